This design comes from an exercise in tuning for small area on the open sky130 flow, not from production work. At most, simulation tests tie the RTL to the original design; equivalence was not proved. Runs are listed by start time; runs that overlapped did not see each other's results, and the first one shown may already differ from the original design. The series may have gaps, and a smaller design here may also do less where the tests do not look. No functional check of the RTL was part of run 1. The flow treats the clock pin as an ideal source, which a real chip does not have.

==> flow/run.sh <==
#!/bin/bash
# synth_recipe.tcl (not shown) runs the flow's synth.tcl, then flattens the netlist and writes it again
# the make line also repeats each setting of config.mk as NAME=value (left out here)
make -C /OpenROAD-flow-scripts/flow DESIGN_CONFIG=/design/flow/config.mk WORK_HOME=/design/flow/orfs CLKGATE_MAP_FILE= SYNTH_SCRIPT=/design/flow/synth_recipe.tcl finish
==> flow/config.mk <==
export PLATFORM = sky130hd
export DESIGN_NAME = pixel_frame_loader
export DESIGN_NICKNAME = pixel_frame_loader
export VERILOG_FILES = /design/flow/design.v
export SDC_FILE = /design/flow/constraint.sdc
export NUM_CORES = 4
export LEC_CHECK = 0
export CAP_MARGIN = 20
export CORE_MARGIN = 2
export CORE_UTILIZATION = 40
export SLEW_MARGIN = 20
==> flow/constraint.sdc <==
create_clock -name core_clock -period 10.0 [get_ports {clk}]
set_input_delay 2.0000 -clock core_clock [delete_from_list [all_inputs] [get_ports {clk}]]
set_output_delay 2.0000 -clock core_clock [all_outputs]
set_load 0.01 [all_outputs]
==> flow/design.v <==
module pixel_frame_loader #(
  parameter int NUM_PIXELS = 208,
  parameter int PIX_W      = 8,
  parameter int ERR_W      = 8
) (
  input  logic                        clk,
  input  logic                        rst,
  input  logic [PIX_W-1:0]            pix_data,
  input  logic                        pix_valid,
  input  logic                        pix_sof,
  output logic                        pix_ready,
  output logic                        nn_start,
  input  logic                        nn_done,
  output logic [NUM_PIXELS*PIX_W-1:0] frame_pixels,
  output logic                        busy,
  output logic                        sync_err,
  output logic [ERR_W-1:0]            err_count
);
  localparam int IDX_W = $clog2(NUM_PIXELS);
  localparam logic [IDX_W-1:0] LAST = IDX_W'(NUM_PIXELS - 1);
  typedef enum logic [1:0] {
    L_IDLE,
    L_RUN,
    L_DRAIN
  } l_state_t;
  l_state_t         state, state_nxt;
  logic [1:0]       bank_full, full_nxt;
  logic             wr_bank, rd_bank;
  logic [IDX_W-1:0] wr_idx, wr_addr;
  logic             xfer, we, fill, err, rel;
  logic [PIX_W-1:0] mem0 [NUM_PIXELS];
  logic [PIX_W-1:0] mem1 [NUM_PIXELS];
  assign pix_ready = rst & ~bank_full[wr_bank];
  assign xfer      = pix_valid & pix_ready;
  assign err       = xfer & (pix_sof ? (wr_idx != '0) : (wr_idx == '0));
  assign we        = xfer & (pix_sof | (wr_idx != '0));
  assign wr_addr   = pix_sof ? '0 : wr_idx;
  assign fill      = xfer & ~pix_sof & (wr_idx == LAST);
  assign nn_start  = (state == L_RUN);
  assign busy      = (state != L_IDLE);
  always_comb begin
    state_nxt = state;
    rel       = 1'b0;
    unique case (state)
      L_IDLE:
        if (bank_full[rd_bank] && !nn_done)
          state_nxt = L_RUN;
      L_RUN:
        if (nn_done)
          state_nxt = L_DRAIN;
      L_DRAIN:
        if (!nn_done) begin
          state_nxt = L_IDLE;
          rel       = 1'b1;
        end
      default:
        state_nxt = L_IDLE;
    endcase
  end
  always_comb begin
    full_nxt = bank_full;
    if (rel)
      full_nxt[rd_bank] = 1'b0;
    if (fill)
      full_nxt[wr_bank] = 1'b1;
  end
  always_ff @(posedge clk) begin
    if (!rst) begin
      state     <= L_IDLE;
      rd_bank   <= 1'b0;
      bank_full <= '0;
    end else begin
      state     <= state_nxt;
      bank_full <= full_nxt;
      if (rel)
        rd_bank <= ~rd_bank;
    end
  end
  always_ff @(posedge clk) begin
    if (!rst) begin
      wr_bank   <= 1'b0;
      wr_idx    <= '0;
      sync_err  <= 1'b0;
      err_count <= '0;
    end else begin
      sync_err <= err;
      if (err && (err_count != '1))
        err_count <= err_count + 1'b1;
      if (xfer) begin
        if (pix_sof)
          wr_idx <= IDX_W'(1);
        else if (fill) begin
          wr_idx  <= '0;
          wr_bank <= ~wr_bank;
        end else if (wr_idx != '0)
          wr_idx <= wr_idx + 1'b1;
      end
    end
  end
  for (genvar g = 0; g < NUM_PIXELS; g++) begin : g_px
    always_ff @(posedge clk) begin
      if (we && (wr_addr == IDX_W'(g))) begin
        if (wr_bank)
          mem1[g] <= pix_data;
        else
          mem0[g] <= pix_data;
      end
    end
    assign frame_pixels[g*PIX_W +: PIX_W] = rd_bank ? mem1[g] : mem0[g];
  end
endmodule
==> results of run 1 <==
[cell type report]
| type | instances | area, um^2 | share of cell area |
|---|---|---|---|
| diodes | 15 | 37.5 | 0.000240 |
| clock inverters | 215 | 2240 | 0.0143 |
| flip-flops and latches | 3351 | 100000 | 0.642 |
| inverters | 9 | 33.8 | 0.000216 |
| well taps | 4100 | 5130 | 0.0328 |
| multi-input cells | 2260 | 21600 | 0.138 |
| repair buffers | 1772 | 17900 | 0.115 |
| clock buffers | 425 | 9060 | 0.0579 |
[cells in the mapped netlist, types with 4 or more instances]
cell type | instances | area share
buf_2 | 25 | 0.0010
or2_2 | 4 | 0.00020
inv_1 | 9 | 0.00028
nand4_1 | 6 | 0.00031
clkbuf_1 | 232 | 0.0071
nand2b_1 | 4 | 0.00020
edfxtp_1 | 3328 | 0.81
and3_1 | 5 | 0.00025
nand3_1 | 13 | 0.00053
nor4_1 | 7 | 0.00036
dfxtp_1 | 23 | 0.0038
ha_1 | 4 | 0.00041
mux2_2 | 1664 | 0.15
nand2_1 | 47 | 0.0014
nor2b_1 | 4 | 0.00020
nor2_1 | 430 | 0.013
o21ai_0 | 10 | 0.00041
a21oi_1 | 13 | 0.00053
[worst max-delay path, delay by kind of cell]
kind / cells / cell delay (ns)
buffers and inverters: 3 / 2.06
AND/OR/NAND/NOR: 1 / 0.56
[path summary, 6_finish.rpt]
path,start,end,slack (ns),cells after the start
worst min register to register,bank_full[1]$_SDFF_PN0_,bank_full[1]$_SDFF_PN0_,0.52,2
worst max register to register,wr_idx[0]$_SDFFE_PN0P_,mem0[177][5]$_DFFE_PP_,5.25,10
worst max-delay path,rst,pix_ready,3.35,4
worst min-delay path,bank_full[1]$_SDFF_PN0_,bank_full[1]$_SDFF_PN0_,0.52,2
[cells by family after synthesis]
group	Yosys count	share of synthesized area
flops	3351	0.818
mux	1668	0.153
simple gates	545	0.0182
buf+inv	269	0.00848
compound gates	41	0.00203
fa+ha+maj	4	0.000408
xor+xnor	2	0.000143
[state kept, by name, summed over array words and instances, names as in the netlist]
signal / flops
bank_full: 2
err_count: 8
mem0: 1664
mem1: 1664
rd_bank: 1
state: 2
sync_err: 1
wr_bank: 1
wr_idx: 8
[metrics by stage]
| step | utilization | instance area [um^2] | worst slack (ns) | hold WS [ns] |
|---|---|---|---|---|
| 2_1_floorplan | - | 123000 | 5.48 | 0.468 |
| 3_3_place_gp | 0.475 | 145000 | 3.52 | 0.495 |
| 3_5_place_dp | 0.475 | 145000 | 3.48 | 0.499 |
| 4_1_cts | 0.512 | 156000 | 3.41 | 0.512 |
| 5_1_grt | 0.512 | 156000 | 3.38 | 0.543 |
| 6_report | 0.512 | 156000 | 3.35 | 0.516 |
[routing by layer]
metal	global-route usage	vias up	share of wire	routed length, um
li1	-	26900	-	-
met1	0.304	33200	0.36	152000
met2	0.435	2928	0.48	205000
met3	0.0914	644	0.099	42200
met4	0.143	2	0.061	25800
met5	0	-	0.000019	8
==> impl_metrics.json, run 1 <==
{
  "synth_area_um2": 123000,
  "vias_per_cell": 5.23,
  "grt_max_degree": 183,
  "slew_violations": 0,
  "yosysSeqAreaShare": 0.818,
  "synth_edf_count": 3328,
  "io_pins": 1689,
  "grt_usage": 0.265,
  "die_w_um": 558,
  "maxSlewHeadroom": 0.144,
  "timing.final.crit_period_ns": 6.65,
  "dp_hpwl_mm": 283,
  "cts.sinks": 3351,
  "path_cells": "clkdlybuf4s50_1, inv_1, nor2_1, clkdlybuf4s50_1",
  "clock_skew_ns": 0.0666,
  "cp_max_fo": 16,
  "wl_per_cell_um": 34.9,
  "insertion_delay_ns": 0.93,
  "clk_pin_slew_ns": 0.06,
  "drcViolationCount": 0,
  "critPathKind": "primary input to output pin",
  "n_fill_cell": 24400,
  "initial_core_util": 0.402,
  "layout.nets": 7760,
  "tns_ns": 0,
  "synth_cells": 5880,
  "fmax_ghz": 0.150,
  "synth_cell_types": 46,
  "syn-num-nets": 5897,
  "postSynth.asyncResetShare": 0,
  "drive_above_1_share": 0.288,
  "synth_seq_cells": 3351,
  "root_buffer": "clkbuf_16",
  "area_growth_pct": 27.4,
  "antenna_found_initial": 32,
  "cts_tree": "done",
  "drt_iter0_drc": 6618,
  "final_common_cell": "edfxtp_1",
  "worst_pin_slew_ns": 1.28,
  "max_stage_delay_ns": 0.86,
  "slowest_stage": "clkdlybuf4s50_1",
  "die_y_um": 558,
  "num_vias": 63600,
  "min_period_over_period": 0.665,
  "worstSetupEndpointType": "output pin",
  "cts_made_buffers": 349,
  "setup_viol": 0,
  "cts_buffer_depth": 4,
  "grt-ovfl-total": 0,
  "avgSynthCellArea_um2": 20.9,
  "postCtsSetupRepairBufs": 0,
  "worstPathRequired_ns": 8.00,
  "drt-total-wl_mm": 424,
  "port_buffers": 1688,
  "layout_common_cells": "edfxtp_1 (3328), clkdlybuf4s50_1 (1680), mux2_2 (1664), nor2_1 (417), clkbuf_16 (351)",
  "ys.flop_type": "edfxtp_1",
  "arrival_ns": 4.65,
  "layout.cells.non_filler": 12100,
  "drv_cap": 0,
  "rows": 203,
  "firstDrtPassIters": 16,
  "gp_congestion": 0.839,
  "rsz0062_at_grt": "no",
  "hp-class": "flip-flop to flip-flop",
  "grt_pass1_wl_mm": 556,
  "core_area_um2": 306000,
  "cp-start-kind": "primary input",
  "die-area_um2": 311000,
  "status": "complete, no violations",
  "cpMostUsedCell": "clkdlybuf4s50_1",
  "placedCellCount": 11500,
  "hold_violations": 0,
  "cts_resized": 0,
  "yosysWarnings": 3,
  "cts-htree-levels": 5,
  "hold_buffers": 0,
  "grt_pass1_vias": 64300,
  "final_antenna_net_count": 0
}
Power of run 1 is not shown: the default activity estimate is doubtful for this run.
==> run 2, diff against run 1 <==
==> flow/design.v (replaced) <==
module pixel_frame_loader #(
  parameter int NUM_PIXELS = 208,
  parameter int PIX_W      = 8,
  parameter int ERR_W      = 8
) (
  input  logic                        clk,
  input  logic                        rst,
  input  logic [PIX_W-1:0]            pix_data,
  input  logic                        pix_valid,
  input  logic                        pix_sof,
  output logic                        pix_ready,
  output logic                        nn_start,
  input  logic                        nn_done,
  output logic [NUM_PIXELS*PIX_W-1:0] frame_pixels,
  output logic                        busy,
  output logic                        sync_err,
  output logic [ERR_W-1:0]            err_count
);
  localparam int IDX_W = $clog2(NUM_PIXELS);
  localparam logic [IDX_W-1:0] LAST = IDX_W'(NUM_PIXELS - 1);
  typedef enum logic [1:0] {
    L_IDLE,
    L_RUN,
    L_DRAIN
  } l_state_t;
  l_state_t         state, state_nxt;
  logic             show_full;    
  logic             fill_full;    
  logic [IDX_W-1:0] wr_idx;
  logic             xfer, we, fill, err, rel, copy;
  logic [NUM_PIXELS*PIX_W-1:0] fill_q;
  logic [NUM_PIXELS*PIX_W-1:0] show_q;
  assign pix_ready = rst & ~(show_full & fill_full);
  assign xfer      = pix_valid & pix_ready;
  assign err       = xfer & (pix_sof ? (wr_idx != '0) : (wr_idx == '0));
  assign we        = xfer & (pix_sof | (wr_idx != '0));
  assign fill      = xfer & ~pix_sof & (wr_idx == LAST);
  assign copy      = fill_full & ~show_full;
  assign nn_start  = (state == L_RUN);
  assign busy      = (state != L_IDLE);
  always_comb begin
    state_nxt = state;
    rel       = 1'b0;
    unique case (state)
      L_IDLE:
        if ((show_full | fill_full) && !nn_done)
          state_nxt = L_RUN;
      L_RUN:
        if (nn_done)
          state_nxt = L_DRAIN;
      L_DRAIN:
        if (!nn_done) begin
          state_nxt = L_IDLE;
          rel       = 1'b1;
        end
      default:
        state_nxt = L_IDLE;
    endcase
  end
  always_ff @(posedge clk) begin
    if (!rst) begin
      state     <= L_IDLE;
      show_full <= 1'b0;
      fill_full <= 1'b0;
    end else begin
      state <= state_nxt;
      if (copy)
        show_full <= 1'b1;
      else if (rel)
        show_full <= 1'b0;
      if (fill)
        fill_full <= 1'b1;
      else if (copy)
        fill_full <= 1'b0;
    end
  end
  always_ff @(posedge clk) begin
    if (!rst) begin
      wr_idx    <= '0;
      sync_err  <= 1'b0;
      err_count <= '0;
    end else begin
      sync_err <= err;
      if (err && (err_count != '1))
        err_count <= err_count + 1'b1;
      if (xfer) begin
        if (pix_sof)
          wr_idx <= IDX_W'(1);
        else if (fill)
          wr_idx <= '0;
        else if (wr_idx != '0)
          wr_idx <= wr_idx + 1'b1;
      end
    end
  end
  always_ff @(posedge clk) begin
    if (we)
      fill_q <= {pix_data, fill_q[NUM_PIXELS*PIX_W-1:PIX_W]};
  end
  always_ff @(posedge clk) begin
    if (copy)
      show_q <= fill_q;
  end
  assign frame_pixels = show_q;
endmodule
==> run 2 against run 1 <==
  * Register-to-register slack improved by 0.99 ns
  * Sequential share of layout area rose by 11 points
  * Synthesized area decreased by 18%
  * Die area shrank 18%
  * First-iteration DRC count shrank 36%
  * Clock skew grew 0.039 ns
  * Wire length is 40% lower
==> impl_metrics.json, run 2 <==
{
  "setup_viol": 0,
  "io_pins": 1689,
  "initial_core_util": 0.402,
  "synth_largest_area_cell": "edfxtp_1",
  "drt_iter0_drc": 4218,
  "postCtsSetupRepairBufs": 0,
  "cts-htree-levels": 5,
  "cts.sinks": 3349,
  "area_growth_pct": 32.0,
  "grt-ovfl-total": 0,
  "cts_resized": 0,
  "min_period_over_period": 0.604,
  "synth_top_area_frac": 0.989,
  "cp_max_fo": 14,
  "ys_top_cells_by_area": "edfxtp_1 (99%), dfxtp_1 (0.42%), nand2_1 (0.063%), nand4_1 (0.062%), ha_1 (0.050%)",
  "drv_cap": 0,
  "grt_max_degree": 192,
  "die-area_um2": 257000,
  "rows": 184,
  "wl_per_cell_um": 27.7,
  "placedCellCount": 8535,
  "cpMostUsedCell": "clkdlybuf4s50_1",
  "grt_usage": 0.190,
  "status": "complete, no violations",
  "final_antenna_net_count": 0,
  "worst_pin_slew_ns": 1.16,
  "ys.flop_type": "edfxtp_1",
  "hold_path_depth": 0,
  "hp-class": "flip-flop to flip-flop",
  "timing.final.crit_period_ns": 6.04,
  "clock_skew_ns": 0.105,
  "synth.most_common_cell": "edfxtp_1",
  "die_w_um": 507,
  "place_ws_ns": 3.93,
  "yosysSeqAreaShare": 0.993,
  "insertion_delay_ns": 0.96,
  "synth_cells": 3468,
  "reg2regPathDepth": 10,
  "avgSynthCellArea_um2": 29.1,
  "hold_buffers": 0,
  "cts_made_buffers": 343,
  "rsz0062_at_grt": "no",
  "final_common_cell": "edfxtp_1",
  "root_buffer": "clkbuf_16",
  "drive_above_1_share": 0.0881,
  "path_cells": "clkdlybuf4s50_1, inv_1, nor2_1, clkdlybuf4s50_1",
  "hold_violations": 0,
  "syn-num-nets": 3485,
  "max_stage_delay_ns": 0.79,
  "synth_seq_cells": 3349,
  "slowest_stage": "clkdlybuf4s50_1",
  "largestRegisters": "fill_q: 1664 flops, show_q: 1664 flops",
  "slew_violations": 0,
  "cp-start-kind": "primary input",
  "register_area_um2": 100000,
  "firstDrtPassIters": 6,
  "vias_per_cell": 4.66,
  "synth_common_cells": "edfxtp_1 (3328), dfxtp_1 (21), nand2_1 (17)",
  "arrival_ns": 4.04,
  "drcViolationCount": 0,
  "clk_pin_slew_ns": 0.06,
  "dp_hpwl_mm": 178,
  "fmax_ghz": 0.165,
  "synth_area_um2": 101000,
  "cts_buffer_depth": 4,
  "critPathKind": "primary input to output pin",
  "port_buffers": 1688,
  "antenna_found_initial": 13,
  "layout.nets": 5549,
  "tns_ns": 0,
  "synth_cell_types": 39,
  "maxSlewHeadroom": 0.225,
  "worstSetupEndpointType": "output pin",
  "num_vias": 42600,
  "postSynth.asyncResetShare": 0,
  "gp_congestion": 0.841,
  "multi_input_area_um2": 703,
  "n_fill_cell": 19000,
  "yosysWarnings": 1,
  "grt_pass1_wl_mm": 339,
  "core_area_um2": 251000,
  "drt-total-wl_mm": 253,
  "grt_pass1_vias": 42400,
  "cts_tree": "done",
  "worstPathRequired_ns": 8.00,
  "die_y_um": 507,
  "layout.cells.non_filler": 9145,
  "layout_setup_ws_ns": 3.96,
  "layout_common_cells": "edfxtp_1 (3328), clkdlybuf4s50_1 (1688), clkbuf_16 (344), clkinv_1 (75), clkbuf_1 (63)",
  "synth_edf_count": 3328
}
run 2: layout make-up:
cell class                 instances  share of cell area
tap                             3348              0.0314
antenna                            8            0.000150
multi-input combinational        109             0.00527
clock buffer                     407              0.0663
timing repair buffer            1722               0.130
clock inverter                   195              0.0140
inverter                           7            0.000197
sequential                      3349               0.752
run 2: metrics by stage:
step / hold WS [ns] / utilization / area, um^2
after floorplan: 0.400 / - / 101000
after global placement: 0.401 / 0.488 / 123000
after detailed placement: 0.406 / 0.488 / 123000
after CTS: 0.360 / 0.530 / 133000
after global routing: 0.381 / 0.530 / 133000
final: 0.365 / 0.531 / 133000
run 2: final timing paths:
path,startpoint,endpoint,slack (ns)
worst max-delay path,rst,pix_ready,3.96
worst min-delay path,fill_q[703]$_DFFE_PP_,fill_q[695]$_DFFE_PP_,0.36
worst max register to register,wr_idx[0]$_SDFFE_PN0P_,fill_q[997]$_DFFE_PP_,6.24
worst min register to register,fill_q[703]$_DFFE_PP_,fill_q[695]$_DFFE_PP_,0.36
run 2: kinds of logic after synthesis:
group / count (synthesis) / share of synthesized area
xor+xnor: 1 / 0.0000867
buf+inv: 10 / 0.000384
simple gates: 73 / 0.00400
flops: 3349 / 0.993
compound gates: 26 / 0.00161
mux: 5 / 0.000495
fa+ha+maj: 4 / 0.000495
run 2: critical path, delay by kind of cell:
family,cells,cell delay [ns]
simple gates,1,0.24
buf+inv,3,1.80
run 2: layer usage:
layer / up-vias / part of all wire / global-route usage
li1: 18400 / - / -
met1: 22000 / 0.33 / 0.198
met2: 1801 / 0.52 / 0.334
met3: 427 / 0.11 / 0.0864
met4: 0 / 0.037 / 0.0691
met5: - / 0 / 0
Power of run 2 is not shown: the default activity estimate is doubtful for this run.
==> run 3, diff against run 2 <==
==> flow/flow/run.sh (new file) <==
#!/bin/bash
set -euo pipefail
export BUFFER_PORTS_ARGS="-buffer_cell sky130_fd_sc_hd__buf_1"
bash standard.sh "BUFFER_PORTS_ARGS=-buffer_cell sky130_fd_sc_hd__buf_1" finish > standard_flow.log 2>&1
==> flow/standard.sh (new file) <==
#!/bin/bash
# synth_recipe.tcl (not shown) runs the flow's synth.tcl, then flattens the netlist and writes it again
# the make line also repeats each setting of config.mk as NAME=value (left out here)
make -C /OpenROAD-flow-scripts/flow DESIGN_CONFIG=/design/flow/config.mk WORK_HOME=/design/flow/orfs CLKGATE_MAP_FILE= SYNTH_SCRIPT=/design/flow/synth_recipe.tcl "${@:-finish}"
--- a/flow/config.mk
+++ b/flow/config.mk
@@ -8,4 +8,6 @@
 export CAP_MARGIN = 20
 export CORE_MARGIN = 2
 export CORE_UTILIZATION = 40
+export CTS_CLUSTER_DIAMETER = 50
+export CTS_CLUSTER_SIZE = 30
 export SLEW_MARGIN = 20
removed: flow/run.sh
==> run 3 against run 2 <==
  * Fmax up 14%
  * Die area unchanged
  * Global-route usage down 1.5 points
  * Cell area down 8.5%
  * Critical path depth unchanged
  * Wire length down 7.5%
  * Hold slack worse by 0.0041 ns
  * Utilization down 4.5 points
  * Synthesized cell count unchanged
  * Register-to-register slack worse by 0.19 ns
  * Cell count down 1.2%
==> impl_metrics.json, run 3 <==
{
  "final_antenna_net_count": 0,
  "grt_usage": 0.174,
  "dp_hpwl_mm": 164,
  "die_w_um": 507,
  "syn-num-nets": 3485,
  "clk_pin_slew_ns": 0.08,
  "layout_common_cells": "edfxtp_1 (3328), buf_1 (1688), clkbuf_16 (285), clkinv_8 (48), buf_4 (34)",
  "synth_area_um2": 101000,
  "layout.nets": 5498,
  "largestRegisters": "fill_q: 1664 flops, show_q: 1664 flops",
  "final_common_cell": "edfxtp_1",
  "synth_largest_area_cell": "edfxtp_1",
  "num_vias": 42400,
  "ys.flop_type": "edfxtp_1",
  "cts_buffer_depth": 4,
  "slew_violations": 0,
  "firstDrtPassIters": 6,
  "arrival_ns": 3.32,
  "fmax_ghz": 0.188,
  "area_growth_pct": 20.8,
  "insertion_delay_ns": 0.96,
  "vias_per_cell": 4.70,
  "synth_cell_types": 39,
  "synth_seq_cells": 3349,
  "antenna_found_initial": 6,
  "cts_resized": 0,
  "maxSlewHeadroom": 0.127,
  "timing.final.crit_period_ns": 5.32,
  "rows": 184,
  "initial_core_util": 0.402,
  "clock_skew_ns": 0.119,
  "layout.cells.non_filler": 9039,
  "synth_edf_count": 3328,
  "cp-start-kind": "primary input",
  "postSynth.asyncResetShare": 0,
  "worstPathRequired_ns": 8.00,
  "worstSetupEndpointType": "output pin",
  "hold_buffers": 0,
  "hold_violations": 0,
  "io_pins": 1689,
  "grt_max_degree": 195,
  "placedCellCount": 8548,
  "fin_util": 0.485,
  "drive_above_1_share": 0.0939,
  "drv_cap": 0,
  "gp_congestion": 0.874,
  "setup_viol": 0,
  "cts-htree-levels": 5,
  "die_y_um": 507,
  "yosysSeqAreaShare": 0.993,
  "n_fill_cell": 20200,
  "place_area_um2": 112000,
  "postCtsSetupRepairBufs": 0,
  "synth_top_area_frac": 0.989,
  "tns_ns": 0,
  "yosysWarnings": 1,
  "final_cell_area_um2": 122000,
  "port_buffers": 1688,
  "hp-class": "flip-flop to flip-flop",
  "root_buffer": "clkbuf_16",
  "avgSynthCellArea_um2": 29.1,
  "drcViolationCount": 0,
  "synth_cells": 3468,
  "grt_pass1_wl_mm": 317,
  "drt-total-wl_mm": 234,
  "register_area_um2": 100000,
  "rsz0062_at_grt": "no",
  "wl_per_cell_um": 25.9,
  "cts.sinks": 3349,
  "ys_top_cells_by_area": "edfxtp_1 (99%), dfxtp_1 (0.42%), nand2_1 (0.063%), nand4_1 (0.062%), ha_1 (0.050%)",
  "die-area_um2": 257000,
  "core_area_um2": 251000,
  "grt-ovfl-total": 0,
  "drt_iter0_drc": 4714,
  "cts_made_buffers": 279,
  "critPathKind": "primary input to output pin",
  "grt_pass1_vias": 41500,
  "status": "complete, no violations",
  "cts_tree": "done",
  "min_period_over_period": 0.532,
  "worst_pin_slew_ns": 1.31,
  "multi_input_area_um2": 703,
  "synth_common_cells": "edfxtp_1 (3328), dfxtp_1 (21), nand2_1 (17)",
  "synth.most_common_cell": "edfxtp_1",
  "cp_max_fo": 14
}
==> run 3: cell counts after synthesis <==
Identical to the previous run, type by type.
==> run 3: cell families after synthesis <==
family / synth area share
AO/OA/AOI/OAI: 0.00161
multiplexers: 0.000495
buffers and inverters: 0.000384
flip-flops: 0.993
AND/OR/NAND/NOR: 0.00400
XOR/XNOR: 0.0000867
adder cells (fa/ha/maj): 0.000495
==> run 3: critical path, stage by stage <==
cell    delay, ns
buf_1        0.47
inv_1        0.40
nor2_1       0.18
buf_1        0.26
==> run 3: through the flow <==
stage / worst slack [ns] / hold WS [ns]
3_3_place_gp: 4.52 / 0.404
5_1_grt: 4.48 / 0.375
6_report: 4.68 / 0.361
2_1_floorplan: -17.24 / 0.400
4_1_cts: 4.63 / 0.359
3_5_place_dp: 4.41 / 0.405
==> run 3: area by class of cell <==
| type | instances | area share |
|---|---|---|
| Clock inverter | 197 | 0.0227 |
| Timing Repair Buffer | 1735 | 0.0561 |
| Clock buffer | 290 | 0.0586 |
| Antenna cell | 4 | 0.0000820 |
| Inverter | 7 | 0.000215 |
| Sequential cell | 3349 | 0.822 |
| Tap cell | 3348 | 0.0343 |
| Multi-Input combinational cell | 109 | 0.00576 |
==> run 3: path summary, 6_finish.rpt <==
path | from | endpoint | slack, ns | cells after the start
hold / removal | fill_q[626]$_DFFE_PP_ | show_q[626]$_DFFE_PP_ | 0.36 | 0
setup reg to reg | wr_idx[1]$_SDFFE_PN0P_ | fill_q[1014]$_DFFE_PP_ | 6.05 | 10
setup / recovery | rst | pix_ready | 4.68 | 4
hold reg to reg | fill_q[626]$_DFFE_PP_ | show_q[626]$_DFFE_PP_ | 0.36 | 0
==> run 3: routing by layer <==
| metal | global-route usage | share of wire | vias to the layer above |
|---|---|---|---|
| li1 | - | - | 18300 |
| met1 | 0.194 | 0.35 | 22100 |
| met2 | 0.309 | 0.53 | 1809 |
| met3 | 0.0680 | 0.099 | 304 |
| met4 | 0.0506 | 0.026 | 0 |
| met5 | 0 | 0 | - |
Power of run 3 is not shown: the default activity estimate is doubtful for this run.
==> run 4, diff against run 3 <==
--- a/flow/config.mk
+++ b/flow/config.mk
@@ -7,7 +7,7 @@
 export LEC_CHECK = 0
 export CAP_MARGIN = 20
 export CORE_MARGIN = 2
-export CORE_UTILIZATION = 40
-export CTS_CLUSTER_DIAMETER = 50
-export CTS_CLUSTER_SIZE = 30
+export CORE_UTILIZATION = 60
+export CTS_CLUSTER_DIAMETER = 60
+export CTS_CLUSTER_SIZE = 24
 export SLEW_MARGIN = 20
==> run 4 against run 3 <==
  * The flow now stops in I/O pin placement (3_2_place_iop)
  * Synthesized area did not move
  * Synthesized cell count stayed put
==> impl_metrics.json, run 4 <==
{
  "status": "stopped before the end",
  "initial_core_util": 0.604,
  "synth.most_common_cell": "edfxtp_1",
  "synth_edf_count": 3328,
  "synth_area_um2": 101000,
  "firstError": "[ERROR PPL-0024] Number of IO pins (1689) exceeds maximum number of available positions (1500). Increase the die perimeter from 1657.70um to 2297.04um.",
  "avgSynthCellArea_um2": 29.1,
  "synth_common_cells": "edfxtp_1 (3328), dfxtp_1 (21), nand2_1 (17)",
  "rows": 150,
  "die_y_um": 414,
  "ys_top_cells_by_area": "edfxtp_1 (99%), dfxtp_1 (0.42%), nand2_1 (0.063%), nand4_1 (0.062%), ha_1 (0.050%)",
  "syn-num-nets": 3485,
  "yosysSeqAreaShare": 0.993,
  "synth_cells": 3468,
  "yosysWarnings": 1,
  "synth_seq_cells": 3349,
  "synth_top_area_frac": 0.989,
  "synth_largest_area_cell": "edfxtp_1",
  "synth_cell_types": 39,
  "die_w_um": 414,
  "postSynth.asyncResetShare": 0,
  "haltStage": "I/O pin placement (3_2_place_iop)",
  "ys.flop_type": "edfxtp_1"
}
[run 4: cell counts after synthesis]
Identical to the previous run, type by type.
[run 4: cell families after synthesis]
logic type / count (synthesis) / synth area share
buffers and inverters: 10 / 0.000384
XOR/XNOR: 1 / 0.0000867
AND/OR/NAND/NOR: 73 / 0.00400
adder cells (fa/ha/maj): 4 / 0.000495
flip-flops: 3349 / 0.993
multiplexers: 5 / 0.000495
AO/OA/AOI/OAI: 26 / 0.00161
==> run 5, diff against run 4 <==
--- a/flow/config.mk
+++ b/flow/config.mk
@@ -7,7 +7,7 @@
 export LEC_CHECK = 0
 export CAP_MARGIN = 20
 export CORE_MARGIN = 2
-export CORE_UTILIZATION = 60
-export CTS_CLUSTER_DIAMETER = 60
-export CTS_CLUSTER_SIZE = 24
+export CORE_UTILIZATION = 40
+export CTS_CLUSTER_DIAMETER = 100
+export CTS_CLUSTER_SIZE = 30
 export SLEW_MARGIN = 20
==> run 5 against run 4 <==
  * Synthesized area unchanged
  * Now clean on timing, DRC and antenna
  * Synthesized cell count did not move
==> impl_metrics.json, run 5 <==
{
  "status": "complete, no violations",
  "synth_largest_area_cell": "edfxtp_1",
  "layout_common_cells": "edfxtp_1 (3328), buf_1 (1688), clkbuf_16 (135), buf_4 (34), dfxtp_1 (20)",
  "postSynth.asyncResetShare": 0,
  "vias_per_cell": 4.74,
  "max_stage_delay_ns": 0.46,
  "cts_tree": "done",
  "grt_max_degree": 195,
  "n_fill_cell": 20800,
  "layout.nets": 5352,
  "synth_common_cells": "edfxtp_1 (3328), dfxtp_1 (21), nand2_1 (17)",
  "port_buffers": 1688,
  "final_antenna_net_count": 0,
  "ys.flop_type": "edfxtp_1",
  "cts_buffer_depth": 3,
  "path_cells": "buf_1, inv_1, nor2_1, buf_1",
  "synth_area_um2": 101000,
  "die_w_um": 507,
  "synthAdderAreaFrac": 0.000495,
  "drt-total-wl_mm": 230,
  "hold_end": "fill_q[268]$_DFFE_PP_",
  "min_period_over_period": 0.530,
  "r2r_start": "wr_idx[0]$_SDFFE_PN0P_",
  "core_area_um2": 251000,
  "hold_path_depth": 0,
  "synth-simple-area-share": 0.00400,
  "clk_pin_slew_ns": 0.11,
  "hp-class": "flip-flop to flip-flop",
  "reg2regPathDepth": 10,
  "largestRegisters": "fill_q: 1664 flops, show_q: 1664 flops",
  "r2r_end": "fill_q[998]$_DFFE_PP_",
  "slew_violations": 0,
  "arrival_ns": 3.30,
  "regToRegSetupSlack_ns": 6.04,
  "wl_per_cell_um": 26.3,
  "worstPathRequired_ns": 8.00,
  "dp_hpwl_mm": 164,
  "cts_resized": 0,
  "root_buffer": "clkbuf_16",
  "cp-start-kind": "primary input",
  "yosysSeqAreaShare": 0.993,
  "cts_made_buffers": 133,
  "synth_edf_count": 3328,
  "synth.most_common_cell": "edfxtp_1",
  "die-area_um2": 257000,
  "drv_cap": 0,
  "synth_seq_cells": 3349,
  "worst_pin_slew_ns": 1.25,
  "antenna_found_initial": 6,
  "synth_cell_types": 39,
  "io_pins": 1689,
  "hold_buffers": 0,
  "firstDrtPassIters": 7,
  "gp_congestion": 0.874,
  "grt_pass1_wl_mm": 310,
  "yosysWarnings": 1,
  "synth_compound_area_frac": 0.00161,
  "path_delay_family": "buffers and inverters",
  "postCtsSetupRepairBufs": 0,
  "fmax_ghz": 0.189,
  "grt_pass1_vias": 40000,
  "cpMostUsedCell": "buf_1",
  "synth_top_area_frac": 0.989,
  "cp_max_fo": 14,
  "drive_above_1_share": 0.0399,
  "cts.sinks": 3349,
  "area_growth_pct": 14.7,
  "min_from": "fill_q[276]$_DFFE_PP_",
  "syn-num-nets": 3485,
  "slowest_stage": "buf_1",
  "synthXorXnorAreaFrac": 0.0000867,
  "cts-htree-levels": 4,
  "initial_core_util": 0.402,
  "drcViolationCount": 0,
  "rsz0062_at_grt": "no",
  "post_synth_mux_area_share": 0.000495,
  "insertion_delay_ns": 0.84,
  "clock_skew_ns": 0.0409,
  "maxSlewHeadroom": 0.165,
  "setup_viol": 0,
  "critPathBufInv": 3,
  "synth_comb_area_leader": "simple AND/OR/NAND/NOR gates",
  "grt_usage": 0.171,
  "tns_ns": 0,
  "grt-ovfl-total": 0,
  "die_y_um": 507,
  "num_vias": 41300,
  "rows": 184,
  "timing.final.crit_period_ns": 5.30,
  "ys_top_cells_by_area": "edfxtp_1 (99%), dfxtp_1 (0.42%), nand2_1 (0.063%), nand4_1 (0.062%), ha_1 (0.050%)",
  "synth_cells": 3468,
  "final_common_cell": "edfxtp_1",
  "avgSynthCellArea_um2": 29.1,
  "drt_iter0_drc": 4744,
  "hold_violations": 0,
  "critPathKind": "primary input to output pin",
  "worstSetupEndpointType": "output pin"
}
run 5: cell counts after synthesis:
Identical to the previous run, type by type.
run 5: cells by family after synthesis:
kind of cell / after synthesis
AO/OA/AOI/OAI: 26
buffers and inverters: 10
XOR/XNOR: 1
flip-flops: 3349
multiplexers: 5
AND/OR/NAND/NOR: 73
adder cells (fa/ha/maj): 4
run 5: worst max-delay path by stage:
stage | start | end | slack [ns] | cells after the start
after global placement | rst | fill_q[826]$_DFFE_PP_ | 4.52 | 6
after floorplan | pix_valid | fill_q[0]$_DFFE_PP_ | -17.24 | 3
after global routing | rst | pix_ready | 4.47 | 4
after CTS | rst | pix_ready | 4.63 | 4
after detailed placement | rst | fill_q[842]$_DFFE_PP_ | 4.41 | 6
final | rst | pix_ready | 4.70 | 4
run 5: cell type report:
cell class	count	area, um^2	area share
Clock inverter	21	374	0.00323
Inverter	7	26.3	0.000227
Tap cell	3348	4190	0.0361
Timing Repair Buffer	1735	6840	0.0590
Clock buffer	145	3420	0.0295
Sequential cell	3349	100000	0.866
Antenna cell	7	17.5	0.000151
Multi-Input combinational cell	109	703	0.00607
run 5: worst register-to-register path, delay by kind of cell, from the launching register on:
family                   cells  cell delay [ns]
adder cells (fa/ha/maj)      2             0.39
buffers and inverters        5             1.86
AND/OR/NAND/NOR              3             0.95
flip-flops                   1             0.38
run 5: routing by layer:
layer | wire (um) | global-route usage
met1 | 81100 | 0.192
met2 | 122000 | 0.307
met3 | 20900 | 0.0592
met4 | 6000 | 0.0470
met5 | 0 | 0
run 5: per-stage QoR:
step	setup WS, ns	utilization	area [um^2]	std cells	hold slack [ns]
after floorplan	-17.24	-	101000	3468	0.400
after global placement	4.52	0.446	112000	8548	0.404
after detailed placement	4.41	0.446	112000	8548	0.405
after CTS	4.63	0.461	116000	8714	0.417
after global routing	4.47	0.461	116000	8716	0.426
final	4.70	0.461	116000	8721	0.419
Power of run 5 is not shown: the default activity estimate is doubtful for this run.
==> run 6, diff against run 5 <==
--- a/flow/config.mk
+++ b/flow/config.mk
@@ -8,6 +8,7 @@
 export CAP_MARGIN = 20
 export CORE_MARGIN = 2
 export CORE_UTILIZATION = 40
-export CTS_CLUSTER_DIAMETER = 100
-export CTS_CLUSTER_SIZE = 30
+export CTS_BUF_LIST = sky130_fd_sc_hd__clkbuf_8
+export CTS_CLUSTER_DIAMETER = 60
+export CTS_CLUSTER_SIZE = 18
 export SLEW_MARGIN = 20
==> run 6 against run 5 <==
  * Fmax fell by 0.15%
  * Highest routed layer unchanged
  * Largest cell class unchanged
  * Critical path depth did not move
  * Worst setup slack got worse by 0.0080 ns
  * Cell area fell by 0.30%
  * First-iteration DRC count rose by 2.9%
  * Hold slack got worse by 0.027 ns
  * Cell count rose by 1.3%
  * Via count rose by 0.99%
  * Critical path type unchanged
  * Global-route usage rose by 0.12 points
==> impl_metrics.json, run 6 <==
{
  "avgSynthCellArea_um2": 29.1,
  "postCtsSetupRepairBufs": 0,
  "grt_usage": 0.172,
  "grt_max_degree": 195,
  "ys_top_cells_by_area": "edfxtp_1 (99%), dfxtp_1 (0.42%), nand2_1 (0.063%), nand4_1 (0.062%), ha_1 (0.050%)",
  "synth_common_cells": "edfxtp_1 (3328), dfxtp_1 (21), nand2_1 (17)",
  "die-area_um2": 257000,
  "timing.final.crit_period_ns": 5.31,
  "tns_ns": 0,
  "synth_seq_cells": 3349,
  "synth_area_um2": 101000,
  "num_vias": 41700,
  "cts_tree": "done",
  "synth_cell_types": 39,
  "layout_setup_ws_ns": 4.69,
  "final_common_cell": "edfxtp_1",
  "synth.most_common_cell": "edfxtp_1",
  "postSynth.asyncResetShare": 0,
  "place_ws_ns": 4.41,
  "gp_congestion": 0.874,
  "cts_buffer_depth": 3,
  "firstDrtPassIters": 5,
  "ys.flop_type": "edfxtp_1",
  "area_growth_pct": 14.4,
  "critPathKind": "primary input to output pin",
  "clock_skew_ns": 0.0653,
  "drt_iter0_drc": 4880,
  "fmax_ghz": 0.188,
  "cp-start-kind": "primary input",
  "cts.sinks": 3349,
  "die_y_um": 507,
  "drv_cap": 0,
  "status": "complete, no violations",
  "insertion_delay_ns": 0.99,
  "synth_top_area_frac": 0.989,
  "drcViolationCount": 0,
  "antenna_found_initial": 6,
  "initial_core_util": 0.402,
  "worstSetupEndpointType": "output pin",
  "layout.nets": 5429,
  "maxSlewHeadroom": 0.171,
  "cts-htree-levels": 4,
  "syn-num-nets": 3485,
  "layout.cells.non_filler": 8832,
  "port_buffers": 1688,
  "drt-total-wl_mm": 231,
  "final_antenna_net_count": 0,
  "arrival_ns": 3.31,
  "min_period_over_period": 0.531,
  "setup_viol": 0,
  "placedCellCount": 8548,
  "rsz0062_at_grt": "no",
  "hold_buffers": 0,
  "yosysWarnings": 1,
  "layout_common_cells": "edfxtp_1 (3328), buf_1 (1688), clkbuf_8 (213), inv_1 (40), buf_4 (34)",
  "slew_violations": 0,
  "n_fill_cell": 20900,
  "grt-ovfl-total": 0,
  "cp_max_fo": 14,
  "cts_resized": 0,
  "rows": 184,
  "root_buffer": "clkbuf_8",
  "drive_above_1_share": 0.0546,
  "synth_edf_count": 3328,
  "clk_pin_slew_ns": 0.10,
  "hp-class": "flip-flop to flip-flop",
  "hold_violations": 0,
  "worstPathRequired_ns": 8.00,
  "worst_pin_slew_ns": 1.24,
  "dp_hpwl_mm": 164,
  "grt_pass1_vias": 40700,
  "io_pins": 1689,
  "grt_pass1_wl_mm": 313,
  "hold_path_depth": 0,
  "synth_cells": 3468,
  "largestRegisters": "fill_q: 1664 flops, show_q: 1664 flops",
  "yosysSeqAreaShare": 0.993,
  "wl_per_cell_um": 26.2,
  "reg2regPathDepth": 10,
  "synth_largest_area_cell": "edfxtp_1",
  "vias_per_cell": 4.72,
  "core_area_um2": 251000,
  "die_w_um": 507,
  "cts_made_buffers": 210
}
## run 6: stage by stage
stage / utilization / hold slack (ns) / instance area [um^2]
finish: 0.460 / 0.392 / 116000
global route: 0.460 / 0.393 / 116000
CTS: 0.460 / 0.377 / 116000
detailed placement: 0.446 / 0.405 / 112000
global placement: 0.446 / 0.404 / 112000
floorplan: - / 0.400 / 101000
## run 6: cell type report
cell class	count	area, um^2	area share
inverters	7	26.3	0.000227
flip-flops and latches	3349	100000	0.868
clock buffers	213	2930	0.0254
repair buffers	1735	6840	0.0592
multi-input cells	109	703	0.00608
well taps	3348	4190	0.0362
clock inverters	64	507	0.00438
diodes	7	17.5	0.000152
## run 6: cell families after synthesis
logic type / Yosys count / synth area share
AOI/OAI and AO/OA: 26 / 0.00161
xor gates and xnor gates: 1 / 0.0000867
adders and majority gates: 4 / 0.000495
muxes: 5 / 0.000495
buffers and inverters: 10 / 0.000384
DFF: 3349 / 0.993
and+or+nand+nor: 73 / 0.00400
## run 6: final timing paths
check,startpoint,to,slack [ns]
min,fill_q[1]$_DFFE_PP_,show_q[1]$_DFFE_PP_,0.39
max reg2reg,wr_idx[0]$_SDFFE_PN0P_,fill_q[998]$_DFFE_PP_,6.03
min reg2reg,fill_q[1]$_DFFE_PP_,show_q[1]$_DFFE_PP_,0.39
max,rst,pix_ready,4.69
## run 6: critical path, stage by stage
cell and delay, ns:
buf_1 0.46, inv_1 0.40, nor2_1 0.19, buf_1 0.26
## run 6: per-layer routing
layer / vias to the layer above / routed length (um) / GRT usage
met3: 266 / 21700 / 0.0623
li1: 17800 / - / -
met1: 21900 / 81100 / 0.193
met5: - / 0 / 0
met2: 1707 / 124000 / 0.309
met4: 0 / 4850 / 0.0438
Power of run 6 is not shown: the default activity estimate is doubtful for this run.
==> run 7, diff against run 6 <==
--- a/flow/design.v
+++ b/flow/design.v
@@ -93,13 +93,10 @@
       end
     end
   end
+  localparam int NB = NUM_PIXELS * PIX_W;
   always_ff @(posedge clk) begin
-    if (we)
-      fill_q <= {pix_data, fill_q[NUM_PIXELS*PIX_W-1:PIX_W]};
-  end
-  always_ff @(posedge clk) begin
-    if (copy)
-      show_q <= fill_q;
+    fill_q <= ({NB{we}} & {pix_data, fill_q[NB-1:PIX_W]}) | ({NB{~we}} & fill_q);
+    show_q <= ({NB{copy}} & fill_q) | ({NB{show_full}} & show_q);
   end
   assign frame_pixels = show_q;
 endmodule
==> run 7 against run 6 <==
  * Register-to-register slack worse by 0.99 ns
  * Critical path depth unchanged
  * Non-clock buffer count is 6 higher
  * Highest routed layer unchanged
==> impl_metrics.json, run 7 <==
{
  "die-area_um2": 255000,
  "synth_edf_count": 1664,
  "r2r_end": "show_q[826]$_DFF_P_",
  "place_area_um2": 110000,
  "yosysWarnings": 1,
  "synth_compound_area_frac": 0.147,
  "synthAdderAreaFrac": 0.000498,
  "slew_violations": 0,
  "insertion_delay_ns": 1.05,
  "cts.sinks": 3349,
  "synth-simple-area-share": 0.00391,
  "maxSlewHeadroom": 0.238,
  "setup_viol": 0,
  "postSynth.asyncResetShare": 0,
  "cts_tree": "done",
  "post_synth_mux_area_share": 0.000398,
  "area_growth_pct": 13.7,
  "crit_start": "rst",
  "gp_congestion": 0.879,
  "min_period_over_period": 0.576,
  "core_area_um2": 251000,
  "ys_top_cells_by_area": "edfxtp_1 (50%), dfxtp_1 (34%), a22o_1 (14%), clkbuf_1 (0.96%), buf_2 (0.52%)",
  "cts_buffer_depth": 3,
  "wl_per_cell_um": 27.8,
  "hp-class": "flip-flop to flip-flop",
  "critPathKind": "primary input to output pin",
  "die_w_um": 505,
  "num_vias": 56200,
  "synth_cells": 5502,
  "drt_iter0_drc": 6023,
  "hold_buffers": 0,
  "drive_above_1_share": 0.0452,
  "rsz0062_at_grt": "no",
  "vias_per_cell": 5.29,
  "worst_pin_slew_ns": 1.14,
  "synth_seq_cells": 3349,
  "firstDrtPassIters": 5,
  "cts_resized": 0,
  "port_buffers": 1688,
  "worstSetupEndpointType": "output pin",
  "n_fill_cell": 22100,
  "clock_skew_ns": 0.0827,
  "io_pins": 1689,
  "hold_violations": 0,
  "grt_usage": 0.220,
  "status": "complete, no violations",
  "final_common_cell": "buf_1",
  "ys.flop_type": "dfxtp_1",
  "grt_pass1_vias": 54000,
  "layout.nets": 7104,
  "synthXorXnorAreaFrac": 0.0000871,
  "synth_comb_area_leader": "compound AO/OA/AOI/OAI gates",
  "grt_max_degree": 219,
  "tns_ns": 0,
  "dp_hpwl_mm": 208,
  "root_buffer": "clkbuf_8",
  "rows": 184,
  "synth.most_common_cell": "dfxtp_1",
  "clk_pin_slew_ns": 0.11,
  "synth_common_cells": "dfxtp_1 (1685), a22o_1 (1664), edfxtp_1 (1664)",
  "synth_top_area_frac": 0.497,
  "timing.final.crit_period_ns": 5.76,
  "layout.cells.non_filler": 10600,
  "drt-total-wl_mm": 295,
  "avgSynthCellArea_um2": 18.3,
  "synth_area_um2": 101000,
  "die_y_um": 505,
  "synth_largest_area_cell": "edfxtp_1",
  "drv_cap": 0,
  "yosysSeqAreaShare": 0.833,
  "postCtsSetupRepairBufs": 0,
  "cp-start-kind": "primary input",
  "layout_common_cells": "buf_1 (1688), dfxtp_1 (1684), a22o_1 (1664), edfxtp_1 (1664), clkbuf_8 (224)",
  "reg2regPathDepth": 5,
  "regToRegSetupSlack_ns": 5.04,
  "initial_core_util": 0.401,
  "placedCellCount": 10200,
  "antenna_found_initial": 18,
  "final_antenna_net_count": 0,
  "syn-num-nets": 5519,
  "drcViolationCount": 0,
  "cts_made_buffers": 216,
  "setup.worst_path.end": "pix_ready",
  "r2r_start": "show_full$_SDFFE_PN0P_",
  "cts-htree-levels": 4,
  "arrival_ns": 3.76,
  "fmax_ghz": 0.174,
  "grt_pass1_wl_mm": 410,
  "worstPathRequired_ns": 8.00,
  "grt-ovfl-total": 0,
  "synth_cell_types": 44,
  "cp_max_fo": 14,
  "final_cell_area_um2": 114000
}
[run 7: cells by family after synthesis]
| family | after synthesis |
|---|---|
| multiplexers | 4 |
| XOR/XNOR | 1 |
| flip-flops | 3349 |
| adder cells (fa/ha/maj) | 4 |
| AND/OR/NAND/NOR | 71 |
| buffers and inverters | 381 |
| AO/OA/AOI/OAI | 1692 |
[run 7: critical path, stage by stage]
cell    delay, ns
buf_1        0.44
inv_1        0.40
nor2_1       0.67
buf_1        0.24
[run 7: metrics by stage]
stage / hold slack (ns) / util / setup slack, ns
after floorplan: 0.427 / - / -17.26
after global placement: 0.428 / 0.439 / 4.26
after detailed placement: 0.432 / 0.439 / 4.18
after CTS: 0.407 / 0.456 / 4.19
after global routing: 0.439 / 0.456 / 4.14
final: 0.394 / 0.456 / 4.24
[run 7: area by class of cell]
cell class / count / area [um^2] / area share
Tap cell: 3348 / 4190 / 0.0367
Clock inverter: 184 / 1000 / 0.00875
Inverter: 7 / 26.3 / 0.000230
Clock buffer: 224 / 3080 / 0.0270
Multi-Input combinational cell: 1772 / 15300 / 0.134
Sequential cell: 3349 / 83700 / 0.733
Antenna cell: 6 / 15.0 / 0.000131
Timing Repair Buffer: 1741 / 6970 / 0.0610
[run 7: metal layers]
metal	vias up	track usage	share of wire
li1	24800	-	-
met1	28800	0.267	0.38
met2	2238	0.353	0.48
met3	431	0.0728	0.090
met4	0	0.103	0.051
met5	-	0	0
[run 7: how the worst min path moves through the flow]
stage	start	endpoint	cells past startpoint	slack, ns
floorplan	flip-flop	flip-flop	0	0.43
global placement	flip-flop	flip-flop	0	0.43
detailed placement	flip-flop	flip-flop	0	0.43
CTS	flip-flop	flip-flop	0	0.41
global route	flip-flop	flip-flop	0	0.44
finish	flip-flop	flip-flop	0	0.39
Power of run 7 is not shown: the default activity estimate is doubtful for this run.
==> run 8, diff against run 7 <==
--- a/flow/config.mk
+++ b/flow/config.mk
@@ -8,7 +8,6 @@
 export CAP_MARGIN = 20
 export CORE_MARGIN = 2
 export CORE_UTILIZATION = 40
-export CTS_BUF_LIST = sky130_fd_sc_hd__clkbuf_8
-export CTS_CLUSTER_DIAMETER = 60
-export CTS_CLUSTER_SIZE = 18
+export CTS_CLUSTER_DIAMETER = 100
+export CTS_CLUSTER_SIZE = 30
 export SLEW_MARGIN = 20
==> run 8 against run 7 <==
  * Still clean
  * First-iteration DRC count decreased by 2.2%
  * Synthesized area did not move
  * Register-to-register slack got worse by 0.04 ns
  * Utilization about the same
  * Die area did not move
  * Synthesized cell count did not move
  * Critical path depth did not move
  * Worst setup slack gained 0.0033 ns
  * Sequential share of layout area is essentially flat
  * Via count fell by 0.75%
  * Cell count fell by 1.5%
  * Sequential cell count stayed put
==> impl_metrics.json, run 8 <==
{
  "arrival_ns": 3.76,
  "synth.most_common_cell": "dfxtp_1",
  "cts_made_buffers": 132,
  "critPathKind": "primary input to output pin",
  "io_pins": 1689,
  "root_buffer": "clkbuf_16",
  "cts-htree-levels": 4,
  "gp_congestion": 0.879,
  "postSynth.asyncResetShare": 0,
  "firstDrtPassIters": 6,
  "path_delay_family": "buffers and inverters",
  "worstPathRequired_ns": 8.00,
  "path_cells": "buf_1, inv_1, nor2_1, buf_1",
  "critPathBufInv": 3,
  "maxSlewHeadroom": 0.225,
  "postCtsSetupRepairBufs": 0,
  "synth_largest_area_cell": "edfxtp_1",
  "synth_common_cells": "dfxtp_1 (1685), a22o_1 (1664), edfxtp_1 (1664)",
  "hp-class": "flip-flop to flip-flop",
  "hold_violations": 0,
  "worst_pin_slew_ns": 1.16,
  "n_fill_cell": 22000,
  "status": "complete, no violations",
  "area_growth_pct": 13.7,
  "final_common_cell": "buf_1",
  "setup_viol": 0,
  "ys_top_cells_by_area": "edfxtp_1 (50%), dfxtp_1 (34%), a22o_1 (14%), clkbuf_1 (0.96%), buf_2 (0.52%)",
  "layout_common_cells": "buf_1 (1688), dfxtp_1 (1684), a22o_1 (1664), edfxtp_1 (1664), clkbuf_16 (138)",
  "cts_buffer_depth": 3,
  "synth_cell_types": 44,
  "grt_pass1_vias": 53300,
  "synth_top_area_frac": 0.497,
  "cpMostUsedCell": "buf_1",
  "ys.flop_type": "dfxtp_1",
  "clock_skew_ns": 0.0568,
  "layout.nets": 7020,
  "cts_tree": "done",
  "antenna_found_initial": 18,
  "grt_pass1_wl_mm": 407,
  "die_w_um": 505,
  "rows": 184,
  "timing.final.crit_period_ns": 5.76,
  "avgSynthCellArea_um2": 18.3,
  "worstSetupEndpointType": "output pin",
  "insertion_delay_ns": 0.84,
  "drt-total-wl_mm": 292,
  "tns_ns": 0,
  "max_stage_delay_ns": 0.68,
  "initial_core_util": 0.401,
  "drive_above_1_share": 0.0312,
  "yosysWarnings": 1,
  "syn-num-nets": 5519,
  "rsz0062_at_grt": "no",
  "slew_violations": 0,
  "die_y_um": 505,
  "cts.sinks": 3349,
  "clk_pin_slew_ns": 0.11,
  "synth_seq_cells": 3349,
  "vias_per_cell": 5.33,
  "cts_resized": 0,
  "cp_max_fo": 14,
  "synth_area_um2": 101000,
  "r2r_start": "show_full$_SDFFE_PN0P_",
  "grt_max_degree": 219,
  "slowest_stage": "nor2_1",
  "drt_iter0_drc": 5892,
  "core_area_um2": 251000,
  "min_period_over_period": 0.576,
  "crit_start": "rst",
  "die-area_um2": 255000,
  "hold_buffers": 0,
  "dp_hpwl_mm": 208,
  "yosysSeqAreaShare": 0.833,
  "regToRegSetupSlack_ns": 5.00,
  "synth_cells": 5502,
  "synth_edf_count": 1664,
  "fmax_ghz": 0.174,
  "grt_usage": 0.218,
  "drcViolationCount": 0,
  "place_area_um2": 110000,
  "final_antenna_net_count": 0,
  "drv_cap": 0,
  "port_buffers": 1688,
  "cp-start-kind": "primary input",
  "wl_per_cell_um": 27.9,
  "grt-ovfl-total": 0,
  "final_cell_area_um2": 114000,
  "num_vias": 55800
}
-- run 8: cell counts after synthesis --
Identical to the previous run, type by type.
-- run 8: cell type report --
type	count	area [um^2]	area share
sequential	3349	83700	0.732
multi-input combinational	1772	15300	0.134
timing repair buffer	1741	6970	0.0610
tap	3348	4190	0.0366
clock buffer	229	3810	0.0334
clock inverter	17	324	0.00283
inverter	7	26.3	0.000230
antenna	7	17.5	0.000153
-- run 8: final timing paths --
| check | end | cells past startpoint |
|---|---|---|
| max | pix_ready | 4 |
| max reg2reg | show_q[821]$_DFF_P_ | 5 |
| min | flip-flop | 0 |
| min reg2reg | flip-flop | 0 |
-- run 8: worst register-to-register path: stages, from the launching register on --
cell,delay (ns)
dfxtp_4,0.96
buf_4,0.80
buf_4,0.88
buf_4,0.99
buf_4,0.96
a22o_1,0.36
-- run 8: per-layer routing --
metal / wire (um) / vias to the layer above / track usage
li1: - / 24500 / -
met1: 111000 / 28700 / 0.265
met2: 140000 / 2150 / 0.352
met3: 25800 / 393 / 0.0697
met4: 15500 / 0 / 0.106
met5: 0 / - / 0
-- run 8: kinds of logic (layout without fill, tap and decap cells) --
group / Yosys count / count (layout) / share of synthesized area
XOR/XNOR: 1 / 1 / 0.0000872
AND/OR/NAND/NOR: 71 / 71 / 0.00391
multiplexers: 4 / 4 / 0.000398
adder cells (fa/ha/maj): 4 / 4 / 0.000498
buffers and inverters: 381 / 1994 / 0.0156
AO/OA/AOI/OAI: 1692 / 1692 / 0.147
other: 0 / 7 / 0
flip-flops: 3349 / 3349 / 0.833
-- run 8: per-stage QoR --
step	util	setup WS, ns	std cells	hold slack, ns
2_1_floorplan	-	-17.26	5502	0.427
3_3_place_gp	0.439	4.26	10200	0.428
3_5_place_dp	0.439	4.18	10200	0.432
4_1_cts	0.456	4.19	10500	0.430
5_1_grt	0.456	4.14	10500	0.435
6_report	0.456	4.24	10500	0.427
Power of run 8 is not shown: the default activity estimate is doubtful for this run.
==> run 9, diff against run 8 <==
==> flow/flow/run.sh (replaced) <==
#!/bin/bash
set -euo pipefail
export BUFFER_PORTS_ARGS="-buffer_cell sky130_fd_sc_hd__buf_1"
export CTS_ARGS="-sink_clustering_enable -repair_clock_nets -sink_clustering_size 30 -sink_clustering_max_diameter 100 -dont_use_dummy_load"
bash standard.sh "BUFFER_PORTS_ARGS=$BUFFER_PORTS_ARGS" "CTS_ARGS=$CTS_ARGS" finish > standard_flow.log 2>&1
--- a/flow/config.mk
+++ b/flow/config.mk
@@ -8,6 +8,4 @@
 export CAP_MARGIN = 20
 export CORE_MARGIN = 2
 export CORE_UTILIZATION = 40
-export CTS_CLUSTER_DIAMETER = 100
-export CTS_CLUSTER_SIZE = 30
 export SLEW_MARGIN = 20
==> run 9 against run 8 <==
  * Cell area shrank 0.73%
  * Via count down 0.37%
  * Fmax barely moved
  * Register-to-register slack improved by 0.02 ns
  * Sequential share of layout area rose by 0.54 points
  * First-iteration DRC count up 2.9%
  * Utilization is 0.33 points lower
  * Non-clock buffer count stayed put
  * Synthesized area unchanged
  * Critical endpoint unchanged
==> impl_metrics.json, run 9 <==
{
  "status": "complete, no violations",
  "synth_edf_count": 1664,
  "clock_skew_ns": 0.127,
  "grt-ovfl-total": 0,
  "layout.cells.non_filler": 10400,
  "tns_ns": 0,
  "r2r_start": "show_full$_SDFFE_PN0P_",
  "initial_core_util": 0.401,
  "final_common_cell": "buf_1",
  "cts-htree-levels": 4,
  "reg2regPathDepth": 5,
  "min_period_over_period": 0.575,
  "drcViolationCount": 0,
  "grt_usage": 0.218,
  "vias_per_cell": 5.37,
  "synth_cell_types": 44,
  "clk_pin_slew_ns": 0.11,
  "place_area_um2": 110000,
  "grt_pass1_wl_mm": 406,
  "port_buffers": 1688,
  "final_antenna_net_count": 0,
  "die-area_um2": 255000,
  "synth_compound_area_frac": 0.147,
  "fin_util": 0.453,
  "setup_viol": 0,
  "synth-simple-area-share": 0.00391,
  "yosysSeqAreaShare": 0.833,
  "cts_made_buffers": 132,
  "area_growth_pct": 12.9,
  "synthAdderAreaFrac": 0.000498,
  "drt_iter0_drc": 6061,
  "postSynth.asyncResetShare": 0,
  "worstSetupEndpointType": "output pin",
  "synth_comb_area_leader": "compound AO/OA/AOI/OAI gates",
  "cts_tree": "done",
  "rsz0062_at_grt": "no",
  "yosysWarnings": 1,
  "final_cell_area_um2": 113000,
  "synth_largest_area_cell": "edfxtp_1",
  "regToRegSetupSlack_ns": 5.02,
  "ys_top_cells_by_area": "edfxtp_1 (50%), dfxtp_1 (34%), a22o_1 (14%), clkbuf_1 (0.96%), buf_2 (0.52%)",
  "layout_common_cells": "buf_1 (1688), dfxtp_1 (1684), a22o_1 (1664), edfxtp_1 (1664), clkbuf_16 (132)",
  "cp-start-kind": "primary input",
  "layout.nets": 7020,
  "timing.final.crit_period_ns": 5.75,
  "slew_violations": 0,
  "cts_resized": 0,
  "hold_buffers": 0,
  "synth_cells": 5502,
  "grt_max_degree": 219,
  "worstPathRequired_ns": 8.00,
  "insertion_delay_ns": 0.83,
  "cts.sinks": 3349,
  "dp_hpwl_mm": 208,
  "cts_buffer_depth": 3,
  "synth_common_cells": "dfxtp_1 (1685), a22o_1 (1664), edfxtp_1 (1664)",
  "grt_pass1_vias": 53200,
  "antenna_found_initial": 18,
  "hold_path_depth": 0,
  "hp-class": "flip-flop to flip-flop",
  "gp_congestion": 0.879,
  "rows": 184,
  "wl_per_cell_um": 28.2,
  "placedCellCount": 10200,
  "hold_violations": 0,
  "die_w_um": 505,
  "fmax_ghz": 0.174,
  "worst_pin_slew_ns": 1.20,
  "postCtsSetupRepairBufs": 0,
  "arrival_ns": 3.75,
  "r2r_end": "show_q[826]$_DFF_P_",
  "critPathKind": "primary input to output pin",
  "drv_cap": 0,
  "maxSlewHeadroom": 0.203,
  "drt-total-wl_mm": 292,
  "synth.most_common_cell": "dfxtp_1",
  "cp_max_fo": 14,
  "num_vias": 55600,
  "firstDrtPassIters": 6,
  "synth_seq_cells": 3349,
  "drive_above_1_share": 0.0281,
  "synthXorXnorAreaFrac": 0.0000871,
  "core_area_um2": 251000,
  "root_buffer": "clkbuf_16",
  "post_synth_mux_area_share": 0.000398,
  "ys.flop_type": "dfxtp_1",
  "avgSynthCellArea_um2": 18.3,
  "synth_area_um2": 101000,
  "die_y_um": 505,
  "io_pins": 1689,
  "syn-num-nets": 5519,
  "synth_top_area_frac": 0.497
}
run 9: cell counts after synthesis:
Identical to the previous run, type by type.
run 9: final cells by class:
cell class	instances	area, um^2
Fill cell	22000	137000
Sequential cell	3349	83700
Multi-Input combinational cell	1772	15300
Timing Repair Buffer	1741	6970
Tap cell	3348	4190
Clock buffer	132	3300
Inverter	7	26.3
Antenna cell	7	17.5
run 9: metrics by stage:
| stage | hold WS (ns) | setup WS [ns] |
|---|---|---|
| after floorplan | 0.427 | -17.26 |
| after CTS | 0.388 | 4.19 |
| final | 0.388 | 4.25 |
| after detailed placement | 0.432 | 4.18 |
| after global routing | 0.388 | 4.14 |
| after global placement | 0.428 | 4.26 |
run 9: worst max-delay path by stage:
stage                     start   endpoint  slack [ns]  cells past startpoint
after global routing        rst  pix_ready        4.14                      4
after floorplan             rst  flip-flop      -17.26                      3
final                       rst  pix_ready        4.25                      4
after CTS                   rst  pix_ready        4.19                      4
after detailed placement    rst  pix_ready        4.18                      4
after global placement      rst  pix_ready        4.26                      4
run 9: worst max-delay path, stage by stage:
cell and delay, ns:
buf_1 0.43, inv_1 0.39, nor2_1 0.68, buf_1 0.23
run 9: kinds of logic after synthesis:
group                    after synthesis
multiplexers                           4
AO/OA/AOI/OAI                       1692
buffers and inverters                381
XOR/XNOR                               1
adder cells (fa/ha/maj)                4
AND/OR/NAND/NOR                       71
flip-flops                          3349
run 9: routing by layer:
metal | wire length [um] | global-route usage
met5 | 0 | 0
met4 | 14400 | 0.0998
met3 | 25800 | 0.0695
met2 | 141000 | 0.354
met1 | 111000 | 0.264
Power of run 9 is not shown: the default activity estimate is doubtful for this run.
==> run 10, diff against run 9 <==
==> flow/flow/run.sh (replaced) <==
#!/bin/bash
set -euo pipefail
export BUFFER_PORTS_ARGS="-buffer_cell sky130_fd_sc_hd__buf_1"
export CTS_ARGS="-sink_clustering_enable -repair_clock_nets -sink_clustering_size 16 -sink_clustering_max_diameter 60 -buf_list sky130_fd_sc_hd__clkbuf_8 -dont_use_dummy_load"
bash standard.sh "BUFFER_PORTS_ARGS=$BUFFER_PORTS_ARGS" "CTS_ARGS=$CTS_ARGS" finish > standard_flow.log 2>&1
==> run 10 against run 9 <==
  * Wire length increased by 0.80%
  * Sequential cell count stayed put
  * Count of clock-buffer cells in the layout grew 104
  * Critical path depth stayed put
  * Worst setup slack lost 0.019 ns
  * Synthesized area did not move
  * Hold slack worse by 0.061 ns
  * Fmax decreased by 0.34%
  * Synthesized cell count unchanged
  * Via count is 0.60% higher
  * Highest routed layer is now met5
  * Non-clock buffer count is the same
  * Cell count grew 0.99%
==> impl_metrics.json, run 10 <==
{
  "status": "complete, no violations",
  "arrival_ns": 3.77,
  "drcViolationCount": 0,
  "drt-total-wl_mm": 294,
  "syn-num-nets": 5519,
  "insertion_delay_ns": 1.06,
  "maxSlewHeadroom": 0.192,
  "cp-start-kind": "primary input",
  "synth_edf_count": 1664,
  "antenna_found_initial": 17,
  "place_ws_ns": 4.18,
  "synth.most_common_cell": "dfxtp_1",
  "die_w_um": 505,
  "num_vias": 55900,
  "grt_usage": 0.220,
  "root_buffer": "clkbuf_8",
  "hold_violations": 0,
  "cp_max_fo": 14,
  "gp_congestion": 0.879,
  "grt_pass1_wl_mm": 409,
  "synth_cell_types": 44,
  "r2r_end": "show_q[956]$_DFF_P_",
  "synth_largest_area_cell": "edfxtp_1",
  "layout.cells.non_filler": 10500,
  "clk_pin_slew_ns": 0.10,
  "die-area_um2": 255000,
  "hold_buffers": 0,
  "setup.worst_path.end": "pix_ready",
  "cts_made_buffers": 236,
  "synth_top_area_frac": 0.497,
  "core_area_um2": 251000,
  "synth_seq_cells": 3349,
  "rsz0062_at_grt": "no",
  "ys.flop_type": "dfxtp_1",
  "avgSynthCellArea_um2": 18.3,
  "reg2regPathDepth": 5,
  "initial_core_util": 0.401,
  "synth_common_cells": "dfxtp_1 (1685), a22o_1 (1664), edfxtp_1 (1664)",
  "clock_skew_ns": 0.179,
  "layout_setup_ws_ns": 4.23,
  "grt-ovfl-total": 0,
  "hp-class": "flip-flop to flip-flop",
  "yosysWarnings": 1,
  "layout_common_cells": "buf_1 (1688), dfxtp_1 (1684), a22o_1 (1664), edfxtp_1 (1664), clkbuf_8 (236)",
  "cts_buffer_depth": 3,
  "regToRegSetupSlack_ns": 5.02,
  "vias_per_cell": 5.35,
  "synth_cells": 5502,
  "cts-htree-levels": 4,
  "worstPathRequired_ns": 8.00,
  "io_pins": 1689,
  "timing.final.crit_period_ns": 5.77,
  "critPathKind": "primary input to output pin",
  "area_growth_pct": 12.8,
  "min_period_over_period": 0.577,
  "die_y_um": 505,
  "yosysSeqAreaShare": 0.833,
  "slew_violations": 0,
  "layout.nets": 7124,
  "wl_per_cell_um": 28.1,
  "setup_viol": 0,
  "ys_top_cells_by_area": "edfxtp_1 (50%), dfxtp_1 (34%), a22o_1 (14%), clkbuf_1 (0.96%), buf_2 (0.52%)",
  "fmax_ghz": 0.173,
  "r2r_start": "show_full$_SDFFE_PN0P_",
  "grt_max_degree": 219,
  "port_buffers": 1688,
  "worst_pin_slew_ns": 1.21,
  "final_common_cell": "buf_1",
  "drv_cap": 0,
  "rows": 184,
  "drive_above_1_share": 0.0424,
  "synth_area_um2": 101000,
  "worstSetupEndpointType": "output pin",
  "postSynth.asyncResetShare": 0,
  "cts_tree": "done",
  "firstDrtPassIters": 7,
  "placedCellCount": 10200,
  "drt_iter0_drc": 5929,
  "tns_ns": 0,
  "n_fill_cell": 22100,
  "grt_pass1_vias": 54100,
  "postCtsSetupRepairBufs": 0,
  "crit_start": "rst",
  "cts_resized": 0,
  "dp_hpwl_mm": 208,
  "cts.sinks": 3349,
  "final_antenna_net_count": 0
}
-- run 10: cell counts after synthesis --
No cell type changed its count.
-- run 10: worst max-delay path, stage by stage --
cell	delay [ns]
buf_1	0.43
inv_1	0.40
nor2_1	0.69
buf_1	0.23
-- run 10: area by class of cell --
| cell class | count | area, um^2 | share of cell area |
|---|---|---|---|
| Tap cell | 3348 | 4190 | 0.0369 |
| Clock buffer | 236 | 3250 | 0.0286 |
| Multi-Input combinational cell | 1772 | 15300 | 0.135 |
| Timing Repair Buffer | 1741 | 6970 | 0.0615 |
| Sequential cell | 3349 | 83700 | 0.738 |
| Inverter | 7 | 26.3 | 0.000232 |
| Antenna cell | 6 | 15.0 | 0.000132 |
-- run 10: per-layer routing --
| layer | global-route usage | vias up | part of all wire |
|---|---|---|---|
| met4 | 0.102 | 2 | 0.049 |
| met1 | 0.266 | 28600 | 0.38 |
| met5 | 0 | - | 0.000037 |
| li1 | - | 24600 | - |
| met2 | 0.356 | 2219 | 0.48 |
| met3 | 0.0706 | 452 | 0.087 |
-- run 10: how the worst min path moves through the flow --
stage | start | cells past startpoint | slack (ns) | endpoint
5_1_grt | flip-flop | 0 | 0.35 | flip-flop
4_1_cts | flip-flop | 0 | 0.32 | flip-flop
3_5_place_dp | flip-flop | 0 | 0.43 | flip-flop
3_3_place_gp | flip-flop | 0 | 0.43 | flip-flop
2_1_floorplan | flip-flop | 0 | 0.43 | flip-flop
6_report | flip-flop | 0 | 0.33 | flip-flop
-- run 10: logic make-up after synthesis --
group                    after synthesis  share of synthesized area
AO/OA/AOI/OAI                       1692                      0.147
XOR/XNOR                               1                  0.0000872
adder cells (fa/ha/maj)                4                   0.000498
buffers and inverters                381                     0.0156
flip-flops                          3349                      0.833
multiplexers                           4                   0.000398
AND/OR/NAND/NOR                       71                    0.00391
-- run 10: per-stage QoR --
stage / util / hold slack, ns / cell area [um^2]
2_1_floorplan: - / 0.427 / 101000
3_3_place_gp: 0.439 / 0.428 / 110000
3_5_place_dp: 0.439 / 0.432 / 110000
4_1_cts: 0.452 / 0.320 / 113000
5_1_grt: 0.452 / 0.350 / 113000
6_report: 0.452 / 0.327 / 113000
Power of run 10 is not shown: the default activity estimate is doubtful for this run.
==> run 11, diff against run 10 <==
==> flow/flow/run.sh (replaced) <==
#!/bin/bash
set -euo pipefail
export BUFFER_PORTS_ARGS="-buffer_cell sky130_fd_sc_hd__buf_1"
export CTS_ARGS="-sink_clustering_enable -repair_clock_nets -sink_clustering_size 10 -sink_clustering_max_diameter 45 -buf_list {sky130_fd_sc_hd__clkbuf_4 sky130_fd_sc_hd__clkbuf_8} -dont_use_dummy_load"
bash standard.sh "BUFFER_PORTS_ARGS=$BUFFER_PORTS_ARGS" "CTS_ARGS=$CTS_ARGS" finish > standard_flow.log 2>&1
==> run 11 against run 10 <==
  * Wire length increased by 1.1%
  * Via count increased by 2.0%
  * Count of clock-buffer cells in the layout increased by 172
  * Hold slack gained 0.013 ns
  * Die area unchanged
  * Critical path depth stayed put
  * Sequential cell count did not move
  * Non-clock buffer count unchanged
  * Global-route usage increased by 0.28 points
  * Critical path type unchanged
  * First-iteration DRC count decreased by 2.5%
  * Register-to-register slack better by 0.02 ns
  * Critical endpoint unchanged
  * Clock skew decreased by 0.0048 ns
==> impl_metrics.json, run 11 <==
{
  "status": "complete, no violations",
  "rows": 184,
  "cpMostUsedCell": "buf_1",
  "drt_iter0_drc": 5780,
  "synth_largest_area_cell": "edfxtp_1",
  "vias_per_cell": 5.36,
  "cts_buffer_depth": 4,
  "yosysSeqAreaShare": 0.833,
  "maxSlewHeadroom": 0.245,
  "fmax_ghz": 0.175,
  "synth_cells": 5502,
  "port_buffers": 1688,
  "core_area_um2": 251000,
  "ys_top_cells_by_area": "edfxtp_1 (50%), dfxtp_1 (34%), a22o_1 (14%), clkbuf_1 (0.96%), buf_2 (0.52%)",
  "slew_violations": 0,
  "final_antenna_net_count": 0,
  "fin_util": 0.462,
  "drv_cap": 0,
  "place_area_um2": 110000,
  "max_stage_delay_ns": 0.67,
  "arrival_ns": 3.73,
  "hold_violations": 0,
  "postCtsSetupRepairBufs": 0,
  "dp_hpwl_mm": 208,
  "layout_common_cells": "buf_1 (1688), dfxtp_1 (1684), a22o_1 (1664), edfxtp_1 (1664), clkbuf_8 (408)",
  "hp-class": "flip-flop to flip-flop",
  "layout.nets": 7296,
  "cts_resized": 0,
  "cts-htree-levels": 5,
  "syn-num-nets": 5519,
  "path_cells": "buf_1, inv_1, nor2_1, buf_1",
  "clk_pin_slew_ns": 0.07,
  "min_period_over_period": 0.573,
  "firstDrtPassIters": 5,
  "worst_pin_slew_ns": 1.13,
  "drcViolationCount": 0,
  "synth_cell_types": 44,
  "critPathKind": "primary input to output pin",
  "tns_ns": 0,
  "rsz0062_at_grt": "no",
  "die_y_um": 505,
  "die-area_um2": 255000,
  "grtUsageMet3": 0.0793,
  "path_delay_family": "buffers and inverters",
  "hold_buffers": 0,
  "grt-ovfl-total": 0,
  "antenna_found_initial": 18,
  "cp_max_fo": 14,
  "grt_pass1_vias": 55700,
  "wl_per_cell_um": 28.0,
  "cts.sinks": 3349,
  "synth_edf_count": 1664,
  "grt_pass1_wl_mm": 415,
  "clock_skew_ns": 0.174,
  "met1_usage": 0.266,
  "insertion_delay_ns": 1.12,
  "initial_core_util": 0.401,
  "cp-start-kind": "primary input",
  "drt-total-wl_mm": 298,
  "gp_congestion": 0.879,
  "io_pins": 1689,
  "use_met2": 0.356,
  "num_vias": 57000,
  "synth_top_area_frac": 0.497,
  "synth_common_cells": "dfxtp_1 (1685), a22o_1 (1664), edfxtp_1 (1664)",
  "worstSetupEndpointType": "output pin",
  "die_w_um": 505,
  "cp.depth": 4,
  "cts_tree": "done",
  "area_growth_pct": 15.2,
  "grt_max_degree": 219,
  "avgSynthCellArea_um2": 18.3,
  "critPathBufInv": 3,
  "synth_area_um2": 101000,
  "top_usage_layer": "met2",
  "setup_viol": 0,
  "final_cell_area_um2": 116000,
  "synth.most_common_cell": "dfxtp_1",
  "n_fill_cell": 21900,
  "yosysWarnings": 1,
  "holdWs_ns": 0.340,
  "timing.final.crit_period_ns": 5.73,
  "ys.flop_type": "dfxtp_1",
  "reg2regPathDepth": 5,
  "final_common_cell": "buf_1",
  "drive_above_1_share": 0.0650,
  "postSynth.asyncResetShare": 0,
  "cts_made_buffers": 408,
  "root_buffer": "clkbuf_8",
  "synth_seq_cells": 3349,
  "worstPathRequired_ns": 8.00,
  "grt_usage": 0.222,
  "slowest_stage": "nor2_1",
  "hold_path_depth": 0
}
[run 11: worst paths after layout]
| kind | endpoint | slack, ns | startpoint |
|---|---|---|---|
| worst max-delay path | pix_ready | 4.27 | rst |
| worst min-delay path | flip-flop | 0.34 | flip-flop |
| worst max register to register | show_q[931]$_DFF_P_ | 5.04 | show_full$_SDFFE_PN0P_ |
| worst min register to register | flip-flop | 0.34 | flip-flop |
[run 11: cells by family after synthesis]
| group | Yosys count | synth area share |
|---|---|---|
| flops | 3349 | 0.833 |
| compound gates | 1692 | 0.147 |
| buf+inv | 381 | 0.0156 |
| simple gates | 71 | 0.00391 |
| mux | 4 | 0.000398 |
| fa+ha+maj | 4 | 0.000498 |
| xor+xnor | 1 | 0.0000872 |
[run 11: metrics by stage]
stage	std cells	worst slack (ns)
floorplan	5502	-17.26
global placement	10200	4.26
detailed placement	10200	4.18
CTS	10600	4.19
global route	10600	4.06
finish	10600	4.27
[run 11: area by class of cell]
type	count	area, um^2	share of cell area
Sequential cell	3349	83700	0.723
Multi-Input combinational cell	1772	15300	0.132
Clock buffer	408	5620	0.0485
Timing Repair Buffer	1741	6970	0.0602
Inverter	7	26.3	0.000227
Antenna cell	10	25.0	0.000216
Tap cell	3348	4190	0.0362
[run 11: metal layers]
layer | routed length, um | vias to the layer above
met5 | 0 | -
met4 | 14400 | 0
met3 | 27800 | 520
met2 | 142000 | 2505
met1 | 113000 | 29100
li1 | - | 25000
Power of run 11 is not shown: the default activity estimate is doubtful for this run.
==> run 12, diff against run 11 <==
==> flow/flow/run.sh (replaced) <==
#!/bin/bash
set -euo pipefail
export BUFFER_PORTS_ARGS="-buffer_cell sky130_fd_sc_hd__buf_1"
export CTS_ARGS="-sink_clustering_enable -repair_clock_nets -sink_clustering_size 16 -sink_clustering_max_diameter 60 -buf_list sky130_fd_sc_hd__clkbuf_8 -dont_use_dummy_load"
bash standard.sh "BUFFER_PORTS_ARGS=$BUFFER_PORTS_ARGS" "CTS_ARGS=$CTS_ARGS" finish > standard_flow.log 2>&1
--- a/flow/config.mk
+++ b/flow/config.mk
@@ -6,6 +6,7 @@
 export NUM_CORES = 4
 export LEC_CHECK = 0
 export CAP_MARGIN = 20
+export CORE_ASPECT_RATIO = 0.4
 export CORE_MARGIN = 2
-export CORE_UTILIZATION = 40
+export CORE_UTILIZATION = 50
 export SLEW_MARGIN = 20
==> run 12 against run 11 <==
  * Via count shrank 1.8%
  * Critical path type unchanged
  * Sequential cell count stayed put
  * First-iteration DRC count fell by 4.5%
  * Synthesized area did not move
==> impl_metrics.json, run 12 <==
{
  "tns_ns": 0,
  "io_pins": 1689,
  "hold_violations": 0,
  "num_vias": 56000,
  "top_usage_layer": "met2",
  "clock_skew_ns": 0.106,
  "dp_hpwl_mm": 195,
  "cts_made_buffers": 236,
  "critPathBufInv": 3,
  "root_buffer": "clkbuf_8",
  "cts-htree-levels": 4,
  "grtUsageMet3": 0.0628,
  "syn-num-nets": 5519,
  "vias_per_cell": 5.73,
  "cpMostUsedCell": "buf_1",
  "use_met2": 0.436,
  "cts_buffer_depth": 4,
  "gp_congestion": 0.927,
  "rows": 103,
  "cts_resized": 0,
  "area_growth_pct": 12.0,
  "slew_violations": 0,
  "path_delay_family": "buffers and inverters",
  "arrival_ns": 3.65,
  "timing.final.crit_period_ns": 5.65,
  "critPathKind": "primary input to output pin",
  "postSynth.asyncResetShare": 0,
  "maxSlewHeadroom": 0.138,
  "drt-total-wl_mm": 282,
  "hold_path_depth": 0,
  "final_common_cell": "buf_1",
  "synth_largest_area_cell": "edfxtp_1",
  "path_cells": "buf_1, inv_1, nor2_1, buf_1",
  "grt_max_degree": 222,
  "hold_buffers": 0,
  "synth_seq_cells": 3349,
  "reg2regPathDepth": 5,
  "drive_above_1_share": 0.0420,
  "fmax_ghz": 0.177,
  "status": "complete, no violations",
  "yosysSeqAreaShare": 0.833,
  "setup_viol": 0,
  "drcViolationCount": 0,
  "synth_cell_types": 44,
  "cp.depth": 4,
  "hp-class": "flip-flop to flip-flop",
  "drt_iter0_drc": 5521,
  "cts.sinks": 3349,
  "grt-ovfl-total": 0,
  "worst_pin_slew_ns": 1.29,
  "port_buffers": 1688,
  "cp-start-kind": "primary input",
  "final_antenna_net_count": 0,
  "ys.flop_type": "dfxtp_1",
  "die-area_um2": 205000,
  "n_fill_cell": 15800,
  "synth_common_cells": "dfxtp_1 (1685), a22o_1 (1664), edfxtp_1 (1664)",
  "clk_pin_slew_ns": 0.11,
  "grt_usage": 0.262,
  "met1_usage": 0.333,
  "die_y_um": 288,
  "place_ws_ns": 4.38,
  "min_period_over_period": 0.565,
  "synth_cells": 5502,
  "layout.nets": 7121,
  "layout_setup_ws_ns": 4.35,
  "cts_tree": "done",
  "core_area_um2": 198000,
  "worstPathRequired_ns": 8.00,
  "ys_top_cells_by_area": "edfxtp_1 (50%), dfxtp_1 (34%), a22o_1 (14%), clkbuf_1 (0.96%), buf_2 (0.52%)",
  "grt_pass1_wl_mm": 396,
  "synth_edf_count": 1664,
  "slowest_stage": "nor2_1",
  "synth.most_common_cell": "dfxtp_1",
  "antenna_found_initial": 13,
  "initial_core_util": 0.506,
  "postCtsSetupRepairBufs": 0,
  "wl_per_cell_um": 28.8,
  "firstDrtPassIters": 5,
  "worstSetupEndpointType": "output pin",
  "grt_pass1_vias": 54700,
  "max_stage_delay_ns": 0.59,
  "avgSynthCellArea_um2": 18.3,
  "drv_cap": 0,
  "insertion_delay_ns": 0.98,
  "layout_common_cells": "buf_1 (1688), dfxtp_1 (1684), a22o_1 (1664), edfxtp_1 (1664), clkbuf_8 (236)",
  "synth_area_um2": 101000,
  "synth_top_area_frac": 0.497,
  "rsz0062_at_grt": "no",
  "yosysWarnings": 1,
  "cp_max_fo": 14,
  "die_w_um": 713
}
run 12: final timing paths:
path	from	end	slack, ns
max reg2reg	show_full$_SDFFE_PN0P_	show_q[441]$_DFF_P_	5.51
max	rst	pix_ready	4.35
min reg2reg	flip-flop	flip-flop	0.38
min	flip-flop	flip-flop	0.38
run 12: cell families after synthesis:
family / share of synthesized area
mux: 0.000398
flops: 0.833
buf+inv: 0.0156
fa+ha+maj: 0.000498
compound gates: 0.147
xor+xnor: 0.0000872
simple gates: 0.00391
run 12: layout make-up:
cell class	count	area (um^2)	share of cell area
inverter	7	26.3	0.000233
sequential	3349	83700	0.744
timing repair buffer	1738	6960	0.0618
multi-input combinational	1772	15300	0.136
tap	2677	3350	0.0298
clock buffer	236	3250	0.0289
antenna	4	10.0	0.0000889
run 12: worst register-to-register path: cells and delay by family, from the launching register on:
kind / cells / cell delay, ns
buf+inv: 4 / 3.21
flops: 1 / 0.90
compound gates: 1 / 0.35
run 12: routing by layer:
metal  part of all wire  vias up  routed length (um)
met3              0.068      537               19200
met4              0.048        8               13600
met1               0.39    28900              111000
met5            0.00017        -                  48
li1                   -    24600                   -
met2               0.49     2033              138000
run 12: per-stage QoR:
stage | std cells | instance area, um^2 | utilization | hold WS, ns
after floorplan | 5502 | 101000 | - | 0.427
after global routing | 9780 | 113000 | 0.567 | 0.399
after global placement | 9542 | 109000 | 0.551 | 0.428
final | 9783 | 113000 | 0.567 | 0.385
after CTS | 9779 | 113000 | 0.567 | 0.375
after detailed placement | 9543 | 109000 | 0.551 | 0.433
Power of run 12 is not shown: the default activity estimate is doubtful for this run.
==> run 13, diff against run 12 <==
--- a/flow/config.mk
+++ b/flow/config.mk
@@ -6,7 +6,7 @@
 export NUM_CORES = 4
 export LEC_CHECK = 0
 export CAP_MARGIN = 20
-export CORE_ASPECT_RATIO = 0.4
 export CORE_MARGIN = 2
-export CORE_UTILIZATION = 50
+export CORE_UTILIZATION = 40
+export PLACE_DENSITY = 0.75
 export SLEW_MARGIN = 20
==> run 13 against run 12 <==
  * Critical endpoint unchanged
  * Die area increased by 25%
  * First-iteration DRC count increased by 30%
  * Register-to-register slack got worse by 0.65 ns
  * Largest cell class unchanged
  * Clock skew increased by 0.11 ns
  * Global-route usage decreased by 4.0 points
  * Worst setup slack improved by 0.45 ns
==> impl_metrics.json, run 13 <==
{
  "cts_resized": 0,
  "layout.nets": 7129,
  "wl_per_cell_um": 28.5,
  "min_period_over_period": 0.520,
  "grt_usage": 0.222,
  "worst_pin_slew_ns": 1.24,
  "path_cells": "buf_1, inv_1, nor2_1, buf_1",
  "initial_core_util": 0.401,
  "synth_common_cells": "dfxtp_1 (1685), a22o_1 (1664), edfxtp_1 (1664)",
  "cts_tree": "done",
  "synth_seq_cells": 3349,
  "synth_cell_types": 44,
  "grt_pass1_wl_mm": 414,
  "register_area_um2": 83700,
  "synth.most_common_cell": "dfxtp_1",
  "grt_max_degree": 234,
  "insertion_delay_ns": 1.07,
  "die_w_um": 505,
  "port_buffers": 1688,
  "regToRegSetupSlack_ns": 4.86,
  "drcViolationCount": 0,
  "fmax_ghz": 0.192,
  "postCtsSetupRepairBufs": 0,
  "die_y_um": 505,
  "grt-ovfl-total": 0,
  "r2r_end": "show_q[915]$_DFF_P_",
  "root_buffer": "clkbuf_8",
  "core_area_um2": 251000,
  "hold_buffers": 0,
  "avgSynthCellArea_um2": 18.3,
  "timing.final.crit_period_ns": 5.20,
  "die-area_um2": 255000,
  "n_fill_cell": 21400,
  "setup_viol": 0,
  "rows": 184,
  "rsz0062_at_grt": "no",
  "area_growth_pct": 12.9,
  "synth-simple-area-share": 0.00391,
  "cts-htree-levels": 4,
  "arrival_ns": 3.20,
  "post_synth_mux_area_share": 0.000398,
  "ys_top_cells_by_area": "edfxtp_1 (50%), dfxtp_1 (34%), a22o_1 (14%), clkbuf_1 (0.96%), buf_2 (0.52%)",
  "synth_edf_count": 1664,
  "reg2regPathDepth": 5,
  "cts_made_buffers": 238,
  "drive_above_1_share": 0.0430,
  "gp_congestion": 0.954,
  "layout_common_cells": "buf_1 (1688), dfxtp_1 (1684), a22o_1 (1664), edfxtp_1 (1664), clkbuf_8 (238)",
  "crit_start": "rst",
  "synth_largest_area_cell": "edfxtp_1",
  "synth_area_um2": 101000,
  "synthXorXnorAreaFrac": 0.0000871,
  "cpMostUsedCell": "buf_1",
  "r2r_start": "show_full$_SDFFE_PN0P_",
  "final_common_cell": "buf_1",
  "antenna_found_initial": 26,
  "synth_comb_area_leader": "compound AO/OA/AOI/OAI gates",
  "synth_compound_area_frac": 0.147,
  "ys.flop_type": "dfxtp_1",
  "hold_violations": 0,
  "drv_cap": 0,
  "num_vias": 57400,
  "synthAdderAreaFrac": 0.000498,
  "cts.sinks": 3349,
  "final_antenna_net_count": 0,
  "firstDrtPassIters": 7,
  "slowest_stage": "buf_1",
  "vias_per_cell": 5.49,
  "maxSlewHeadroom": 0.176,
  "hp-class": "flip-flop to flip-flop",
  "tns_ns": 0,
  "worstSetupEndpointType": "output pin",
  "worstPathRequired_ns": 8.00,
  "drt_iter0_drc": 7183,
  "synth_cells": 5502,
  "status": "complete, no violations",
  "clock_skew_ns": 0.216,
  "max_stage_delay_ns": 0.40,
  "io_pins": 1689,
  "syn-num-nets": 5519,
  "slew_violations": 0,
  "drt-total-wl_mm": 299,
  "setup.worst_path.end": "pix_ready",
  "yosysWarnings": 1,
  "synth_top_area_frac": 0.497,
  "clk_pin_slew_ns": 0.10,
  "cts_buffer_depth": 3,
  "grt_pass1_vias": 55100,
  "postSynth.asyncResetShare": 0,
  "dp_hpwl_mm": 216,
  "multi_input_area_um2": 15300,
  "cp-start-kind": "primary input",
  "critPathKind": "primary input to output pin",
  "cp_max_fo": 14,
  "yosysSeqAreaShare": 0.833
}
run 13: cell counts after synthesis:
No cell type changed its count.
run 13: layout make-up:
type / instances / share of cell area
tap: 3348 / 0.0369
inverter: 7 / 0.000232
multi-input combinational: 1772 / 0.135
sequential: 3349 / 0.738
timing repair buffer: 1744 / 0.0614
clock buffer: 238 / 0.0289
antenna: 9 / 0.000198
run 13: how the worst min path moves through the flow:
stage	slack, ns	startpoint	end	cells after the start
after detailed placement	0.43	flip-flop	flip-flop	0
after global routing	0.34	flip-flop	flip-flop	0
after global placement	0.43	flip-flop	flip-flop	0
after CTS	0.30	flip-flop	flip-flop	0
final	0.32	flip-flop	flip-flop	0
after floorplan	0.43	flip-flop	flip-flop	0
run 13: cell families after synthesis:
| kind of cell | Yosys count |
|---|---|
| buf+inv | 381 |
| fa+ha+maj | 4 |
| simple gates | 71 |
| compound gates | 1692 |
| flops | 3349 |
| mux | 4 |
| xor+xnor | 1 |
run 13: routing by layer:
| layer | global-route usage | up-vias | part of all wire | wire (um) |
|---|---|---|---|---|
| li1 | - | 24600 | - | - |
| met1 | 0.270 | 29100 | 0.37 | 111000 |
| met2 | 0.343 | 3070 | 0.46 | 137000 |
| met3 | 0.0780 | 622 | 0.10 | 30700 |
| met4 | 0.130 | 6 | 0.065 | 19400 |
| met5 | 0 | - | 0.00074 | 221 |
run 13: per-stage QoR:
stage	util	cell area [um^2]	instances	hold WS [ns]	setup WS [ns]
after global routing	0.452	113000	10500	0.340	4.68
final	0.453	113000	10500	0.320	4.80
after detailed placement	0.439	110000	10200	0.432	4.47
after floorplan	-	101000	5502	0.427	-17.26
after CTS	0.452	113000	10500	0.295	4.78
after global placement	0.439	110000	10200	0.430	4.19
run 13: worst max-delay path, delay by kind of cell:
kind / cells / cell delay [ns]
buffers and inverters: 3 / 0.95
AND/OR/NAND/NOR: 1 / 0.24
Power of run 13 is not shown: the default activity estimate is doubtful for this run.

[port drivers added, routing unchanged]
No port has a modelled driver above. Below, the same layouts with a new extraction and two added sets of constraints. Step 1, drivers: a clkbuf_16 drives clk and a buf_2 each remaining input, both assumed. Step 2, shift: input delay + t, output delay - t, t = (earliest + latest rising clock arrival at the registers) / 2. This alone moves slack from input paths to output paths. Three values: no drivers, after step 1, after step 2; two values: the first two.
| run | t, ns | setup slack, ns | hold WS [ns] | clock arrival spread, ns |
|---|---|---|---|---|
| run 1 | 1.019 | 3.345 / 3.134 / 3.134 | 0.516 / 0.516 / 0.516 | 0.084 / 0.084 |
| run 2 | 1.008 | 3.956 / 3.829 / 3.829 | 0.365 / 0.365 / 0.365 | 0.113 / 0.113 |
| run 3 | 0.996 | 4.679 / 4.573 / 4.355 | 0.361 / 0.361 / 0.361 | 0.129 / 0.129 |
| run 5 | 0.912 | 4.697 / 4.600 / 4.394 | 0.419 / 0.419 / 0.419 | 0.055 / 0.055 |
| run 6 | 1.050 | 4.689 / 4.589 / 4.380 | 0.392 / 0.392 / 0.392 | 0.084 / 0.085 |
| run 7 | 1.108 | 4.241 / 4.057 / 4.057 | 0.394 / 0.394 / 0.394 | 0.102 / 0.102 |
| run 8 | 0.922 | 4.244 / 4.057 / 4.057 | 0.427 / 0.427 / 0.427 | 0.074 / 0.074 |
| run 9 | 0.880 | 4.249 / 4.091 / 4.091 | 0.388 / 0.388 / 0.388 | 0.145 / 0.144 |
| run 10 | 1.057 | 4.230 / 4.063 / 4.063 | 0.327 / 0.327 / 0.327 | 0.205 / 0.205 |
| run 11 | 1.118 | 4.272 / 4.094 / 4.094 | 0.340 / 0.340 / 0.340 | 0.215 / 0.216 |
| run 12 | 1.010 | 4.352 / 4.181 / 4.181 | 0.385 / 0.385 / 0.385 | 0.125 / 0.125 |
| run 13 | 1.045 | 4.804 / 4.754 / 4.439 | 0.320 / 0.320 / 0.320 | 0.240 / 0.240 |
After both steps every run listed still meets setup and hold. For run 13, which loses most, drivers alone change the setup slack by -0.050 ns; drivers and shift together by -0.365 ns.
